Context: an optimization exercise on an open-source flow, tuned for small area, a short achievable clock period and few clock cycles per item. The choices shown serve that exercise and are no tape-out recipe.
Where RTL was checked, it was by simulation tests only, not by an equivalence proof against the original.
Order is by start time. A run may have started before the one above it ended, and the first run may already hold edits.
Not every run is shown, and edits may drop behaviour that the tests do not exercise.
Function not checked in run 1: the RTL went through the layout flow alone.

==> design.v <==
`timescale 1ns / 1ps
package ibt_pkg;
   localparam int MAX_NODES = 64;
   localparam logic [1:0] ORDER_PRE  = 2'd0;
   localparam logic [1:0] ORDER_IN   = 2'd1;
   localparam logic [1:0] ORDER_POST = 2'd2;
   localparam logic [1:0] ORDER_BFS  = 2'd3;
endpackage
`timescale 1ns / 1ps
module implicit_binary_tree_traversal (
   input  logic        clock,
   input  logic        reset,
   input  logic        req_valid,
   output logic        req_stall,
   input  logic [31:0] req_node_value,
   input  logic        req_last_node,
   output logic        rsp_valid,
   input  logic        rsp_stall,
   output logic [31:0] rsp_out_value,
   output logic [5:0]  rsp_out_index,
   output logic        rsp_last_out,
   output logic        rsp_overflowed,
   input  logic        csr_write_enable,
   input  logic [1:0]  csr_write_data
);
   localparam int TAGW = 2;
   localparam int NT   = 1 << TAGW;
   localparam int KW   = TAGW + 6;
   function automatic logic [6:0] inc7(input logic [6:0] a);
      logic c;
      c = 1'b1;
      for (int i = 0; i < 7; i++) begin
         inc7[i] = a[i] ^ c;
         c       = c & a[i];
      end
   endfunction
   function automatic logic [7:0] inc8(input logic [7:0] a);
      logic c;
      c = 1'b1;
      for (int i = 0; i < 8; i++) begin
         inc8[i] = a[i] ^ c;
         c       = c & a[i];
      end
   endfunction
   function automatic logic [6:0] dec7(input logic [6:0] a);
      logic b;
      b = 1'b1;
      for (int i = 0; i < 7; i++) begin
         dec7[i] = a[i] ^ b;
         b       = b & !a[i];
      end
   endfunction
   function automatic logic lt7(input logic [6:0] a, input logic [6:0] b);
      logic r;
      r = 1'b0;
      for (int i = 0; i < 7; i++)
         r = (!a[i] && b[i]) || (!(a[i] ^ b[i]) && r);
      lt7 = r;
   endfunction
   function automatic logic [7:0] lzero8(input logic [6:0] a);
      logic c;
      c = 1'b1;
      for (int i = 0; i < 7; i++) begin
         lzero8[i] = c & !a[i];
         c         = c & a[i];
      end
      lzero8[7] = c;
   endfunction
   logic [1:0] order_ff;
   logic            req_stall_ff, req_stall_d;
   logic            acc;
   logic [6:0]      acc_k;       
   logic [TAGW-1:0] acc_tag;
   logic [NT-1:0]   tag_busy;
   logic            l0_v, l0_last, l0_drop;
   logic [31:0]     l0_data;
   logic [6:0]      l0_k;
   logic [TAGW-1:0] l0_tag;
   logic [1:0]      l0_ord;
   logic [63:0][31:0]   mem_q;
   logic [63:0][KW-1:0] key_q;
   logic [63:0]     used_q, used_d, alloc_oh_q, alloc_oh_d, we_oh;
   logic [6:0]      free_cnt;
   logic [6:0]      ld_M, ld_LB;
   logic            st_we;
   logic [NT-1:0]   ready;
   logic [6:0]      d_n   [NT];
   logic [1:0]      d_ord [NT];
   logic [NT-1:0]   d_ovf;
   logic            w_act, w_last;
   logic [TAGW-1:0] w_tag, nt_tag;
   logic [6:0]      w_M, w_LB, w_T, w_Mn, w_step, w_st2, w_gt1, w_gt2, w_lo1, w_lo2, w_rem;
   logic [1:0]      w_ord;
   logic            w_ovf;
   logic            issue, w_start, w_fin;
   logic            k_v, k_last, k_ovf;
   logic [KW-1:0]   k_key;
   logic [6:0]      k_M, k_LB;
   logic            s1_v, s1_last, s1_ovf;
   logic [63:0]     s1_oh;
   logic [6:0]      s1_M, s1_LB;
   logic            pipe_en, s1_move;
   logic            out_v, skid_v, out_free;
   logic [31:0]     out_val, skid_val, rd_data;
   logic [5:0]      out_idx, skid_idx, s1_idx;
   logic            out_last, skid_last, out_ovf, skid_ovf;
   assign req_stall = req_stall_ff;
   assign acc       = req_valid && !req_stall_ff && !reset;
   logic nd_pend, ge1, ge2, ge3, slots_ok1, slots_ok2, s_new_acc, s_cont_acc, s_noacc;
   always_comb begin
      nd_pend    = l0_v && !l0_drop;
      ge1        = |free_cnt;
      ge2        = |free_cnt[6:1];
      ge3        = (|free_cnt[6:2]) || (&free_cnt[1:0]);
      slots_ok1  = nd_pend ? ge2 : ge1;
      slots_ok2  = nd_pend ? ge3 : ge2;
      s_new_acc  = !slots_ok2 || tag_busy[acc_tag + 1'b1];
      s_cont_acc = !(acc_k[6] || (&acc_k[5:0]) || slots_ok2);
      if (acc_k == 7'd0)
         s_noacc = !slots_ok1 || tag_busy[acc_tag];
      else
         s_noacc = !(acc_k[6] || slots_ok1);
      if (reset)
         req_stall_d = 1'b1;
      else if (acc)
         req_stall_d = req_last_node ? s_new_acc : s_cont_acc;
      else
         req_stall_d = s_noacc;
   end
   always_ff @(posedge clock) begin
      req_stall_ff <= req_stall_d;
      if (reset) begin
         order_ff <= ibt_pkg::ORDER_PRE;
         acc_k    <= '0;
         acc_tag  <= '0;
         l0_v     <= 1'b0;
      end else begin
         if (csr_write_enable)
            order_ff <= csr_write_data;
         l0_v <= acc;
         if (acc) begin
            if (req_last_node) begin
               acc_k   <= '0;
               acc_tag <= acc_tag + 1'b1;
            end else if (!acc_k[6]) begin
               acc_k <= inc7(acc_k);
            end
         end
      end
      l0_data <= req_node_value;
      l0_last <= req_last_node;
      l0_drop <= acc_k[6];
      l0_k    <= acc_k;
      l0_tag  <= acc_tag;
      l0_ord  <= order_ff;
   end
   logic k_fin;
   assign k_fin = k_v && k_last && pipe_en;
   always_ff @(posedge clock) begin
      if (reset) begin
         tag_busy <= '0;
      end else begin
         for (int t = 0; t < NT; t++) begin
            if (acc && acc_k == 7'd0 && acc_tag == TAGW'(t))
               tag_busy[t] <= 1'b1;
            else if (k_fin && k_key[KW-1:6] == TAGW'(t))
               tag_busy[t] <= 1'b0;
         end
      end
   end
   assign st_we = l0_v && !l0_drop;
   assign we_oh = st_we ? alloc_oh_q : 64'd0;
   for (genvar i = 0; i < 64; i++) begin : g_slot
      always_ff @(posedge clock) begin
         if (we_oh[i]) begin
            mem_q[i] <= l0_data;
            key_q[i] <= {l0_tag, ld_M[6:1]};
         end
      end
   end
   logic [63:0] pre_and [7];
   always_comb begin
      used_d = (used_q | we_oh) & ~(s1_move ? s1_oh : 64'd0);
      pre_and[0] = used_d;
      for (int s = 0; s < 6; s++) begin
         for (int b = 0; b < 64; b++) begin
            if (((b >> s) & 1) == 1)
               pre_and[s+1][b] = pre_and[s][b] & pre_and[s][((b >> s) << s) - 1];
            else
               pre_and[s+1][b] = pre_and[s][b];
         end
      end
      alloc_oh_d[0] = !used_d[0];
      for (int b = 1; b < 64; b++)
         alloc_oh_d[b] = !used_d[b] && pre_and[6][b-1];
   end
   logic [7:0] ld_y;
   always_comb ld_y = inc8({1'b0, ld_M | dec7({ld_LB[5:0], 1'b0})});
   always_ff @(posedge clock) begin
      if (reset) begin
         used_q     <= '0;
         alloc_oh_q <= 64'd1;
         free_cnt   <= 7'd64;
         ld_M       <= 7'd64;
         ld_LB      <= 7'd64;
         ready      <= '0;
      end else begin
         used_q     <= used_d;
         alloc_oh_q <= alloc_oh_d;
         if (st_we && !s1_move)
            free_cnt <= dec7(free_cnt);
         else if (!st_we && s1_move)
            free_cnt <= inc7(free_cnt);
         if (l0_v) begin
            if (l0_last) begin
               ld_M  <= 7'd64;
               ld_LB <= 7'd64;
            end else if (!l0_drop) begin
               if (ld_y[7]) begin
                  ld_M  <= ld_LB >> 1;
                  ld_LB <= ld_LB >> 1;
               end else begin
                  ld_M <= ld_y[6:0] | ld_LB;
               end
            end
         end
         for (int t = 0; t < NT; t++) begin
            if (l0_v && l0_last && l0_tag == TAGW'(t))
               ready[t] <= 1'b1;
            else if (w_start && nt_tag == TAGW'(t))
               ready[t] <= 1'b0;
         end
      end
      if (l0_v && l0_last) begin
         d_n[l0_tag]   <= l0_drop ? 7'd64 : inc7(l0_k);
         d_ord[l0_tag] <= l0_ord;
         d_ovf[l0_tag] <= l0_drop;
      end
   end
   assign pipe_en = !skid_v;
   assign issue   = w_act && pipe_en;
   assign w_fin   = issue && w_last;
   assign nt_tag  = w_act ? w_tag + 1'b1 : w_tag;
   assign w_start = ready[nt_tag] && (!w_act || w_fin);
   logic [6:0] st_n, st_step, st_Mn, st_M0;
   logic [1:0] st_ord;
   always_comb begin
      st_n   = d_n[nt_tag];
      st_ord = d_ord[nt_tag];
      if (st_n[6]) begin
         st_step = 7'd1;  st_Mn = 7'd1;
      end else if (st_n[5]) begin
         st_step = 7'd2;  st_Mn = {st_n[4:0], 2'b10};
      end else if (st_n[4]) begin
         st_step = 7'd4;  st_Mn = {st_n[3:0], 3'b100};
      end else if (st_n[3]) begin
         st_step = 7'd8;  st_Mn = {st_n[2:0], 4'b1000};
      end else if (st_n[2]) begin
         st_step = 7'd16; st_Mn = {st_n[1:0], 5'b10000};
      end else if (st_n[1]) begin
         st_step = 7'd32; st_Mn = {st_n[0], 6'b100000};
      end else begin
         st_step = 7'd64; st_Mn = 7'd64;
      end
      st_M0 = (st_ord == ibt_pkg::ORDER_IN || st_ord == ibt_pkg::ORDER_POST) ? st_step : 7'd64;
   end
   logic [6:0] nx_M, nx_LB;
   always_comb begin
      logic       self_lt_h, child_lt_h, child_eq_h, has_l, sib_ok, is_left, lt_n, p_lt;
      logic [6:0] ml, sib, p, x0, x1, y0, y1, par, z0, z1, zi0, zi1;
      logic [7:0] lz0, lz1, lzi0, lzi1;
      self_lt_h  = |(w_LB & w_gt1);
      child_lt_h = |(w_LB & w_gt2);
      child_eq_h = |(w_LB & w_st2);
      ml         = (w_M & ~w_LB) | (w_LB >> 1);
      sib        = w_M | {w_LB[5:0], 1'b0};
      sib_ok     = self_lt_h || !lt7(w_Mn, sib);
      is_left    = !(|(w_M & {w_LB[5:0], 1'b0}));
      has_l      = child_lt_h || (child_eq_h && !lt7(w_Mn, ml));
      lt_n       = lt7(w_M, w_Mn);
      p          = (w_M & ~w_LB) | {w_LB[5:0], 1'b0};
      p_lt       = lt7(p, w_Mn);
      par        = (w_M & ~{w_T[5:0], 1'b1}) | {w_LB[5:0], 1'b0};
      x0         = w_M | w_T;
      x1         = w_M | {w_T[5:0], 1'b1};
      lz0        = lzero8(x0);
      lz1        = lzero8(x1);
      y0         = inc7(x0);
      y1         = inc7(x1);
      z0         = w_M | w_lo1;
      z1         = w_M | w_lo2;
      lzi0       = lzero8(z0);
      lzi1       = lzero8(z1);
      zi0        = inc7(z0);
      zi1        = inc7(z1);
      nx_M       = w_M;
      nx_LB      = w_LB;
      case (w_ord)
         ibt_pkg::ORDER_PRE: begin
            if (has_l) begin
               nx_M  = ml;
               nx_LB = w_LB >> 1;
            end else if (sib_ok) begin
               nx_M  = y0 | lz0[7:1];
               nx_LB = lz0[7:1];
            end else begin
               nx_M  = y1 | lz1[7:1];
               nx_LB = lz1[7:1];
            end
         end
         ibt_pkg::ORDER_IN: begin
            if (lt_n) begin
               nx_M  = zi0;
               nx_LB = lzi0[6:0];
            end else begin
               nx_M  = zi1;
               nx_LB = lzi1[6:0];
            end
         end
         ibt_pkg::ORDER_POST: begin
            if (is_left && sib_ok) begin
               if (p_lt) begin
                  nx_M  = p | w_step;
                  nx_LB = w_step;
               end else begin
                  nx_M  = p | w_st2;
                  nx_LB = w_st2;
               end
            end else begin
               nx_M  = par;
               nx_LB = {w_LB[5:0], 1'b0};
            end
         end
         default: begin
            if (lz0[7]) begin
               nx_M  = w_LB >> 1;
               nx_LB = w_LB >> 1;
            end else begin
               nx_M  = y0 | w_LB;
            end
         end
      endcase
   end
   always_ff @(posedge clock) begin
      if (reset) begin
         w_act <= 1'b0;
         w_tag <= '0;
      end else begin
         if (w_start) begin
            w_act <= 1'b1;
         end else if (w_fin) begin
            w_act <= 1'b0;
         end
         if (w_fin)
            w_tag <= w_tag + 1'b1;
      end
      if (w_start) begin
         w_M    <= st_M0;
         w_LB   <= st_M0;
         w_T    <= st_M0 | dec7(st_M0);
         w_Mn   <= st_Mn;
         w_step <= st_step;
         w_st2  <= {st_step[5:0], 1'b0};
         w_gt1  <= ~dec7({st_step[5:0], 1'b0});
         w_gt2  <= ~dec7({st_step[4:0], 2'b00});
         w_lo1  <= dec7(st_step);
         w_lo2  <= dec7({st_step[5:0], 1'b0});
         w_ord  <= st_ord;
         w_ovf  <= d_ovf[nt_tag];
         w_rem  <= st_n;
         w_last <= (st_n == 7'd1);
      end else if (issue) begin
         w_M    <= nx_M;
         w_LB   <= nx_LB;
         w_T    <= nx_LB | dec7(nx_LB);
         w_rem  <= dec7(w_rem);
         w_last <= (w_rem == 7'd2);
      end
   end
   always_ff @(posedge clock) begin
      if (reset) begin
         k_v <= 1'b0;
      end else if (pipe_en) begin
         k_v <= w_act;
      end
      if (pipe_en) begin
         k_key  <= {w_tag, w_M[6:1]};
         k_M    <= w_M;
         k_LB   <= w_LB;
         k_last <= w_last;
         k_ovf  <= w_ovf;
      end
   end
   logic [63:0] hit;
   always_comb begin
      for (int i = 0; i < 64; i++)
         hit[i] = used_q[i] && (key_q[i] == k_key);
   end
   always_ff @(posedge clock) begin
      if (reset) begin
         s1_v <= 1'b0;
      end else if (pipe_en) begin
         s1_v <= k_v;
      end
      if (pipe_en) begin
         s1_oh   <= hit;
         s1_M    <= k_M;
         s1_LB   <= k_LB;
         s1_last <= k_last;
         s1_ovf  <= k_ovf;
      end
   end
   assign s1_move  = s1_v && pipe_en;
   assign out_free = !out_v || !rsp_stall;
   logic [6:0] s1_j;
   always_comb begin
      rd_data = '0;
      for (int i = 0; i < 64; i++)
         rd_data = rd_data | (s1_oh[i] ? mem_q[i] : 32'd0);
      case (1'b1)
         s1_LB[6]: s1_j = 7'd1;
         s1_LB[5]: s1_j = {5'd0, 1'b1, s1_M[6]};
         s1_LB[4]: s1_j = {4'd0, 1'b1, s1_M[6:5]};
         s1_LB[3]: s1_j = {3'd0, 1'b1, s1_M[6:4]};
         s1_LB[2]: s1_j = {2'd0, 1'b1, s1_M[6:3]};
         s1_LB[1]: s1_j = {1'd0, 1'b1, s1_M[6:2]};
         default:  s1_j = 7'd64;
      endcase
      s1_idx = dec7(s1_j);
   end
   always_ff @(posedge clock) begin
      if (reset) begin
         out_v  <= 1'b0;
         skid_v <= 1'b0;
      end else begin
         if (out_free)
            out_v <= skid_v || s1_move;
         if (skid_v)
            skid_v <= !out_free;
         else
            skid_v <= s1_move && !out_free;
      end
      if (out_free) begin
         out_val  <= skid_v ? skid_val  : rd_data;
         out_idx  <= skid_v ? skid_idx  : s1_idx;
         out_last <= skid_v ? skid_last : s1_last;
         out_ovf  <= skid_v ? skid_ovf  : s1_ovf;
      end
      if (!skid_v) begin
         skid_val  <= rd_data;
         skid_idx  <= s1_idx;
         skid_last <= s1_last;
         skid_ovf  <= s1_ovf;
      end
   end
   assign rsp_valid      = out_v;
   assign rsp_out_value  = out_val;
   assign rsp_out_index  = out_idx;
   assign rsp_last_out   = out_last;
   assign rsp_overflowed = out_ovf;
endmodule
==> run.sh <==
#!/bin/bash
# synth_recipe.tcl (not shown) runs the flow's synth.tcl, then flattens the netlist and writes it again
# the make line also repeats each setting of config.mk as NAME=value (left out here)
make -C /OpenROAD-flow-scripts/flow DESIGN_CONFIG=/design/flow/config.mk WORK_HOME=/design/flow/orfs CLKGATE_MAP_FILE= SYNTH_SCRIPT=/design/flow/synth_recipe.tcl finish
==> config.mk <==
export PLATFORM = sky130hd
export DESIGN_NAME = implicit_binary_tree_traversal
export DESIGN_NICKNAME = implicit_binary_tree_traversal
export VERILOG_FILES = /design/flow/design.v
export SDC_FILE = /design/flow/constraint.sdc
export NUM_CORES = 4
export LEC_CHECK = 0
export CAP_MARGIN = 20
export CORE_MARGIN = 2
export CORE_UTILIZATION = 40
export SLEW_MARGIN = 20
==> constraint.sdc <==
create_clock -name core_clock -period 6.5 [get_ports {clock}]
set_input_delay 1.3000 -clock core_clock [delete_from_list [all_inputs] [get_ports {clock}]]
set_output_delay 1.3000 -clock core_clock [all_outputs]
set_load 0.01 [all_outputs]
==> results of run 1 <==
## critical path: cells and delay by family, from the launching register on
kind | cells | cell delay [ps]
compound gates | 6 | 1950
fa+ha+maj | 1 | 180
buf+inv | 1 | 260
flops | 1 | 720
simple gates | 3 | 1240
## state kept, by name, summed over array words and instances, names as in the netlist, 8 cells and up
register,cells
mem_q,2048
key_q,512
alloc_oh_q,64
s1_oh,64
used_q,64
l0_data,32
out_val,32
skid_val,32
d_n,28
d_ord,8
## final cells by class
cell class	count	area share
Inverter	95	0.00278
Clock buffer	398	0.0638
Clock inverter	145	0.0113
Sequential cell	3050	0.684
Antenna cell	25	0.000480
Multi-Input combinational cell	3167	0.182
Timing Repair Buffer	310	0.0200
Tap cell	3762	0.0361
## synthesized netlist by cell type, types with 10 or more instances
cell type     n
mux2i_1      36
edfxtp_1   2790
xnor2_1     242
a22o_1      232
o32a_1       32
a222oi_1     35
nor3b_1      25
clkbuf_1    318
mux2_2       14
buf_1        46
nand4_1     205
and3b_1      26
and2_1       46
nand2_1     103
and3_1       59
a211oi_1     21
a21oi_1     115
nand2b_1     21
o2bb2ai_1    18
inv_1        92
o22ai_1      14
o21ai_0      90
o211ai_1     10
nor3_1       31
ha_1        107
a22oi_1     539
nor2b_1      37
xor2_1      283
nor2_1      159
nand3_1     116
nor4_1      132
a21o_1       15
dfxtp_1     260
or2_2        42
a221oi_1    231
## per-layer routing
metal | GRT usage | share of wire | routed length, µm | vias to the layer above
li1 | - | - | - | 27400
met1 | 0.386 | 0.36 | 154000 | 37100
met2 | 0.436 | 0.44 | 188000 | 6189
met3 | 0.0759 | 0.15 | 62200 | 1357
met4 | 0.132 | 0.058 | 24700 | 10
met5 | 0 | 0.00021 | 88 | -
## cell families after synthesis
logic type,count (synthesis)
muxes,52
and+or+nand+nor,1055
adders and majority gates,107
DFF,3050
xor gates and xnor gates,525
buffers and inverters,472
AOI/OAI and AO/OA,1428
## stage by stage
stage	cells	instance area, µm²	utilization	setup WS (ps)
5_1_grt	10900	130000	0.458	1740
6_report	11000	130000	0.458	1970
3_3_place_gp	10400	120000	0.423	2010
4_1_cts	10900	130000	0.457	2050
3_5_place_dp	10400	120000	0.423	2090
2_1_floorplan	6689	114000	-	2640
## worst max-delay path by stage
stage | from | end | slack (ps) | cells past startpoint
floorplan | skid_v | out_idx[1] | 2640 | 4
CTS | w_LB[2] | w_T[5] | 2050 | 11
finish | w_LB[2] | w_T[5] | 1970 | 11
global route | w_LB[2] | w_T[5] | 1740 | 11
detailed placement | w_LB[2] | w_T[5] | 2090 | 11
global placement | w_LB[2] | w_T[5] | 2010 | 11
==> reports/metrics.cfg, run 1 <==
[hold_path]
hp-class = reg2reg
min_from = acc_k[0]
hold_depth = 0
hold_end = l0_k[0]

[yosys]
synth_area_leaders = edfxtp_1 73%, dfxtp_1 4.6%, a22oi_1 3.5%, xor2_1 2.2%, xnor2_1 1.9%
syn-instance-count = 6689
synth_area_leader_cell = edfxtp_1
synth_mux_area_frac = 0.00493
ys_seq_elements = 3050
syn-num-nets = 6836
ys_seq_area_frac = 0.779
synth_fa_ha_area_frac = 0.0117
syn_area_um2 = 114000
yosysTopAreaCellShare = 0.733
synth_cell_types = 75
synth_compound_area_frac = 0.0962
synth-main-ff-cell = edfxtp_1
synth_comb_area_leader = compound AO/OA/AOI/OAI gates
synth_simple_gate_area_frac = 0.0526
synth_warnings = 2
synthArstFlopShare = 0
synth_edf_count = 2790
synth_area_per_cell_um2 = 17.1
synth_xor_area_frac = 0.0402

[grt]
grt_remaining_overflow = 0
grt_pass1_vias = 67500
grt_usage = 0.287
antenna_found_initial = 19
grt_max_degree = 69
grt_pass1_wl_um = 574000

[sta]
finalSetupViolCount = 0
layout_min_cycle_time_ps = 4530
tns_ps = 0
rsz0062_at_grt = no
final_hold_viol_count = 0
whs_ps = 378
maxSlewViolCount = 0
tightest_slew_ps = 1290
slew_headroom = 0.137
finalClockSkew_ps = 95.5
fin_crit_sh = 0.697
fmaxAchievable_mhz = 221

[clock_network]
hold_buffers = 0
cts_buffer_depth = 4
cts_tree = built
postCtsResizedCells = 0
root_buffer = clkbuf_16
clkSlewWorstSetupHoldPaths_ps = 60
postCtsSetupRepairBufs = 0
clk_latency_ps = 900
clock_sinks = 3050
cts_buffers = 302
htree_num_levels = 5

[setup_path]
cpMaxStageDelayCell = edfxtp_1
path_class = reg2reg
crit_path_end_kind = flip-flop
timing.rr.end = w_T[5]
crit_required_ps = 7180
start_kind = flip-flop
r2r_start = w_LB[2]
reg2reg_slack_ps = 1970
arrival_ps = 5210
path_cells = or2_2, ha_1, a21o_1, a211o_1, o211a_1, nor2_1, buf_4, o211ai_1, a311oi_1, nand4_1, o21ai_0
critPathMaxFanout = 22
r2r_cells = 11
max_stage_delay_ps = 720

[routing]
wl_um = 428000
drtAntennaViolNets = 0
wl_per_cell_um = 39.1
dr.pass1.iters = 9
via_count = 72000
viasPerCell = 6.58
drc = 0
drt_iter0_drc = 13100

[run]
maxCapViolCount = 0

[floorplanning]
num_io_pins = 82
rows = 196
die_w_um = 539
design.core.area_um2 = 285000
die_h_um = 539
start_util = 0.401
dieArea_um2 = 290000

[final_layout]
multi_input_area_um2 = 23700
drive_gt1_frac = 0.119
regArea_um2 = 89100
final_cell_mix = 2790 x edfxtp_1, 539 x a22oi_1, 309 x clkbuf_16, 283 x xor2_1, 242 x xnor2_1
area_growth_pct = 14.0
final_common_cell = edfxtp_1
fill_cells = 24100
nets = 7073

[placed_design]
port_buffers = 81
routabilityCongestion = 0.863
dp_hpwl_um = 227000

[run_status]
status = complete, no violations

Power of run 1 is not shown: the default activity estimate is doubtful for this run.
==> run 2, diff against run 1 <==
--- a/design.v
+++ b/design.v
@@ -26,45 +26,44 @@
    localparam int TAGW = 2;
    localparam int NT   = 1 << TAGW;
    localparam int KW   = TAGW + 6;
-   function automatic logic [6:0] inc7(input logic [6:0] a);
-      logic c;
-      c = 1'b1;
-      for (int i = 0; i < 7; i++) begin
-         inc7[i] = a[i] ^ c;
-         c       = c & a[i];
-      end
+   function automatic logic [6:0] pand7(input logic [6:0] a);
+      logic a01, a23, a45, a03;
+      a01      = a[0] & a[1];
+      a23      = a[2] & a[3];
+      a45      = a[4] & a[5];
+      a03      = a01 & a23;
+      pand7[0] = a[0];
+      pand7[1] = a01;
+      pand7[2] = a01 & a[2];
+      pand7[3] = a03;
+      pand7[4] = a03 & a[4];
+      pand7[5] = a03 & a45;
+      pand7[6] = a03 & a45 & a[6];
    endfunction
-   function automatic logic [7:0] inc8(input logic [7:0] a);
-      logic c;
-      c = 1'b1;
-      for (int i = 0; i < 8; i++) begin
-         inc8[i] = a[i] ^ c;
-         c       = c & a[i];
-      end
+   function automatic logic [6:0] por7(input logic [6:0] a);
+      por7 = ~pand7(~a);
+   endfunction
+   function automatic logic [6:0] inc7(input logic [6:0] a);
+      logic [6:0] c;
+      c    = pand7(a);
+      inc7 = (a & ~c) | (~a & {c[5:0], 1'b1});
    endfunction
    function automatic logic [6:0] dec7(input logic [6:0] a);
-      logic b;
-      b = 1'b1;
-      for (int i = 0; i < 7; i++) begin
-         dec7[i] = a[i] ^ b;
-         b       = b & !a[i];
-      end
+      logic [6:0] o;
+      o    = por7(a);
+      dec7 = (a & {o[5:0], 1'b0}) | ~o;
    endfunction
    function automatic logic lt7(input logic [6:0] a, input logic [6:0] b);
-      logic r;
-      r = 1'b0;
-      for (int i = 0; i < 7; i++)
-         r = (!a[i] && b[i]) || (!(a[i] ^ b[i]) && r);
-      lt7 = r;
+      logic [6:0] lt, ngt;
+      lt  = ~a & b;
+      ngt = ~(a & ~b);
+      lt7 = lt[6] | (ngt[6] & (lt[5] | (ngt[5] & (lt[4] | (ngt[4] & (lt[3] |
+            (ngt[3] & (lt[2] | (ngt[2] & (lt[1] | (ngt[1] & lt[0])))))))))));
    endfunction
    function automatic logic [7:0] lzero8(input logic [6:0] a);
-      logic c;
-      c = 1'b1;
-      for (int i = 0; i < 7; i++) begin
-         lzero8[i] = c & !a[i];
-         c         = c & a[i];
-      end
-      lzero8[7] = c;
+      logic [6:0] c;
+      c      = pand7(a);
+      lzero8 = {c[6], ~a & {c[5:0], 1'b1}};
    endfunction
    logic [1:0] order_ff;
    logic            req_stall_ff, req_stall_d;
@@ -79,8 +78,10 @@
    logic [1:0]      l0_ord;
    logic [63:0][31:0]   mem_q;
    logic [63:0][KW-1:0] key_q;
-   logic [63:0]     used_q, used_d, alloc_oh_q, alloc_oh_d, we_oh;
-   logic [6:0]      free_cnt;
+   logic [63:0]     used_q, used_d, alloc_oh_q, alloc_oh_d, we_oh_q;
+   logic            alloc_ok_q, alloc_ok_d, alloc_upd;
+   logic [31:0]     wr_data_q;
+   logic [KW-1:0]   wr_key_q;
    logic [6:0]      ld_M, ld_LB;
    logic            st_we;
    logic [NT-1:0]   ready;
@@ -98,34 +99,29 @@
    logic [6:0]      k_M, k_LB;
    logic            s1_v, s1_last, s1_ovf;
    logic [63:0]     s1_oh;
-   logic [6:0]      s1_M, s1_LB;
    logic            pipe_en, s1_move;
    logic            out_v, skid_v, out_free;
    logic [31:0]     out_val, skid_val, rd_data;
-   logic [5:0]      out_idx, skid_idx, s1_idx;
+   logic [5:0]      out_idx, skid_idx;
+   logic [6:0]      s1_idx;
    logic            out_last, skid_last, out_ovf, skid_ovf;
    assign req_stall = req_stall_ff;
    assign acc       = req_valid && !req_stall_ff && !reset;
-   logic nd_pend, ge1, ge2, ge3, slots_ok1, slots_ok2, s_new_acc, s_cont_acc, s_noacc;
+   logic l0_first, l0_tagok, l0_commit, l0_nd, pred_new, pred_hold, lz_any, l0_load;
    always_comb begin
-      nd_pend    = l0_v && !l0_drop;
-      ge1        = |free_cnt;
-      ge2        = |free_cnt[6:1];
-      ge3        = (|free_cnt[6:2]) || (&free_cnt[1:0]);
-      slots_ok1  = nd_pend ? ge2 : ge1;
-      slots_ok2  = nd_pend ? ge3 : ge2;
-      s_new_acc  = !slots_ok2 || tag_busy[acc_tag + 1'b1];
-      s_cont_acc = !(acc_k[6] || (&acc_k[5:0]) || slots_ok2);
-      if (acc_k == 7'd0)
-         s_noacc = !slots_ok1 || tag_busy[acc_tag];
-      else
-         s_noacc = !(acc_k[6] || slots_ok1);
+      l0_commit  = l0_v && (l0_drop || (alloc_ok_q && l0_tagok));
+      l0_nd      = l0_commit && !l0_drop;
+      alloc_upd  = l0_nd || !alloc_ok_q;
+      alloc_ok_d = alloc_upd ? lz_any : 1'b1;
+      pred_new   = acc_k[6] || (lz_any && !(acc_k == 7'd0 && tag_busy[acc_tag]));
+      pred_hold  = lz_any && !(l0_first && tag_busy[l0_tag]);
+      l0_load    = !l0_v || l0_commit;
       if (reset)
          req_stall_d = 1'b1;
       else if (acc)
-         req_stall_d = req_last_node ? s_new_acc : s_cont_acc;
+         req_stall_d = !pred_new;
       else
-         req_stall_d = s_noacc;
+         req_stall_d = l0_v && !l0_commit && !pred_hold;
    end
    always_ff @(posedge clock) begin
       req_stall_ff <= req_stall_d;
@@ -137,7 +133,7 @@
       end else begin
          if (csr_write_enable)
             order_ff <= csr_write_data;
-         l0_v <= acc;
+         l0_v <= acc || (l0_v && !l0_commit);
          if (acc) begin
             if (req_last_node) begin
                acc_k   <= '0;
@@ -147,12 +143,19 @@
             end
          end
       end
-      l0_data <= req_node_value;
-      l0_last <= req_last_node;
-      l0_drop <= acc_k[6];
-      l0_k    <= acc_k;
-      l0_tag  <= acc_tag;
-      l0_ord  <= order_ff;
+      if (l0_load)
+         l0_tagok <= !(acc_k == 7'd0 && tag_busy[acc_tag]);
+      else
+         l0_tagok <= !(l0_first && tag_busy[l0_tag]);
+      if (l0_load) begin
+         l0_data  <= req_node_value;
+         l0_last  <= req_last_node;
+         l0_drop  <= acc_k[6];
+         l0_first <= (acc_k == 7'd0);
+         l0_k     <= acc_k;
+         l0_tag   <= acc_tag;
+         l0_ord   <= order_ff;
+      end
    end
    logic k_fin;
    assign k_fin = k_v && k_last && pipe_en;
@@ -161,27 +164,27 @@
          tag_busy <= '0;
       end else begin
          for (int t = 0; t < NT; t++) begin
-            if (acc && acc_k == 7'd0 && acc_tag == TAGW'(t))
+            if (l0_commit && l0_first && l0_tag == TAGW'(t))
                tag_busy[t] <= 1'b1;
             else if (k_fin && k_key[KW-1:6] == TAGW'(t))
                tag_busy[t] <= 1'b0;
          end
       end
    end
-   assign st_we = l0_v && !l0_drop;
-   assign we_oh = st_we ? alloc_oh_q : 64'd0;
+   assign st_we = l0_nd;
    for (genvar i = 0; i < 64; i++) begin : g_slot
       always_ff @(posedge clock) begin
-         if (we_oh[i]) begin
-            mem_q[i] <= l0_data;
-            key_q[i] <= {l0_tag, ld_M[6:1]};
+         if (we_oh_q[i]) begin
+            mem_q[i] <= wr_data_q;
+            key_q[i] <= wr_key_q;
          end
       end
    end
    logic [63:0] pre_and [7];
+   logic [63:0] lz_u;
    always_comb begin
-      used_d = (used_q | we_oh) & ~(s1_move ? s1_oh : 64'd0);
-      pre_and[0] = used_d;
+      used_d = (used_q | (l0_nd ? alloc_oh_q : 64'd0)) & ~(s1_move ? s1_oh : 64'd0);
+      pre_and[0] = used_q | alloc_oh_q;
       for (int s = 0; s < 6; s++) begin
          for (int b = 0; b < 64; b++) begin
             if (((b >> s) & 1) == 1)
@@ -190,28 +193,35 @@
                pre_and[s+1][b] = pre_and[s][b];
          end
       end
-      alloc_oh_d[0] = !used_d[0];
+      lz_u[0] = !pre_and[0][0];
       for (int b = 1; b < 64; b++)
-         alloc_oh_d[b] = !used_d[b] && pre_and[6][b-1];
+         lz_u[b] = !pre_and[0][b] && pre_and[6][b-1];
+      lz_any     = !pre_and[6][63];
+      alloc_oh_d = alloc_upd ? lz_u : alloc_oh_q;
    end
    logic [7:0] ld_y;
-   always_comb ld_y = inc8({1'b0, ld_M | dec7({ld_LB[5:0], 1'b0})});
+   logic [6:0] ld_x;
+   always_comb begin
+      ld_x = ld_M | dec7({ld_LB[5:0], 1'b0});
+      ld_y = {&ld_x, inc7(ld_x)};
+   end
    always_ff @(posedge clock) begin
+      wr_data_q <= l0_data;
+      wr_key_q  <= {l0_tag, ld_M[6:1]};
       if (reset) begin
          used_q     <= '0;
          alloc_oh_q <= 64'd1;
-         free_cnt   <= 7'd64;
+         alloc_ok_q <= 1'b1;
+         we_oh_q    <= '0;
          ld_M       <= 7'd64;
          ld_LB      <= 7'd64;
          ready      <= '0;
       end else begin
          used_q     <= used_d;
          alloc_oh_q <= alloc_oh_d;
-         if (st_we && !s1_move)
-            free_cnt <= dec7(free_cnt);
-         else if (!st_we && s1_move)
-            free_cnt <= inc7(free_cnt);
-         if (l0_v) begin
+         alloc_ok_q <= alloc_ok_d;
+         we_oh_q    <= l0_nd ? alloc_oh_q : 64'd0;
+         if (l0_commit) begin
             if (l0_last) begin
                ld_M  <= 7'd64;
                ld_LB <= 7'd64;
@@ -225,13 +235,13 @@
             end
          end
          for (int t = 0; t < NT; t++) begin
-            if (l0_v && l0_last && l0_tag == TAGW'(t))
+            if (l0_commit && l0_last && l0_tag == TAGW'(t))
                ready[t] <= 1'b1;
             else if (w_start && nt_tag == TAGW'(t))
                ready[t] <= 1'b0;
          end
       end
-      if (l0_v && l0_last) begin
+      if (l0_commit && l0_last) begin
          d_n[l0_tag]   <= l0_drop ? 7'd64 : inc7(l0_k);
          d_ord[l0_tag] <= l0_ord;
          d_ovf[l0_tag] <= l0_drop;
@@ -264,22 +274,22 @@
       end
       st_M0 = (st_ord == ibt_pkg::ORDER_IN || st_ord == ibt_pkg::ORDER_POST) ? st_step : 7'd64;
    end
-   logic [6:0] nx_M, nx_LB;
+   logic [6:0] nx_M, nx_LB, nx_T;
    always_comb begin
       logic       self_lt_h, child_lt_h, child_eq_h, has_l, sib_ok, is_left, lt_n, p_lt;
-      logic [6:0] ml, sib, p, x0, x1, y0, y1, par, z0, z1, zi0, zi1;
+      logic [6:0] pm, ml, p, x0, x1, y0, y1, par, z0, z1, zi0, zi1, a0, a1, ai0, ai1;
       logic [7:0] lz0, lz1, lzi0, lzi1;
       self_lt_h  = |(w_LB & w_gt1);
       child_lt_h = |(w_LB & w_gt2);
       child_eq_h = |(w_LB & w_st2);
-      ml         = (w_M & ~w_LB) | (w_LB >> 1);
-      sib        = w_M | {w_LB[5:0], 1'b0};
-      sib_ok     = self_lt_h || !lt7(w_Mn, sib);
+      pm         = w_M & ~w_LB;                     
+      ml         = pm | (w_LB >> 1);                
+      p          = pm | {w_LB[5:0], 1'b0};          
       is_left    = !(|(w_M & {w_LB[5:0], 1'b0}));
-      has_l      = child_lt_h || (child_eq_h && !lt7(w_Mn, ml));
+      p_lt       = lt7(p, w_Mn);                    
+      sib_ok     = self_lt_h || p_lt;
+      has_l      = child_lt_h || (child_eq_h && lt7(pm, w_Mn));
       lt_n       = lt7(w_M, w_Mn);
-      p          = (w_M & ~w_LB) | {w_LB[5:0], 1'b0};
-      p_lt       = lt7(p, w_Mn);
       par        = (w_M & ~{w_T[5:0], 1'b1}) | {w_LB[5:0], 1'b0};
       x0         = w_M | w_T;
       x1         = w_M | {w_T[5:0], 1'b1};
@@ -287,34 +297,44 @@
       lz1        = lzero8(x1);
       y0         = inc7(x0);
       y1         = inc7(x1);
+      a0         = pand7(x0);
+      a1         = pand7(x1);
       z0         = w_M | w_lo1;
       z1         = w_M | w_lo2;
       lzi0       = lzero8(z0);
       lzi1       = lzero8(z1);
       zi0        = inc7(z0);
       zi1        = inc7(z1);
+      ai0        = {pand7(z0), 1'b1};
+      ai1        = {pand7(z1), 1'b1};
       nx_M       = w_M;
       nx_LB      = w_LB;
+      nx_T       = w_T;
       case (w_ord)
          ibt_pkg::ORDER_PRE: begin
             if (has_l) begin
                nx_M  = ml;
                nx_LB = w_LB >> 1;
+               nx_T  = w_T >> 1;
             end else if (sib_ok) begin
                nx_M  = y0 | lz0[7:1];
                nx_LB = lz0[7:1];
+               nx_T  = a0;
             end else begin
                nx_M  = y1 | lz1[7:1];
                nx_LB = lz1[7:1];
+               nx_T  = a1;
             end
          end
          ibt_pkg::ORDER_IN: begin
             if (lt_n) begin
                nx_M  = zi0;
                nx_LB = lzi0[6:0];
+               nx_T  = ai0;
             end else begin
                nx_M  = zi1;
                nx_LB = lzi1[6:0];
+               nx_T  = ai1;
             end
          end
          ibt_pkg::ORDER_POST: begin
@@ -322,19 +342,23 @@
                if (p_lt) begin
                   nx_M  = p | w_step;
                   nx_LB = w_step;
+                  nx_T  = w_step | w_lo1;
                end else begin
                   nx_M  = p | w_st2;
                   nx_LB = w_st2;
+                  nx_T  = w_st2 | w_lo2;
                end
             end else begin
                nx_M  = par;
                nx_LB = {w_LB[5:0], 1'b0};
+               nx_T  = {w_T[5:0], 1'b1};
             end
          end
          default: begin
             if (lz0[7]) begin
                nx_M  = w_LB >> 1;
                nx_LB = w_LB >> 1;
+               nx_T  = w_T >> 1;
             end else begin
                nx_M  = y0 | w_LB;
             end
@@ -372,7 +396,7 @@
       end else if (issue) begin
          w_M    <= nx_M;
          w_LB   <= nx_LB;
-         w_T    <= nx_LB | dec7(nx_LB);
+         w_T    <= nx_T;
          w_rem  <= dec7(w_rem);
          w_last <= (w_rem == 7'd2);
       end
@@ -391,10 +415,22 @@
          k_ovf  <= w_ovf;
       end
    end
+   logic [6:0] k_j;
+   always_comb begin
+      case (1'b1)
+         k_LB[6]: k_j = 7'd1;
+         k_LB[5]: k_j = {5'd0, 1'b1, k_M[6]};
+         k_LB[4]: k_j = {4'd0, 1'b1, k_M[6:5]};
+         k_LB[3]: k_j = {3'd0, 1'b1, k_M[6:4]};
+         k_LB[2]: k_j = {2'd0, 1'b1, k_M[6:3]};
+         k_LB[1]: k_j = {1'd0, 1'b1, k_M[6:2]};
+         default: k_j = 7'd64;
+      endcase
+   end
    logic [63:0] hit;
    always_comb begin
       for (int i = 0; i < 64; i++)
-         hit[i] = used_q[i] && (key_q[i] == k_key);
+         hit[i] = used_q[i] && !we_oh_q[i] && (key_q[i] == k_key);
    end
    always_ff @(posedge clock) begin
       if (reset) begin
@@ -404,29 +440,17 @@
       end
       if (pipe_en) begin
          s1_oh   <= hit;
-         s1_M    <= k_M;
-         s1_LB   <= k_LB;
+         s1_idx  <= dec7(k_j);
          s1_last <= k_last;
          s1_ovf  <= k_ovf;
       end
    end
    assign s1_move  = s1_v && pipe_en;
    assign out_free = !out_v || !rsp_stall;
-   logic [6:0] s1_j;
    always_comb begin
       rd_data = '0;
       for (int i = 0; i < 64; i++)
          rd_data = rd_data | (s1_oh[i] ? mem_q[i] : 32'd0);
-      case (1'b1)
-         s1_LB[6]: s1_j = 7'd1;
-         s1_LB[5]: s1_j = {5'd0, 1'b1, s1_M[6]};
-         s1_LB[4]: s1_j = {4'd0, 1'b1, s1_M[6:5]};
-         s1_LB[3]: s1_j = {3'd0, 1'b1, s1_M[6:4]};
-         s1_LB[2]: s1_j = {2'd0, 1'b1, s1_M[6:3]};
-         s1_LB[1]: s1_j = {1'd0, 1'b1, s1_M[6:2]};
-         default:  s1_j = 7'd64;
-      endcase
-      s1_idx = dec7(s1_j);
    end
    always_ff @(posedge clock) begin
       if (reset) begin
@@ -442,13 +466,13 @@
       end
       if (out_free) begin
          out_val  <= skid_v ? skid_val  : rd_data;
-         out_idx  <= skid_v ? skid_idx  : s1_idx;
+         out_idx  <= skid_v ? skid_idx  : s1_idx[5:0];
          out_last <= skid_v ? skid_last : s1_last;
          out_ovf  <= skid_v ? skid_ovf  : s1_ovf;
       end
       if (!skid_v) begin
          skid_val  <= rd_data;
-         skid_idx  <= s1_idx;
+         skid_idx  <= s1_idx[5:0];
          skid_last <= s1_last;
          skid_ovf  <= s1_ovf;
       end
--- a/config.mk
+++ b/config.mk
@@ -7,5 +7,6 @@
 export LEC_CHECK = 0
 export CAP_MARGIN = 20
 export CORE_MARGIN = 2
-export CORE_UTILIZATION = 40
+export CORE_UTILIZATION = 45
+export SETUP_SLACK_MARGIN = 3.6
 export SLEW_MARGIN = 20
==> run 2 against run 1 <==
Sequential cell count increased by 103. Highest routed layer unchanged. Clock skew shrank 25 ps. Hold slack worse by 41 ps.
==> reports/metrics.cfg, run 2 <==
[yosys]
synth_edf_count = 2838
syn-instance-count = 7012
synthArstFlopShare = 0
yosysMostFrequentCell = edfxtp_1
synth_area_leader_cell = edfxtp_1
synth_warnings = 2
ys_seq_area_frac = 0.777
synth_area_leaders = edfxtp_1 72%, dfxtp_1 5.4%, a22oi_1 3.6%, xor2_1 2.4%, a221oi_1 1.7%
syn_area_um2 = 118000
syn-num-nets = 7108
synth_cell_types = 90
synth-main-ff-cell = edfxtp_1
synth_area_per_cell_um2 = 16.8
ys_seq_elements = 3153
yosysTopAreaCellShare = 0.724
netlist_top_cells_count = 2838 x edfxtp_1, 558 x a22oi_1, 324 x xor2_1, 315 x dfxtp_1, 313 x clkbuf_1

[setup_path]
crit_start = w_M[4]
critPathMaxFanout = 8
path_class = reg2reg
timing.rr.end = w_T[2]
arrival_ps = 3930
r2r_start = w_M[4]
crit_required_ps = 7270
start_kind = flip-flop
reg2reg_slack_ps = 3330
r2r_cells = 12
crit_path_end_kind = flip-flop

[grt]
grt_usage = 0.335
grt_remaining_overflow = 0
antenna_found_initial = 21
grt_max_degree = 89
grt_pass1_vias = 71400
grt_pass1_wl_um = 604000

[hold_path]
hold_end = wr_data_q[7]
hold_depth = 0
min_from = l0_data[7]
hp-class = reg2reg

[placed_design]
dp_hpwl_um = 233000
routabilityCongestion = 0.914
place_inst = 10400
placed_cell_area_um2 = 123000
place_ws_ps = 2510
port_buffers = 81

[final_layout]
fill_cells = 20900
drive_gt1_frac = 0.144
final_common_cell = edfxtp_1
area_growth_pct = 15.2
final_cell_area_um2 = 136000
largest_reg_flops = 2048
final_cell_mix = 2838 x edfxtp_1, 556 x a22oi_1, 338 x clkbuf_16, 324 x xor2_1, 286 x buf_4
nets = 7465
top_register = mem_q
reg_top3 = mem_q: 2048 flops, key_q: 512 flops
regArea_um2 = 91800
stdcell_count = 11100
multi_input_area_um2 = 25100

[routing]
wl_per_cell_um = 40.7
drc = 0
drt_iter0_drc = 14500
viasPerCell = 6.80
wl_um = 453000
drtAntennaViolNets = 0
via_count = 75700
dr.pass1.iters = 12

[floorplanning]
num_io_pins = 82
design.core.area_um2 = 260000
die_w_um = 515
die_h_um = 515
start_util = 0.453
rows = 187
dieArea_um2 = 266000

[clock_network]
cts_tree = built
clock_sinks = 3153
clk_latency_ps = 970
root_buffer = clkbuf_16
cts_buffers = 331
clkSlewWorstSetupHoldPaths_ps = 60
htree_num_levels = 5
cts_buffer_depth = 4

[sta]
fin_crit_sh = 0.487
fmaxAchievable_mhz = 316
layout_min_cycle_time_ps = 3170
finalSetupViolCount = 0
slew_headroom = 0.157
rsz0062_at_grt = yes
tns_ps = 0
final_hold_viol_count = 0
tightest_slew_ps = 1260
finalClockSkew_ps = 70.1
setup_ws_ps = 3330
maxSlewViolCount = 0

[run]
maxCapViolCount = 0

[run_status]
status = complete, no violations

run 2: cell types whose count changed in the layout (fill, tap and decap cells not counted), sizes merged, moves of 42 or more:
cell           change
xnor2             -45
buf              +129
a211oi            +70
clkbuf            +83
nor4b             +55
a21oi             +82
ha                -51
edfxtp            +48
dfxtp             +55
nor2              +87
clkdlybuf4s50     -42
and3              -50
run 2: how the worst max path moves through the flow:
stage | end | slack (ps)
floorplan | w_M[0] | 3620
global placement | w_LB[5] | 2670
detailed placement | w_LB[5] | 2510
CTS | rsp_out_value[9] | 3320
global route | w_M[0] | 3270
finish | w_T[2] | 3330
run 2: routing by layer:
metal  GRT usage  vias up  share of wire
met1       0.438    38700           0.35
met2       0.506     6443           0.44
met5           0        -        0.00022
met4       0.181       13          0.068
met3      0.0940     1539           0.14
li1            -    29000              -
run 2: final cells by class:
| class | instances | area share |
|---|---|---|
| antenna | 10 | 0.000185 |
| inverter | 95 | 0.00272 |
| clock inverter | 119 | 0.00689 |
| multi-input combinational | 3364 | 0.185 |
| timing repair buffer | 424 | 0.0269 |
| tap | 3496 | 0.0323 |
| clock buffer | 468 | 0.0683 |
| sequential | 3153 | 0.677 |
run 2: what timing repair did:
item	4_1_cts	5_1_grt
setup endpoints to repair	272	99
hold buffers	0	0
cloned	8	0
setup buffers	79	26
resized for setup	273	85
pin swaps	44	29
run 2: critical path: stages (launching register included):
cell	delay, ps
edfxtp_1	570
or3b_4	430
maj3_2	350
nand3_2	80
a21oi_2	50
a2111oi_4	450
o21bai_4	150
buf_12	170
buf_8	130
buf_16	150
nand2_1	70
o211ai_1	170
a21oi_1	230
run 2: cells by family after synthesis:
kind of cell,synth area share
AO/OA/AOI/OAI,0.104
flip-flops,0.777
AND/OR/NAND/NOR,0.0527
buffers and inverters,0.0164
XOR/XNOR,0.0388
other,0.0000319
multiplexers,0.00507
adder cells (fa/ha/maj),0.00605
run 2: stage by stage:
step                 util  hold WS, ps
floorplan               -          323
global placement    0.475          329
detailed placement  0.475          329
CTS                 0.520          343
global route        0.522          346
finish              0.522          337
Testbench counts for the RTL of run 2, summed over its fixed seeds: cycles 13,702, items 12,608.
Power of run 2 is not shown: the default activity estimate is doubtful for this run.
==> run 3, diff against run 2 <==
--- a/design.v
+++ b/design.v
@@ -26,6 +26,8 @@
    localparam int TAGW = 2;
    localparam int NT   = 1 << TAGW;
    localparam int KW   = TAGW + 6;
+   localparam int NINS = 8;             
+   localparam int INSD = 64 / NINS;
    function automatic logic [6:0] pand7(input logic [6:0] a);
       logic a01, a23, a45, a03;
       a01      = a[0] & a[1];
@@ -78,10 +80,8 @@
    logic [1:0]      l0_ord;
    logic [63:0][31:0]   mem_q;
    logic [63:0][KW-1:0] key_q;
-   logic [63:0]     used_q, used_d, alloc_oh_q, alloc_oh_d, we_oh_q;
-   logic            alloc_ok_q, alloc_ok_d, alloc_upd;
-   logic [31:0]     wr_data_q;
-   logic [KW-1:0]   wr_key_q;
+   logic [63:0]     used_q, used_d;
+   logic [NINS-1:0] cand, cand_next, ins_oh;
    logic [6:0]      ld_M, ld_LB;
    logic            st_we;
    logic [NT-1:0]   ready;
@@ -107,14 +107,16 @@
    logic            out_last, skid_last, out_ovf, skid_ovf;
    assign req_stall = req_stall_ff;
    assign acc       = req_valid && !req_stall_ff && !reset;
-   logic l0_first, l0_tagok, l0_commit, l0_nd, pred_new, pred_hold, lz_any, l0_load;
+   logic l0_first, l0_tagok, l0_commit, l0_nd, pred_new, pred_hold, l0_load;
    always_comb begin
-      l0_commit  = l0_v && (l0_drop || (alloc_ok_q && l0_tagok));
+      for (int k = 0; k < NINS; k++) begin
+         cand[k]      = !used_q[(k * INSD + 63) % 64];
+         cand_next[k] = !used_q[(k * INSD + 62) % 64];
+      end
+      l0_commit  = l0_v && (l0_drop || ((|cand) && l0_tagok));
       l0_nd      = l0_commit && !l0_drop;
-      alloc_upd  = l0_nd || !alloc_ok_q;
-      alloc_ok_d = alloc_upd ? lz_any : 1'b1;
-      pred_new   = acc_k[6] || (lz_any && !(acc_k == 7'd0 && tag_busy[acc_tag]));
-      pred_hold  = lz_any && !(l0_first && tag_busy[l0_tag]);
+      pred_new   = acc_k[6] || ((|cand_next) && !(acc_k == 7'd0 && tag_busy[acc_tag]));
+      pred_hold  = (|cand_next) && !(l0_first && tag_busy[l0_tag]);
       l0_load    = !l0_v || l0_commit;
       if (reset)
          req_stall_d = 1'b1;
@@ -172,32 +174,40 @@
       end
    end
    assign st_we = l0_nd;
-   for (genvar i = 0; i < 64; i++) begin : g_slot
-      always_ff @(posedge clock) begin
-         if (we_oh_q[i]) begin
-            mem_q[i] <= wr_data_q;
-            key_q[i] <= wr_key_q;
+   always_comb begin
+      ins_oh = '0;
+      for (int k = NINS - 1; k >= 0; k--) begin
+         if (cand[k]) begin
+            ins_oh    = '0;
+            ins_oh[k] = l0_nd;
          end
       end
    end
-   logic [63:0] pre_and [7];
-   logic [63:0] lz_u;
-   always_comb begin
-      used_d = (used_q | (l0_nd ? alloc_oh_q : 64'd0)) & ~(s1_move ? s1_oh : 64'd0);
-      pre_and[0] = used_q | alloc_oh_q;
-      for (int s = 0; s < 6; s++) begin
-         for (int b = 0; b < 64; b++) begin
-            if (((b >> s) & 1) == 1)
-               pre_and[s+1][b] = pre_and[s][b] & pre_and[s][((b >> s) << s) - 1];
-            else
-               pre_and[s+1][b] = pre_and[s][b];
+   for (genvar i = 0; i < 64; i++) begin : g_slot
+      if (i % INSD == 0) begin : g_ins
+         always_ff @(posedge clock) begin
+            if (ins_oh[i / INSD]) begin
+               mem_q[i] <= l0_data;
+               key_q[i] <= {l0_tag, ld_M[6:1]};
+            end else begin
+               mem_q[i] <= mem_q[(i + 63) % 64];
+               key_q[i] <= key_q[(i + 63) % 64];
+            end
+         end
+      end else begin : g_move
+         always_ff @(posedge clock) begin
+            mem_q[i] <= mem_q[i - 1];
+            key_q[i] <= key_q[i - 1];
          end
       end
-      lz_u[0] = !pre_and[0][0];
-      for (int b = 1; b < 64; b++)
-         lz_u[b] = !pre_and[0][b] && pre_and[6][b-1];
-      lz_any     = !pre_and[6][63];
-      alloc_oh_d = alloc_upd ? lz_u : alloc_oh_q;
+   end
+   logic [63:0] used_kept;
+   always_comb begin
+      used_kept = used_q & ~(s1_move ? s1_oh : 64'd0);
+      used_d    = {used_kept[62:0], used_kept[63]};
+      for (int k = 0; k < NINS; k++)
+         if (ins_oh[k])
+            used_d[k * INSD] = 1'b1;
    end
    logic [7:0] ld_y;
    logic [6:0] ld_x;
@@ -206,21 +216,13 @@
       ld_y = {&ld_x, inc7(ld_x)};
    end
    always_ff @(posedge clock) begin
-      wr_data_q <= l0_data;
-      wr_key_q  <= {l0_tag, ld_M[6:1]};
       if (reset) begin
          used_q     <= '0;
-         alloc_oh_q <= 64'd1;
-         alloc_ok_q <= 1'b1;
-         we_oh_q    <= '0;
          ld_M       <= 7'd64;
          ld_LB      <= 7'd64;
          ready      <= '0;
       end else begin
          used_q     <= used_d;
-         alloc_oh_q <= alloc_oh_d;
-         alloc_ok_q <= alloc_ok_d;
-         we_oh_q    <= l0_nd ? alloc_oh_q : 64'd0;
          if (l0_commit) begin
             if (l0_last) begin
                ld_M  <= 7'd64;
@@ -430,16 +432,16 @@
    logic [63:0] hit;
    always_comb begin
       for (int i = 0; i < 64; i++)
-         hit[i] = used_q[i] && !we_oh_q[i] && (key_q[i] == k_key);
+         hit[i] = used_q[i] && (key_q[i] == k_key);
    end
    always_ff @(posedge clock) begin
+      s1_oh <= pipe_en ? {hit[62:0], hit[63]} : {s1_oh[62:0], s1_oh[63]};
       if (reset) begin
          s1_v <= 1'b0;
       end else if (pipe_en) begin
          s1_v <= k_v;
       end
       if (pipe_en) begin
-         s1_oh   <= hit;
          s1_idx  <= dec7(k_j);
          s1_last <= k_last;
          s1_ovf  <= k_ovf;
--- a/config.mk
+++ b/config.mk
@@ -8,5 +8,5 @@
 export CAP_MARGIN = 20
 export CORE_MARGIN = 2
 export CORE_UTILIZATION = 45
-export SETUP_SLACK_MARGIN = 3.6
+export SETUP_SLACK_MARGIN = 3.8
 export SLEW_MARGIN = 20
==> run 3 against run 2 <==
Still clean on timing, DRC and antenna. Utilization is 0.62 points higher. Register-to-register slack better by 100 ps. Maximum frequency is 3.4% higher. Die area is 23% lower. Routed wire length is 29% lower. Clock-buffer cell count is 20 lower. Synthesized area is 24% lower. Non-clock buffer count is 109 lower. Setup slack better by 100 ps. Final cell count is 9.6% lower. Synthesized cell count is 0.11% higher. Critical path type unchanged. Critical endpoint is now w_M[2]. Largest cell class unchanged.
==> reports/metrics.cfg, run 3 <==
[sta]
layout_min_cycle_time_ps = 3060
maxSlewViolCount = 0
finalSetupViolCount = 0
slew_headroom = 0.156
fin_crit_sh = 0.471
fmaxAchievable_mhz = 326
tns_ps = 0
finalClockSkew_ps = 80.1
tightest_slew_ps = 1270
whs_ps = 303
final_hold_viol_count = 0
rsz0062_at_grt = yes

[clock_network]
cts_tree = built
clkSlewWorstSetupHoldPaths_ps = 70
cts_buffers = 300
cts_buffer_depth = 4
root_buffer = clkbuf_16
clk_latency_ps = 950
htree_num_levels = 5
clock_sinks = 2984

[hold_path]
hp-class = reg2reg

[yosys]
synth_comb_area_leader = compound AO/OA/AOI/OAI gates
yosysMostFrequentCell = dfxtp_1
synth_area_leaders = dfxtp_1 62%, edfxtp_1 7.1%, a22oi_1 4.5%, xor2_1 4.1%, mux2_2 3.7%
synth_warnings = 1
synth_compound_area_frac = 0.127
synth_area_per_cell_um2 = 12.8
synth-main-ff-cell = dfxtp_1
syn-instance-count = 7020
yosysTopAreaCellShare = 0.617
syn-num-nets = 7116
syn_area_um2 = 89900
ys_seq_area_frac = 0.688
synth_xor_area_frac = 0.0492
synth_cell_types = 84
ys_seq_elements = 2984
synth_area_leader_cell = dfxtp_1
synthArstFlopShare = 0
netlist_top_cells_count = 2770 x dfxtp_1, 535 x a22oi_1, 416 x xor2_1, 379 x clkbuf_1, 299 x mux2_2
synth_simple_gate_area_frac = 0.0626
synth_edf_count = 214
synth_mux_area_frac = 0.0417
synth_fa_ha_area_frac = 0.00802

[final_layout]
stdcell_count = 10100
reg_top3 = mem_q: 2048 flops, key_q: 512 flops
top_register = mem_q
multi_input_area_um2 = 26700
drive_gt1_frac = 0.167
fill_cells = 16700
nets = 7280
final_common_cell = dfxtp_1
final_cell_mix = 2694 x dfxtp_1, 533 x a22oi_1, 416 x xor2_1, 313 x clkbuf_16, 296 x mux2_2
regArea_um2 = 62100
largest_reg_flops = 2048
final_cell_area_um2 = 105000
area_growth_pct = 16.9

[routing]
drtAntennaViolNets = 0
wl_um = 322000
via_count = 61700
viasPerCell = 6.13
drc = 0
wl_per_cell_um = 32.0
drt_iter0_drc = 8051
dr.pass1.iters = 8

[grt]
busiest_layer = met2
grt_usage = 0.306
antenna_found_initial = 11
grt_max_degree = 58
grtUsageMet1 = 0.410
grt_pass1_wl_um = 451000
grt_pass1_vias = 61400
gr-usage-met3 = 0.0684
grt_remaining_overflow = 0
met2_usage = 0.472

[placed_design]
routabilityCongestion = 0.914
placed_cell_area_um2 = 93400
port_buffers = 81
dp_hpwl_um = 174000
place_inst = 9394

[setup_path]
crit_start = w_LB[2]
critPathMaxFanout = 5
setup.worst_path.end = w_M[2]
worst-path-buf-inv = 1
r2r_cells = 10
cpMaxStageDelayCell = edfxtp_1
crit_required_ps = 7120
crit_family = compound AO/OA/AOI/OAI gates
reg2reg_slack_ps = 3440
arrival_ps = 3680
cp_num_cells = 10
crit_path_end_kind = flip-flop
path_cells = nor2b_4, o21bai_4, a2111oi_4, a211o_1, a21boi_4, buf_4, mux2i_2, nand3_1, a32o_1, a211o_1
r2r_start = w_LB[2]
cp_common_cell = a211o_1
timing.rr.end = w_M[2]
start_kind = flip-flop
max_stage_delay_ps = 560
path_class = reg2reg

[floorplanning]
design.core.area_um2 = 199000
die_h_um = 451
start_util = 0.452
die_w_um = 451
rows = 164
dieArea_um2 = 203000
num_io_pins = 82

[run_status]
status = complete, no violations

[run]
maxCapViolCount = 0

[run 3: what timing repair did]
item	4_1_cts	5_1_grt
gates cloned	8	1
pin swaps	52	32
setup buffers	110	25
hold buffers	0	0
gates resized for setup	331	72
endpoints found under the setup margin	508	284
[run 3: worst min path at each step]
stage	from	endpoint	slack, ps	cells past startpoint
after floorplan	mem_q[970]	mem_q[1002]	330	0
after global placement	mem_q[1336]	mem_q[1368]	330	0
after detailed placement	mem_q[97]	mem_q[129]	340	0
after CTS	key_q[229]	key_q[237]	310	0
after global routing	key_q[229]	key_q[237]	320	0
final	key_q[233]	key_q[241]	300	0
[run 3: kinds of logic (layout without fill, tap and decap cells)]
group	after synthesis	count (layout)
other cells	1	4
compound gates	1499	1499
flops	2984	2984
xor+xnor	505	505
buf+inv	550	928
mux	335	335
fa+ha+maj	58	59
simple gates	1088	1091
[run 3: per-stage QoR]
step | util | setup slack (ps)
6_report | 0.528 | 3440
5_1_grt | 0.528 | 3420
4_1_cts | 0.525 | 3550
3_5_place_dp | 0.469 | 2580
3_3_place_gp | 0.469 | 2560
2_1_floorplan | - | 3750
[run 3: layer usage]
metal	up-vias	wire [µm]
li1	26000	-
met1	30600	128000
met2	4021	140000
met3	1105	35600
met4	4	18000
met5	-	33
[run 3: layout make-up]
| cell class | count | area share |
|---|---|---|
| sequential | 2984 | 0.592 |
| multi-input combinational | 3490 | 0.254 |
| clock buffer | 448 | 0.0849 |
| tap | 2656 | 0.0316 |
| timing repair buffer | 315 | 0.0271 |
| clock inverter | 72 | 0.00708 |
| inverter | 93 | 0.00350 |
| antenna | 3 | 0.0000715 |
Testbench counts for the RTL of run 3, summed over its fixed seeds: cycles 14,129, items 12,608.
Power of run 3 is not shown: the default activity estimate is doubtful for this run.
==> run 4, diff against run 3 <==
--- a/design.v
+++ b/design.v
@@ -381,9 +381,6 @@
             w_tag <= w_tag + 1'b1;
       end
       if (w_start) begin
-         w_M    <= st_M0;
-         w_LB   <= st_M0;
-         w_T    <= st_M0 | dec7(st_M0);
          w_Mn   <= st_Mn;
          w_step <= st_step;
          w_st2  <= {st_step[5:0], 1'b0};
@@ -396,13 +393,21 @@
          w_rem  <= st_n;
          w_last <= (st_n == 7'd1);
       end else if (issue) begin
-         w_M    <= nx_M;
-         w_LB   <= nx_LB;
-         w_T    <= nx_T;
          w_rem  <= dec7(w_rem);
          w_last <= (w_rem == 7'd2);
       end
    end
+   logic [6:0] sel_st, sel_nx, sel_hd;
+   always_comb begin
+      sel_st = {7{w_start}};
+      sel_nx = {7{!w_start && issue}};
+      sel_hd = {7{!w_start && !issue}};
+   end
+   always_ff @(posedge clock) begin
+      w_M  <= (sel_st & st_M0) | (sel_nx & nx_M) | (sel_hd & w_M);
+      w_LB <= (sel_st & st_M0) | (sel_nx & nx_LB) | (sel_hd & w_LB);
+      w_T  <= (sel_st & (st_M0 | dec7(st_M0))) | (sel_nx & nx_T) | (sel_hd & w_T);
+   end
    always_ff @(posedge clock) begin
       if (reset) begin
          k_v <= 1'b0;
@@ -449,6 +454,12 @@
    end
    assign s1_move  = s1_v && pipe_en;
    assign out_free = !out_v || !rsp_stall;
+   logic o_skid, o_new, o_hold;
+   always_comb begin
+      o_skid = out_free && skid_v;
+      o_new  = out_free && !skid_v;
+      o_hold = !out_free;
+   end
    always_comb begin
       rd_data = '0;
       for (int i = 0; i < 64; i++)
@@ -466,12 +477,10 @@
          else
             skid_v <= s1_move && !out_free;
       end
-      if (out_free) begin
-         out_val  <= skid_v ? skid_val  : rd_data;
-         out_idx  <= skid_v ? skid_idx  : s1_idx[5:0];
-         out_last <= skid_v ? skid_last : s1_last;
-         out_ovf  <= skid_v ? skid_ovf  : s1_ovf;
-      end
+      out_val  <= ({32{o_skid}} & skid_val) | ({32{o_new}} & rd_data) | ({32{o_hold}} & out_val);
+      out_idx  <= ({6{o_skid}} & skid_idx) | ({6{o_new}} & s1_idx[5:0]) | ({6{o_hold}} & out_idx);
+      out_last <= (o_skid & skid_last) | (o_new & s1_last) | (o_hold & out_last);
+      out_ovf  <= (o_skid & skid_ovf) | (o_new & s1_ovf) | (o_hold & out_ovf);
       if (!skid_v) begin
          skid_val  <= rd_data;
          skid_idx  <= s1_idx[5:0];
--- a/config.mk
+++ b/config.mk
@@ -8,5 +8,7 @@
 export CAP_MARGIN = 20
 export CORE_MARGIN = 2
 export CORE_UTILIZATION = 45
+export CTS_CLUSTER_DIAMETER = 100
+export CTS_CLUSTER_SIZE = 25
 export SETUP_SLACK_MARGIN = 3.8
 export SLEW_MARGIN = 20
==> run 4 against run 3 <==
Sequential cell count stayed put. Sequential share of layout area is 2.3 points higher. Utilization down 2.4 points. Maximum frequency increased by 12%. Register-to-register slack improved by 330 ps. Final cell count decreased by 2.6%. Critical path type unchanged.
==> reports/metrics.cfg, run 4 <==
[yosys]
yosysMostFrequentCell = dfxtp_1
synth_warnings = 1
synth_fa_ha_area_frac = 0.00755
ys_seq_area_frac = 0.680
synth_xor_area_frac = 0.0436
synthArstFlopShare = 0
synth_area_leader_cell = dfxtp_1
yosysTopAreaCellShare = 0.616
syn-instance-count = 7054
synth_edf_count = 193
synth_area_per_cell_um2 = 12.9
netlist_top_cells_count = 2791 x dfxtp_1, 510 x a221oi_1, 508 x a22o_1, 362 x clkbuf_1, 324 x mux2_2
ys_seq_elements = 2984
synth_simple_gate_area_frac = 0.0558
syn_area_um2 = 90700
synth_cell_types = 87
synth_mux_area_frac = 0.0502
syn-num-nets = 7146
synth_area_leaders = dfxtp_1 62%, edfxtp_1 6.4%, a221oi_1 4.9%, a22o_1 4.9%, mux2_2 4.0%
synth_comb_area_leader = compound AO/OA/AOI/OAI gates
synth-main-ff-cell = dfxtp_1
synth_compound_area_frac = 0.137

[placed_design]
port_buffers = 81
dp_hpwl_um = 181000
place_ws_ps = 2580
routabilityCongestion = 0.912

[clock_network]
cts_buffer_depth = 3
cts_tree = built
hold_buffers = 0
clkSlewWorstSetupHoldPaths_ps = 100
cts_buffers = 141
clock_sinks = 2984
clk_latency_ps = 860
htree_num_levels = 4
root_buffer = clkbuf_16

[setup_path]
crit_required_ps = 7240
critPathMaxFanout = 7
r2r_start = w_LB[3]
path_class = reg2reg
r2r_cells = 12
setup.worst_path.end = w_T[4]
cpMaxStageDelayCell = or3b_1
path_cells = buf_8, or3b_1, maj3_2, maj3_2, o221ai_2, nand2_2, a21oi_4, buf_12, buf_12, mux2_4, o2111ai_2, nand3_1
start_kind = flip-flop
arrival_ps = 3480
timing.rr.end = w_T[4]
crit_path_end_kind = flip-flop
reg2reg_slack_ps = 3760
max_stage_delay_ps = 370
crit_start = w_LB[3]

[floorplanning]
die_w_um = 453
start_util = 0.453
dieArea_um2 = 205000
die_h_um = 453
num_io_pins = 82
rows = 164
design.core.area_um2 = 200000

[grt]
grt_pass1_vias = 59500
grt_max_degree = 67
antenna_found_initial = 14
grt_usage = 0.302
grt_remaining_overflow = 0
grt_pass1_wl_um = 444000

[final_layout]
largest_reg_flops = 2048
fill_cells = 17200
area_growth_pct = 11.2
nets = 7151
final_cell_mix = 2668 x dfxtp_1, 507 x a22o_1, 496 x a221oi_1, 323 x mux2_2, 291 x xor2_1
reg_top3 = mem_q: 2048 flops, key_q: 512 flops
drive_gt1_frac = 0.147
final_common_cell = dfxtp_1
top_register = mem_q

[sta]
slew_headroom = 0.149
fmaxAchievable_mhz = 365
finalSetupViolCount = 0
fin_crit_sh = 0.421
rsz0062_at_grt = yes
tns_ps = 0
final_hold_viol_count = 0
finalClockSkew_ps = 46.9
setup_ws_ps = 3760
tightest_slew_ps = 1270
maxSlewViolCount = 0
layout_min_cycle_time_ps = 2740

[routing]
wl_um = 320000
via_count = 60800
drt_iter0_drc = 7881
drc = 0
wl_per_cell_um = 32.6
dr_wl_met3_um = 34100
drtAntennaViolNets = 0
dr.pass1.iters = 8
highest_layer = met5
route.met2.wl_um = 140000
viasPerCell = 6.20
routedLengthMet1_um = 132000

[hold_path]
hp-class = reg2reg

[run]
maxCapViolCount = 0

[run_status]
status = complete, no violations

-- run 4: cell count changes after synthesis, moves of 33 or more --
| cell | delta |
|---|---|
| nor4_1 | -50 |
| xnor2_1 | +70 |
| nand3_1 | -47 |
| nand2_1 | -51 |
| a22oi_1 | -488 |
| a221oi_1 | +282 |
| nand2b_1 | -56 |
| nor2_1 | +65 |
| a22o_1 | +273 |
| o32a_1 | -33 |
| xor2_1 | -125 |
| mux2i_1 | +46 |
-- run 4: logic make-up (layout without fill, tap and decap cells) --
| logic type | Yosys count | count (layout) |
|---|---|---|
| other | 1 | 8 |
| xor gates and xnor gates | 451 | 451 |
| adders and majority gates | 55 | 55 |
| and+or+nand+nor | 977 | 981 |
| buffers and inverters | 595 | 673 |
| DFF | 2984 | 2984 |
| AOI/OAI and AO/OA | 1580 | 1582 |
| muxes | 411 | 411 |
-- run 4: timing repair --
item                       CTS  global route
setup buffers               74            57
pin swaps                   24            30
setup endpoints to repair  569           237
gates cloned                 7             5
resized for setup          419           152
-- run 4: area by class of cell --
| type | instances | area [µm²] | share of cell area |
|---|---|---|---|
| antenna | 7 | 17.5 | 0.000174 |
| sequential | 2984 | 62000 | 0.615 |
| multi-input combinational | 3481 | 27400 | 0.272 |
| timing repair buffer | 329 | 3400 | 0.0337 |
| tap | 2656 | 3320 | 0.0329 |
| clock inverter | 17 | 309 | 0.00306 |
| inverter | 122 | 487 | 0.00483 |
| clock buffer | 205 | 3850 | 0.0382 |
-- run 4: how the worst min path moves through the flow --
stage / slack (ps) / depth (start not counted) / startpoint / endpoint
after CTS: 330 / 0 / mem_q[1726] / mem_q[1758]
final: 320 / 0 / mem_q[926] / mem_q[958]
after global routing: 340 / 0 / mem_q[1726] / mem_q[1758]
after detailed placement: 340 / 0 / mem_q[1933] / mem_q[1965]
after global placement: 330 / 0 / mem_q[1625] / mem_q[1657]
after floorplan: 330 / 0 / key_q[95] / key_q[103]
-- run 4: per-stage QoR --
step | std cells | hold WS (ps) | utilization | cell area (µm²)
after detailed placement | 9429 | 336 | 0.470 | 94100
after global routing | 9796 | 338 | 0.504 | 101000
after CTS | 9732 | 335 | 0.498 | 99700
after floorplan | 7054 | 331 | - | 90700
final | 9801 | 324 | 0.504 | 101000
after global placement | 9429 | 333 | 0.470 | 94100
-- run 4: worst max-delay path, delay by kind of cell (launching register included) --
family | cells | cell delay, ps
adder cells (fa/ha/maj) | 2 | 600
flip-flops | 1 | 330
multiplexers | 1 | 310
AO/OA/AOI/OAI | 3 | 430
buffers and inverters | 3 | 410
AND/OR/NAND/NOR | 3 | 560
-- run 4: layer usage --
layer  vias to the layer above  track usage
met5                         -            0
met4                        16        0.115
met3                       834       0.0665
met2                      3615        0.465
met1                     30400        0.413
li1                      25900            -
Testbench counts for the RTL of run 4, summed over its fixed seeds: cycles 14,129, items 12,608.
Power of run 4 is not shown: the default activity estimate is doubtful for this run.
==> run 5, diff against run 4 <==
--- a/design.v
+++ b/design.v
@@ -56,11 +56,20 @@
       dec7 = (a & {o[5:0], 1'b0}) | ~o;
    endfunction
    function automatic logic lt7(input logic [6:0] a, input logic [6:0] b);
-      logic [6:0] lt, ngt;
-      lt  = ~a & b;
-      ngt = ~(a & ~b);
-      lt7 = lt[6] | (ngt[6] & (lt[5] | (ngt[5] & (lt[4] | (ngt[4] & (lt[3] |
-            (ngt[3] & (lt[2] | (ngt[2] & (lt[1] | (ngt[1] & lt[0])))))))))));
+      logic [6:0] l, g;
+      logic l65, g65, l43, g43, l21, g21, l63, g63, l20;
+      l   = ~a & b;
+      g   = a & ~b;
+      l65 = l[6] | (~g[6] & l[5]);
+      g65 = g[6] | (~l[6] & g[5]);
+      l43 = l[4] | (~g[4] & l[3]);
+      g43 = g[4] | (~l[4] & g[3]);
+      l21 = l[2] | (~g[2] & l[1]);
+      g21 = g[2] | (~l[2] & g[1]);
+      l63 = l65 | (~g65 & l43);
+      g63 = g65 | (~l65 & g43);
+      l20 = l21 | (~g21 & l[0]);
+      lt7 = l63 | (~g63 & l20);
    endfunction
    function automatic logic [7:0] lzero8(input logic [6:0] a);
       logic [6:0] c;
@@ -111,7 +120,8 @@
    always_comb begin
       for (int k = 0; k < NINS; k++) begin
          cand[k]      = !used_q[(k * INSD + 63) % 64];
-         cand_next[k] = !used_q[(k * INSD + 62) % 64];
+         cand_next[k] = !used_q[(k * INSD + 62) % 64] ||
+                        (s1_move && s1_oh[(k * INSD + 62) % 64]);
       end
       l0_commit  = l0_v && (l0_drop || ((|cand) && l0_tagok));
       l0_nd      = l0_commit && !l0_drop;
==> run 5 against run 4 <==
Setup slack worse by 61 ps. Critical path type unchanged. Non-clock buffer count is 57 lower. Die area is 0.26% higher. Via count is 0.23% lower. Utilization is 0.33 points lower. Final area is 0.56% lower. Final cell count is 0.86% lower. Hold slack hardly changed.
==> reports/metrics.cfg, run 5 <==
[clock_network]
clkSlewWorstSetupHoldPaths_ps = 100
cts_buffers = 139
hold_buffers = 0
root_buffer = clkbuf_16
clock_sinks = 2984
htree_num_levels = 4
clk_latency_ps = 880
cts_buffer_depth = 3
cts_tree = built

[yosys]
synth_area_per_cell_um2 = 12.9
yosysMostFrequentCell = dfxtp_1
ys_seq_area_frac = 0.678
synth-main-ff-cell = dfxtp_1
synth_area_leader_cell = dfxtp_1
syn-instance-count = 7040
netlist_top_cells_count = 2791 x dfxtp_1, 525 x a221oi_1, 521 x a22o_1, 369 x clkbuf_1, 303 x xor2_1
synth_cell_types = 95
synthArstFlopShare = 0
syn-num-nets = 7132
yosysTopAreaCellShare = 0.615
synth_area_leaders = dfxtp_1 61%, edfxtp_1 6.4%, a221oi_1 5.1%, a22o_1 5.0%, mux2_2 3.7%
syn_area_um2 = 90900
ys_seq_elements = 2984
synth_edf_count = 193
synth_warnings = 1

[sta]
finalSetupViolCount = 0
fin_crit_sh = 0.431
final_hold_viol_count = 0
finalClockSkew_ps = 56.6
whs_ps = 324
slew_headroom = 0.204
tightest_slew_ps = 1190
setup_ws_ps = 3700
fmaxAchievable_mhz = 357
maxSlewViolCount = 0
layout_min_cycle_time_ps = 2800
tns_ps = 0
rsz0062_at_grt = yes

[final_layout]
final_cell_mix = 2663 x dfxtp_1, 521 x a22o_1, 517 x a221oi_1, 303 x xor2_1, 302 x mux2_2
largest_reg_flops = 2048
final_cell_area_um2 = 100000
drive_gt1_frac = 0.134
top_register = mem_q
reg_top3 = mem_q: 2048 flops, key_q: 512 flops
nets = 7076
final_common_cell = dfxtp_1
area_growth_pct = 10.3

[routing]
via_count = 60600
viasPerCell = 6.24
drt_iter0_drc = 7406
wl_per_cell_um = 33.1
drtAntennaViolNets = 0
drc = 0
dr.pass1.iters = 7
wl_um = 321000

[grt]
grt_usage = 0.300
grt_pass1_vias = 59000
grt_remaining_overflow = 0
grt_pass1_wl_um = 442000
grt_max_degree = 76
antenna_found_initial = 14

[floorplanning]
dieArea_um2 = 206000
num_io_pins = 82
die_w_um = 454
rows = 164
start_util = 0.454
die_h_um = 454
design.core.area_um2 = 200000

[run_status]
status = complete, no violations

[placed_design]
routabilityCongestion = 0.935
port_buffers = 81
dp_hpwl_um = 178000
placed_cell_area_um2 = 94200
place_ws_ps = 2640

[setup_path]
path_class = reg2reg
crit_path_end_kind = flip-flop
crit_family = simple AND/OR/NAND/NOR gates
arrival_ps = 3550
critPathMaxFanout = 41
start_kind = flip-flop
crit_required_ps = 7250
worst-path-buf-inv = 1
path_cells = nand3_1, nor2_1, a21boi_2, o21a_4, nand2_8, nor4bb_4, buf_12, mux2_2
cpMaxStageDelayCell = dfxtp_4
max_stage_delay_ps = 420

[run]
maxCapViolCount = 0

[hold_path]
hp-class = reg2reg

[run 5: cell types whose count changed in the layout (fill, tap and decap cells not counted), sizes merged, moves of 13 or more]
cell | before | now
a221oi | 511 | 526
a22o | 508 | 522
a22oi | 47 | 25
buf | 282 | 226
clkbuf | 212 | 197
nand2 | 225 | 170
nand2b | 27 | 77
nor2 | 193 | 180
nor3 | 90 | 76
[run 5: layer usage]
layer / global-route usage / up-vias / wire length [µm]
met5: 0 / - / 23
met4: 0.124 / 4 / 15400
met3: 0.0630 / 880 / 33800
met2: 0.471 / 3706 / 143000
met1: 0.403 / 30300 / 129000
li1: - / 25700 / -
[run 5: logic make-up after synthesis]
| group | count (synthesis) | share of synthesized area |
|---|---|---|
| AOI/OAI and AO/OA | 1586 | 0.139 |
| other | 1 | 0.0000412 |
| and+or+nand+nor | 958 | 0.0567 |
| xor gates and xnor gates | 457 | 0.0441 |
| DFF | 2984 | 0.678 |
| adders and majority gates | 52 | 0.00716 |
| buffers and inverters | 599 | 0.0258 |
| muxes | 403 | 0.0492 |
[run 5: worst paths after layout]
| check | from | slack, ps | endpoint | cells past startpoint |
|---|---|---|---|---|
| worst max-delay path | used_q[39] | 3700 | mem_q[517] | 8 |
| worst min-delay path | mem_q[154] | 320 | mem_q[186] | 0 |
| worst max register to register | used_q[39] | 3700 | mem_q[517] | 8 |
| worst min register to register | mem_q[154] | 320 | mem_q[186] | 0 |
[run 5: timing repair]
item                       in CTS  in global routing
resized for setup             372                112
cloned                          8                  5
setup endpoints to repair     518                199
pin swaps                      17                 14
setup buffers                  30                 56
[run 5: worst register-to-register path: cells and delay by family, from the launching register on]
kind,cells,cell delay [ps]
mux,1,660
simple gates,4,730
compound gates,2,560
flops,1,420
buf+inv,1,320
[run 5: stage by stage]
| step | util | instances |
|---|---|---|
| floorplan | - | 7040 |
| global placement | 0.471 | 9400 |
| detailed placement | 0.471 | 9400 |
| CTS | 0.496 | 9646 |
| global route | 0.501 | 9709 |
| finish | 0.501 | 9717 |
[run 5: layout make-up]
type | instances | area (µm²)
sequential | 2984 | 62000
antenna | 10 | 25.0
fill | 17400 | 100000
clock inverter | 15 | 264
inverter | 128 | 513
timing repair buffer | 272 | 2910
tap | 2656 | 3320
clock buffer | 193 | 3780
multi-input combinational | 3459 | 27500
Testbench counts for the RTL of run 5, summed over its fixed seeds: cycles 14,089, items 12,608.
Power of run 5 is not shown: the default activity estimate is doubtful for this run.
==> run 6, diff against run 5 <==
--- a/design.v
+++ b/design.v
@@ -99,7 +99,8 @@
    logic [NT-1:0]   d_ovf;
    logic            w_act, w_last;
    logic [TAGW-1:0] w_tag, nt_tag;
-   logic [6:0]      w_M, w_LB, w_T, w_Mn, w_step, w_st2, w_gt1, w_gt2, w_lo1, w_lo2, w_rem;
+   logic [6:0]      w_M, w_LB, w_T, w_Mn, w_lo1, w_rem;
+   logic [6:0]      w_step, w_st2, w_gt1, w_gt2, w_lo2;
    logic [1:0]      w_ord;
    logic            w_ovf;
    logic            issue, w_start, w_fin;
@@ -109,11 +110,11 @@
    logic            s1_v, s1_last, s1_ovf;
    logic [63:0]     s1_oh;
    logic            pipe_en, s1_move;
-   logic            out_v, skid_v, out_free;
-   logic [31:0]     out_val, skid_val, rd_data;
-   logic [5:0]      out_idx, skid_idx;
+   logic            out_v, out_free;
+   logic [31:0]     out_val, rd_data;
+   logic [5:0]      out_idx;
    logic [6:0]      s1_idx;
-   logic            out_last, skid_last, out_ovf, skid_ovf;
+   logic            out_last, out_ovf;
    assign req_stall = req_stall_ff;
    assign acc       = req_valid && !req_stall_ff && !reset;
    logic l0_first, l0_tagok, l0_commit, l0_nd, pred_new, pred_hold, l0_load;
@@ -259,7 +260,7 @@
          d_ovf[l0_tag] <= l0_drop;
       end
    end
-   assign pipe_en = !skid_v;
+   assign pipe_en = out_free;
    assign issue   = w_act && pipe_en;
    assign w_fin   = issue && w_last;
    assign nt_tag  = w_act ? w_tag + 1'b1 : w_tag;
@@ -286,6 +287,13 @@
       end
       st_M0 = (st_ord == ibt_pkg::ORDER_IN || st_ord == ibt_pkg::ORDER_POST) ? st_step : 7'd64;
    end
+   always_comb begin
+      w_lo2  = {w_lo1[5:0], 1'b1};            
+      w_step = w_lo2 & ~w_lo1;
+      w_st2  = {w_step[5:0], 1'b0};
+      w_gt1  = ~w_lo2;                        
+      w_gt2  = ~{w_lo2[5:0], 1'b1};           
+   end
    logic [6:0] nx_M, nx_LB, nx_T;
    always_comb begin
       logic       self_lt_h, child_lt_h, child_eq_h, has_l, sib_ok, is_left, lt_n, p_lt;
@@ -392,12 +400,7 @@
       end
       if (w_start) begin
          w_Mn   <= st_Mn;
-         w_step <= st_step;
-         w_st2  <= {st_step[5:0], 1'b0};
-         w_gt1  <= ~dec7({st_step[5:0], 1'b0});
-         w_gt2  <= ~dec7({st_step[4:0], 2'b00});
          w_lo1  <= dec7(st_step);
-         w_lo2  <= dec7({st_step[5:0], 1'b0});
          w_ord  <= st_ord;
          w_ovf  <= d_ovf[nt_tag];
          w_rem  <= st_n;
@@ -464,39 +467,25 @@
    end
    assign s1_move  = s1_v && pipe_en;
    assign out_free = !out_v || !rsp_stall;
-   logic o_skid, o_new, o_hold;
-   always_comb begin
-      o_skid = out_free && skid_v;
-      o_new  = out_free && !skid_v;
-      o_hold = !out_free;
-   end
    always_comb begin
       rd_data = '0;
       for (int i = 0; i < 64; i++)
          rd_data = rd_data | (s1_oh[i] ? mem_q[i] : 32'd0);
    end
+   logic o_new, o_hold;
+   always_comb begin
+      o_new  = s1_move;
+      o_hold = !out_free;
+   end
    always_ff @(posedge clock) begin
-      if (reset) begin
-         out_v  <= 1'b0;
-         skid_v <= 1'b0;
-      end else begin
-         if (out_free)
-            out_v <= skid_v || s1_move;
-         if (skid_v)
-            skid_v <= !out_free;
-         else
-            skid_v <= s1_move && !out_free;
-      end
-      out_val  <= ({32{o_skid}} & skid_val) | ({32{o_new}} & rd_data) | ({32{o_hold}} & out_val);
-      out_idx  <= ({6{o_skid}} & skid_idx) | ({6{o_new}} & s1_idx[5:0]) | ({6{o_hold}} & out_idx);
-      out_last <= (o_skid & skid_last) | (o_new & s1_last) | (o_hold & out_last);
-      out_ovf  <= (o_skid & skid_ovf) | (o_new & s1_ovf) | (o_hold & out_ovf);
-      if (!skid_v) begin
-         skid_val  <= rd_data;
-         skid_idx  <= s1_idx[5:0];
-         skid_last <= s1_last;
-         skid_ovf  <= s1_ovf;
-      end
+      if (reset)
+         out_v <= 1'b0;
+      else if (out_free)
+         out_v <= s1_v;
+      out_val  <= ({32{o_new}} & rd_data) | ({32{o_hold}} & out_val);
+      out_idx  <= ({6{o_new}} & s1_idx[5:0]) | ({6{o_hold}} & out_idx);
+      out_last <= (o_new & s1_last) | (o_hold & out_last);
+      out_ovf  <= (o_new & s1_ovf) | (o_hold & out_ovf);
    end
    assign rsp_valid      = out_v;
    assign rsp_out_value  = out_val;
==> run 6 against run 5 <==
Routed wire length rose by 3.0%. Hold slack got worse by 5.5 ps. Register-to-register slack got worse by 70 ps. Final area rose by 0.55%. Critical path depth rose by 2. Final cell count rose by 1.7%.
==> reports/metrics.cfg, run 6 <==
[floorplanning]
design.core.area_um2 = 197000
num_io_pins = 82
rows = 163
start_util = 0.452
dieArea_um2 = 201000
die_h_um = 449
die_w_um = 449

[sta]
layout_min_cycle_time_ps = 2870
finalClockSkew_ps = 42.3
fmaxAchievable_mhz = 348
final_hold_viol_count = 0
rsz0062_at_grt = yes
tightest_slew_ps = 1090
setup_ws_ps = 3630
fin_crit_sh = 0.442
tns_ps = 0
slew_headroom = 0.272
maxSlewViolCount = 0
finalSetupViolCount = 0

[grt]
grt_remaining_overflow = 0
grt_max_degree = 73
grt_usage = 0.314
antenna_found_initial = 15
grt_pass1_vias = 59800
grt_pass1_wl_um = 455000

[routing]
dr.pass1.iters = 7
viasPerCell = 6.21
drc = 0
wl_um = 331000
drtAntennaViolNets = 0
via_count = 61300
drt_iter0_drc = 7815
wl_per_cell_um = 33.5

[yosys]
synth_area_leaders = dfxtp_1 63%, a22oi_1 4.6%, edfxtp_1 4.5%, xor2_1 4.4%, mux2_2 3.8%
synth_warnings = 1
ys_seq_area_frac = 0.673
netlist_top_cells_count = 2790 x dfxtp_1, 540 x a22oi_1, 451 x xor2_1, 342 x clkbuf_1, 300 x mux2_2
synth-main-ff-cell = dfxtp_1
synth_cell_types = 90
syn_area_um2 = 88900
ys_seq_elements = 2924
yosysMostFrequentCell = dfxtp_1
yosysTopAreaCellShare = 0.628
synth_edf_count = 134
syn-instance-count = 7048
synth_area_leader_cell = dfxtp_1
syn-num-nets = 7142
synth_area_per_cell_um2 = 12.6
synthArstFlopShare = 0

[clock_network]
clk_latency_ps = 830
clkSlewWorstSetupHoldPaths_ps = 100
clock_sinks = 2924
cts_buffers = 138
cts_buffer_depth = 3
cts_tree = built
root_buffer = clkbuf_16
htree_num_levels = 4

[final_layout]
largest_reg_flops = 2048
drive_gt1_frac = 0.168
final_cell_mix = 2661 x dfxtp_1, 540 x a22oi_1, 451 x xor2_1, 282 x mux2_2, 264 x a22o_1
top_register = mem_q
final_util = 0.512
final_common_cell = dfxtp_1
reg_top3 = mem_q: 2048 flops, key_q: 512 flops
area_growth_pct = 13.4
nets = 7267

[setup_path]
path_cells = or3b_1, and3_4, a32oi_2, o211a_4, buf_12, o21ai_4, or4_1, a31o_1, a32oi_1, nand3b_1
crit_required_ps = 7210
reg2reg_slack_ps = 3630
cpMaxStageDelayCell = dfxtp_4
critPathMaxFanout = 12
r2r_start = w_M[4]
crit_path_end_kind = flip-flop
arrival_ps = 3580
r2r_cells = 10
max_stage_delay_ps = 470
timing.rr.end = w_M[6]
start_kind = flip-flop
path_class = reg2reg
crit_start = w_M[4]
setup.worst_path.end = w_M[6]

[hold_path]
hp-class = reg2reg

[run_status]
status = complete, no violations

[placed_design]
routabilityCongestion = 0.921
place_ws_ps = 1450
port_buffers = 81
dp_hpwl_um = 183000

[run]
maxCapViolCount = 0

run 6: cell count changes after synthesis, sizes merged, moves of 86 or more:
cell,delta
a22oi,+516
a221oi,-267
xnor2,-86
a22o,-258
nand3,+107
xor2,+148
run 6: stage by stage:
| stage | hold slack [ps] | cell area (µm²) | instances |
|---|---|---|---|
| detailed placement | 336 | 92400 | 9413 |
| floorplan | 331 | 89000 | 7048 |
| finish | 319 | 101000 | 9881 |
| global route | 342 | 101000 | 9873 |
| CTS | 325 | 99300 | 9770 |
| global placement | 333 | 92300 | 9411 |
run 6: area by class of cell:
type / instances / area (µm²)
multi-input combinational: 3583 / 28100
tap: 2640 / 3300
clock buffer: 185 / 3740
timing repair buffer: 448 / 4800
inverter: 78 / 320
sequential: 2924 / 60300
antenna: 8 / 20.0
clock inverter: 15 / 308
fill: 16800 / 96000
run 6: repair_timing:
action	CTS	global route
endpoints found under the setup margin	579	336
cloned	18	7
pin swaps	37	64
endpoints found under the hold margin	0	0
gates resized for setup	505	157
setup buffers	139	96
hold buffers	0	0
run 6: cell families (layout without fill, tap and decap cells):
group | Yosys count | after routing | synth area share
flip-flops | 2924 | 2924 | 0.673
AO/OA/AOI/OAI | 1568 | 1573 | 0.132
AND/OR/NAND/NOR | 1059 | 1064 | 0.0625
buffers and inverters | 551 | 726 | 0.0246
XOR/XNOR | 519 | 519 | 0.0511
multiplexers | 369 | 369 | 0.0480
adder cells (fa/ha/maj) | 57 | 57 | 0.00795
other | 1 | 9 | 0.0000422
run 6: worst min path at each step:
stage / from / slack, ps / end / cells after the start
global route: mem_q[1565] / 340 / mem_q[1597] / 0
detailed placement: mem_q[1040] / 340 / mem_q[1072] / 0
floorplan: mem_q[968] / 330 / mem_q[1000] / 0
CTS: mem_q[1245] / 320 / mem_q[1277] / 0
finish: mem_q[1889] / 320 / mem_q[1921] / 0
global placement: mem_q[364] / 330 / mem_q[396] / 0
run 6: per-layer routing:
layer,global-route usage,part of all wire
met1,0.417,0.39
met2,0.480,0.43
met3,0.0744,0.11
met4,0.154,0.064
met5,0,0.00036
run 6: worst max-delay path: cells and delay by family (launching register included):
kind            cells  cell delay, ps
buf+inv             1             120
compound gates      5            1060
flops               1             470
simple gates        4            1090
Testbench counts for the RTL of run 6, summed over its fixed seeds: cycles 14,089, items 12,608.
Power of run 6 is not shown: the default activity estimate is doubtful for this run.

-- port drivers added, routing unchanged --
How much do the figures lean on ideal ports? The routed layouts below were timed once more, with nothing changed but the port constraints.
Step 1 assumes that a clkbuf_16 drives the clock port and a buf_2 every other input.
Step 2 moves the port delays by t, midway between the first and last clock arrival at a register: inputs arrive t later, outputs are due t later. That takes back most of the time a late clock gives input paths.
Slacks: ideal / step 1 / step 2; pairs: ideal / step 1.
| run | shift t [ns] | setup slack, ns | worst setup path after step 2 | clock arrival spread, ns |
|---|---|---|---|---|
| run 1 | 0.943 | 1.967 / 1.967 / 1.967 | register to register | 0.103 / 0.102 |
| run 2 | 1.040 | 3.332 / 3.237 / 3.183 | input to register | 0.081 / 0.082 |
| run 3 | 0.994 | 3.437 / 3.437 / 3.252 | input to register | 0.084 / 0.084 |
| run 4 | 0.920 | 3.762 / 3.762 / 3.118 | input to register | 0.052 / 0.052 |
| run 5 | 0.933 | 3.701 / 3.701 / 3.394 | input to register | 0.067 / 0.066 |
| run 6 | 0.907 | 3.627 / 3.627 / 3.061 | input to register | 0.063 / 0.063 |
After both steps setup and hold are still met in every run listed. For run 4, which loses most, drivers alone change the setup slack by 0.000 ns; drivers and shift together by -0.644 ns.
